This design comes from an exercise in tuning for small area on the open sky130 flow, not from production work. Only simulation tests tie the RTL to the original design; equivalence was not proved. Order is by start time. A run may have started before the one above it ended, and the first run may already hold edits. Some runs may be left out. An edit can pass the tests and still lose a function that they never use. The clock port is modelled as an ideal driver; clocking choices that lean on that would not hold on a real chip. Power is estimated from default activity; no workload was simulated.

===== design/flow/constraint.sdc =====
create_clock -name core_clock -period 5.0 [get_ports {clk}]
set_input_delay 1.0000 -clock core_clock [delete_from_list [all_inputs] [get_ports {clk}]]
set_output_delay 1.0000 -clock core_clock [all_outputs]
set_load 0.01 [all_outputs]

===== design/flow/design.v =====
`default_nettype none
package brs_pkg;
   parameter int DATA_LEN     = 32;
   parameter int ADDR_LEN     = 32;
   parameter int RRF_SEL      = 6;
   parameter int SPECTAG_LEN  = 5;   
   parameter int ALU_OP_WIDTH = 4;
   parameter int OPCODE_LEN   = 7;
   parameter int PAYLOAD_W = ADDR_LEN + DATA_LEN + RRF_SEL + 1 + ALU_OP_WIDTH + SPECTAG_LEN
                             + OPCODE_LEN;
   parameter int RESULT_W  = DATA_LEN + RRF_SEL + 1;
   parameter int DEF_ENT_NUM    = 4;
   parameter int DEF_NUM_RESULT = 3;
   typedef struct packed {
      logic [ADDR_LEN-1:0]     pc;
      logic [DATA_LEN-1:0]     imm;
      logic [RRF_SEL-1:0]      rrftag;
      logic                    dstval;
      logic [ALU_OP_WIDTH-1:0] alu_op;
      logic [SPECTAG_LEN-1:0]  spectag;
      logic [OPCODE_LEN-1:0]   opcode;
   } rs_payload_t;
   typedef struct packed {
      rs_payload_t         payload;
      logic [DATA_LEN-1:0] src1;      
      logic [DATA_LEN-1:0] src2;
      logic                valid1;
      logic                valid2;
      logic                specbit;
   } rs_write_t;
   typedef struct packed {
      logic [DATA_LEN-1:0] data;
      logic [RRF_SEL-1:0]  dst;
      logic                kill_spec;
   } result_t;
endpackage
`default_nettype wire
`timescale 1ns/1ns
`default_nettype none
import brs_pkg::*;
module operand_wakeup #(
   parameter int NUM_RESULT = brs_pkg::DEF_NUM_RESULT
) (
   input  logic [brs_pkg::DATA_LEN-1:0] opr,
   input  logic                         opr_rdy,
   input  logic [NUM_RESULT*brs_pkg::RESULT_W-1:0] result,    
   output logic [brs_pkg::DATA_LEN-1:0] src,
   output logic                         resolved
);
   logic [RRF_SEL-1:0] tag;
   brs_pkg::result_t   r;
   assign tag = opr[RRF_SEL-1:0];
   always_comb begin
      src      = opr;
      resolved = opr_rdy;
      r        = '0;
      if (!opr_rdy) begin
         for (int i = 0; i < NUM_RESULT; i++) begin
            r = result[i*RESULT_W +: RESULT_W];
            if (!r.kill_spec && (r.dst == tag)) begin
               src      = r.data;
               resolved = 1'b1;
            end
         end
      end
   end
endmodule
`default_nettype wire
`timescale 1ns/1ns
`default_nettype none
import brs_pkg::*;
module brs_entry #(
   parameter int NUM_RESULT = brs_pkg::DEF_NUM_RESULT
) (
   input  logic                         clk,
   input  logic                         reset,
   input  logic                         busy,
   input  logic                         we,
   input  brs_pkg::rs_write_t           wdata,
   input  logic [NUM_RESULT*brs_pkg::RESULT_W-1:0] result,
   output logic [brs_pkg::DATA_LEN-1:0] ex_src1,
   output logic [brs_pkg::DATA_LEN-1:0] ex_src2,
   output logic                         ready,
   output brs_pkg::rs_payload_t         payload
);
   logic [DATA_LEN-1:0] src1;
   logic [DATA_LEN-1:0] src2;
   logic                valid1;
   logic                valid2;
   logic [DATA_LEN-1:0] src1_next;
   logic [DATA_LEN-1:0] src2_next;
   logic                valid1_next;
   logic                valid2_next;
   operand_wakeup #(.NUM_RESULT(NUM_RESULT)) u_wake1 (
      .opr      (src1),
      .opr_rdy  (valid1),
      .result   (result),
      .src      (src1_next),
      .resolved (valid1_next)
   );
   operand_wakeup #(.NUM_RESULT(NUM_RESULT)) u_wake2 (
      .opr      (src2),
      .opr_rdy  (valid2),
      .result   (result),
      .src      (src2_next),
      .resolved (valid2_next)
   );
   assign ex_src1 = src1_next;
   assign ex_src2 = src2_next;
   assign ready   = busy & valid1 & valid2;
   always_ff @(posedge clk) begin
      if (reset) begin
         valid1 <= 1'b0;
         valid2 <= 1'b0;
      end else if (we) begin
         valid1 <= wdata.valid1;
         valid2 <= wdata.valid2;
      end else begin
         valid1 <= valid1_next;
         valid2 <= valid2_next;
      end
   end
   always_ff @(posedge clk) begin
      if (we) begin
         payload <= wdata.payload;
         src1    <= wdata.src1;
         src2    <= wdata.src2;
      end else begin
         src1 <= src1_next;   
         src2 <= src2_next;
      end
   end
endmodule
`default_nettype wire
`timescale 1ns/1ns
`default_nettype none
module brs_status #(
   parameter int ENT_NUM = brs_pkg::DEF_ENT_NUM
) (
   input  logic                            clk,
   input  logic                            reset,
   input  logic                            we1,
   input  logic                            we2,
   input  logic [$clog2(ENT_NUM)-1:0]      waddr1,
   input  logic [$clog2(ENT_NUM)-1:0]      waddr2,
   input  logic                            wspecbit1,
   input  logic                            wspecbit2,
   input  logic                            clearbusy,
   input  logic [$clog2(ENT_NUM)-1:0]      issueaddr,
   input  logic                            prmiss,
   input  logic                            prsuccess,
   input  logic [brs_pkg::SPECTAG_LEN-1:0] prtag,
   input  logic [brs_pkg::SPECTAG_LEN-1:0] specfixtag,
   input  logic [ENT_NUM*brs_pkg::SPECTAG_LEN-1:0] ent_spectag,    
   output logic [ENT_NUM-1:0]              busyvec,
   output logic [ENT_NUM-1:0]              prbusyvec_next,
   output logic                            specbit
);
   logic [ENT_NUM-1:0] specbitvec;
   logic [ENT_NUM-1:0] specbitvec_next;
   logic [ENT_NUM-1:0] survive;     
   logic [ENT_NUM-1:0] keep_spec;
   always_comb begin
      for (int i = 0; i < ENT_NUM; i++) begin
         survive[i]   = (ent_spectag[i*brs_pkg::SPECTAG_LEN +: brs_pkg::SPECTAG_LEN] & specfixtag) == '0;
         keep_spec[i] = ent_spectag[i*brs_pkg::SPECTAG_LEN +: brs_pkg::SPECTAG_LEN] != prtag;
      end
   end
   assign prbusyvec_next  = busyvec & survive;
   assign specbitvec_next = specbitvec & keep_spec;
   assign specbit = prsuccess ? specbitvec_next[issueaddr] : specbitvec[issueaddr];
   always_ff @(posedge clk) begin
      if (reset) begin
         busyvec    <= '0;
         specbitvec <= '0;
      end else if (prmiss) begin
         busyvec    <= prbusyvec_next;
         specbitvec <= '0;
      end else if (prsuccess) begin
         specbitvec <= specbitvec_next;
         if (clearbusy) begin
            busyvec[issueaddr] <= 1'b0;
         end
      end else begin
         if (we1) begin
            busyvec[waddr1]    <= 1'b1;
            specbitvec[waddr1] <= wspecbit1;
         end
         if (we2) begin
            busyvec[waddr2]    <= 1'b1;
            specbitvec[waddr2] <= wspecbit2;
         end
         if (clearbusy) begin
            busyvec[issueaddr] <= 1'b0;
         end
      end
   end
endmodule
`default_nettype wire
`timescale 1ns/1ns
`default_nettype none
import brs_pkg::*;
module branch_rs #(
   parameter int ENT_NUM    = brs_pkg::DEF_ENT_NUM,
   parameter int NUM_RESULT = brs_pkg::DEF_NUM_RESULT
) (
   input  logic                            clk,
   input  logic                            reset,
   input  logic                            we1,
   input  logic                            we2,
   input  logic [$clog2(ENT_NUM)-1:0]      waddr1,
   input  logic [$clog2(ENT_NUM)-1:0]      waddr2,
   input  brs_pkg::rs_write_t              wdata1,
   input  brs_pkg::rs_write_t              wdata2,
   input  logic [NUM_RESULT*brs_pkg::RESULT_W-1:0] result,
   input  logic                            clearbusy,
   input  logic [$clog2(ENT_NUM)-1:0]      issueaddr,
   input  logic                            prmiss,
   input  logic                            prsuccess,
   input  logic [brs_pkg::SPECTAG_LEN-1:0] prtag,
   input  logic [brs_pkg::SPECTAG_LEN-1:0] specfixtag,
   output logic [ENT_NUM-1:0]              busyvec,
   output logic [ENT_NUM-1:0]              prbusyvec_next,
   output logic [ENT_NUM-1:0]              ready,
   output logic [brs_pkg::DATA_LEN-1:0]    ex_src1,
   output logic [brs_pkg::DATA_LEN-1:0]    ex_src2,
   output brs_pkg::rs_payload_t            payload,
   output logic                            specbit
);
   localparam int ENT_SEL = $clog2(ENT_NUM);
   logic [ENT_NUM*DATA_LEN-1:0]    ent_src1;
   logic [ENT_NUM*DATA_LEN-1:0]    ent_src2;
   logic [ENT_NUM*PAYLOAD_W-1:0]   ent_payload;
   logic [ENT_NUM*SPECTAG_LEN-1:0] ent_spectag;
   for (genvar e = 0; e < ENT_NUM; e++) begin : g_ent
      logic        sel1;
      logic        sel2;
      brs_pkg::rs_write_t   wdata;
      brs_pkg::rs_payload_t pl;
      assign sel1  = we1 && (waddr1 == ENT_SEL'(e));
      assign sel2  = we2 && (waddr2 == ENT_SEL'(e));
      assign wdata = sel1 ? wdata1 : wdata2;
      brs_entry #(.NUM_RESULT(NUM_RESULT)) u_ent (
         .clk     (clk),
         .reset   (reset),
         .busy    (busyvec[e]),
         .we      (sel1 | sel2),
         .wdata   (wdata),
         .result  (result),
         .ex_src1 (ent_src1[e*DATA_LEN +: DATA_LEN]),
         .ex_src2 (ent_src2[e*DATA_LEN +: DATA_LEN]),
         .ready   (ready[e]),
         .payload (pl)
      );
      assign ent_payload[e*PAYLOAD_W +: PAYLOAD_W]     = pl;
      assign ent_spectag[e*SPECTAG_LEN +: SPECTAG_LEN] = pl.spectag;
   end
   brs_status #(.ENT_NUM(ENT_NUM)) u_status (
      .clk            (clk),
      .reset          (reset),
      .we1            (we1),
      .we2            (we2),
      .waddr1         (waddr1),
      .waddr2         (waddr2),
      .wspecbit1      (wdata1.specbit),
      .wspecbit2      (wdata2.specbit),
      .clearbusy      (clearbusy),
      .issueaddr      (issueaddr),
      .prmiss         (prmiss),
      .prsuccess      (prsuccess),
      .prtag          (prtag),
      .specfixtag     (specfixtag),
      .ent_spectag    (ent_spectag),
      .busyvec        (busyvec),
      .prbusyvec_next (prbusyvec_next),
      .specbit        (specbit)
   );
   assign ex_src1 = ent_src1[issueaddr*DATA_LEN +: DATA_LEN];
   assign ex_src2 = ent_src2[issueaddr*DATA_LEN +: DATA_LEN];
   assign payload = ent_payload[issueaddr*PAYLOAD_W +: PAYLOAD_W];
endmodule
`default_nettype wire
`timescale 1ns/1ns
`default_nettype none
module brs_top (
   input  wire          clk,
   input  wire          reset,
   input  wire          we1,
   input  wire          we2,
   input  wire [1:0]    waddr1,
   input  wire [1:0]    waddr2,
   input  wire [153:0]  wdata1,
   input  wire [153:0]  wdata2,
   input  wire [116:0]  result,
   input  wire          clearbusy,
   input  wire [1:0]    issueaddr,
   input  wire          prmiss,
   input  wire          prsuccess,
   input  wire [4:0]    prtag,
   input  wire [4:0]    specfixtag,
   output wire [3:0]    busyvec,
   output wire [3:0]    prbusyvec_next,
   output wire [3:0]    ready,
   output wire [31:0]   ex_src1,
   output wire [31:0]   ex_src2,
   output wire [86:0]   payload,
   output wire          specbit
);
   brs_pkg::rs_payload_t pl;
   assign payload = pl;
   branch_rs #(.ENT_NUM(4), .NUM_RESULT(3)) u_brs (
      .clk            (clk),
      .reset          (reset),
      .we1            (we1),
      .we2            (we2),
      .waddr1         (waddr1),
      .waddr2         (waddr2),
      .wdata1         (wdata1),
      .wdata2         (wdata2),
      .result         (result),
      .clearbusy      (clearbusy),
      .issueaddr      (issueaddr),
      .prmiss         (prmiss),
      .prsuccess      (prsuccess),
      .prtag          (prtag),
      .specfixtag     (specfixtag),
      .busyvec        (busyvec),
      .prbusyvec_next (prbusyvec_next),
      .ready          (ready),
      .ex_src1        (ex_src1),
      .ex_src2        (ex_src2),
      .payload        (pl),
      .specbit        (specbit)
   );
endmodule
`default_nettype wire

===== design/flow/config.mk =====
export PLATFORM = sky130hd
export DESIGN_NAME = brs_top
export DESIGN_NICKNAME = brs_top
export VERILOG_FILES = /design/flow/design.v
export SDC_FILE = /design/flow/constraint.sdc
export NUM_CORES = 4
export LEC_CHECK = 0
export CAP_MARGIN = 20
export CORE_MARGIN = 2
export CORE_UTILIZATION = 40
export SETUP_SLACK_MARGIN = 0.2
export SLEW_MARGIN = 20

===== design/flow/run.sh =====
#!/bin/bash
# synth_recipe.tcl (not shown) runs the flow's synth.tcl, then flattens the netlist and writes it again
# the make line also repeats each setting of config.mk as NAME=value (left out here)
make -C /OpenROAD-flow-scripts/flow DESIGN_CONFIG=/design/flow/config.mk WORK_HOME=/design/flow/orfs CLKGATE_MAP_FILE= SYNTH_SCRIPT=/design/flow/synth_recipe.tcl finish

==> key figures, run 1 <==
Critical path
  – CP required: 5.56 ns
  – CP Launch Point: result[3]
  – CP Max Fanout: 6
  – Arrival time worst endpoint: 5.32 ns
  – Crit start category: input port
  – R2r startpoint: u_brs.g_ent[3].u_ent.src2[0]$_DFF_P_
  – CP most frequent cell: buf_4
  – Reg2reg end: u_brs.g_ent[3].u_ent.valid2$_SDFF_PP0_
  – Worst Reg2Reg Path Length in Cells: 30
  – CP peak stage delay: 0.38 ns
  – Crit Path Class: input port to flip-flop
  – Crit path max-delay cell type: nor4_2
  – Kind of end point of the critical path: flip-flop
  – R2R Setup Slk: 0.29 ns

Global route
  – Largest net degree at the start of global routing: 127
  – Overall routing resource usage: 38.21%
  – First-pass GRT wire length: 277,000 um
  – Grt total ovfl: 0
  – Initial antenna violation count: 41
  – Vias in the first global route: 38,281

Drt
  – DRC: 0
  – Routed wire length: 197,600 um
  – Drt wl/cell: 32.96 um
  – Pre-antenna DRT Iters: 6
  – Vias: 38,431
  – 1st-iter DRT viols: 4,421
  – Post-DRT Antenna Nets: 0
  – DR vias/cell: 6.411

Timing
  – Hold Slack: 0.5357 ns
  – Worst-Margin Slew: 1.156 ns
  – Final min period: 4.764 ns
  – Finish-stage setup viols: 0
  – Crit share post-route: 95.29%
  – Max-slew violation count: 0
  – Setup_tns: 0 ns
  – Fmax: 209.9 MHz
  – Final hold vios: 0
  – Slew HR: 22.95%
  – Final Skew: 0.04042 ns
  – RSZ-0062 raised after global routing: true

Floorplan
  – # IOs: 612
  – Core ar.: 0.09685 sq mm
  – Die Area: 0.1004 sq mm
  – Die Y: 316.8 um
  – Die X: 316.8 um
  – Row count: 114
  – Initial Util: 40.41%

Worst hold path
  – WHS Path Cells: 2
  – Hold WC Path Type: flip-flop to flip-flop
  – Worst Hold End: u_brs.g_ent[2].u_ent.src2[19]$_DFF_P_
  – Min-delay src: u_brs.g_ent[2].u_ent.src2[19]$_DFF_P_

CTS
  – CTS tree: done
  – Total clock sinks: 620
  – CTS H-tree depth: 3
  – CTS Hold Bufs: 0
  – Root buffer cell: clkbuf_16
  – CTS clk-pin slew, worst paths: 0.05 ns
  – Cts bufs inserted: 75
  – Clock Path Buffers: 3
  – Worst skew pair latency: 0.67 ns

Yosys
  – Synthesized area: 0.03914 sq mm
  – Average size of a mapped cell: 10.31 sq um
  – Seq cells post-synth: 620
  – Seq/Total Area, Yosys: 40.61%
  – Post-synth cell types: 76
  – Number of warnings issued by yosys: 3
  – Cell count after synthesis: 3,797
  – Post-synthesis async set-or-reset flop share: 0%
  – Main synth FF type: edfxtp_1
  – EDFF count, synth: 348
  – Synthesized Nets: 4,261

Place
  – DPL Wire Length: 136,300 um
  – Placed cell count: 5,765
  – Routability cong.: 1.021
  – I/O Buffers: 611

Outcome
  – Status: finished clean

Finish
  – Nets: 5,110
  – Share of cells above drive strength 1: 28.95%
  – Fin cells: 5,995
  – Reg area: 0.01590 sq mm
  – Filler cells: 8,569
  – Layout Area Growth over Synthesis: 38.46%
  – Multi-input logic area: 0.02233 sq mm

Pwr
  – Max VDD drop: 0.0002845 V
  – Power Total: 19.28 mW
  – Pwr Density: 355.7 mW/mm^2
  – Static leakage: 21.41 nW

Run
  – Max-Cap Viols: 0
[through the flow]
step | worst slack (ns) | area [sq um] | util (%)
after floorplan | 0.8806 | 39150 | -
after global placement | -0.4498 | 50050 | 51.68
after detailed placement | -0.4308 | 50050 | 51.68
after CTS | 0.1253 | 53720 | 55.47
after global routing | 0.1581 | 54180 | 55.94
final | 0.2357 | 54190 | 55.95
[metal layers]
metal	wire length (um)	global-route usage (%)	vias up
li1	-	-	16643
met1	74940	46.99	18722
met2	87000	58.98	2426
met3	22060	12.03	596
met4	13280	22.33	44
met5	290	0	-
[cell usage after synthesis, types with 65 or more instances]
cell type | instances | area share, %
a21oi_1 | 348 | 4.5
mux2i_1 | 174 | 4.5
a22o_1 | 154 | 3.4
dfxtp_1 | 272 | 14
nor2_1 | 93 | 0.89
and3_1 | 101 | 1.6
a22oi_1 | 89 | 1.7
nand2_1 | 243 | 2.3
mux2_2 | 349 | 10
clkbuf_1 | 303 | 2.9
o22ai_1 | 65 | 1.0
a211oi_1 | 130 | 2.5
xor2_1 | 111 | 2.5
mux4_2 | 87 | 5.0
o21ai_0 | 163 | 2.1
o221ai_1 | 238 | 5.3
edfxtp_1 | 348 | 27
[critical path: cells and delay by family]
kind	cells	cell delay (ns)
xor gates and xnor gates	1	0.16
and+or+nand+nor	4	0.63
AOI/OAI and AO/OA	1	0.18
buffers and inverters	26	3.35
[how the worst max path moves through the flow]
stage,slack (ns),depth (start not counted),to
2_1_floorplan,0.88,8,u_brs.g_ent[2].u_ent.valid1$_SDFF_PP0_
3_3_place_gp,-0.45,12,ex_src1[4]
3_5_place_dp,-0.43,12,ex_src1[4]
4_1_cts,0.13,14,ex_src2[2]
5_1_grt,0.16,30,u_brs.g_ent[3].u_ent.valid2$_SDFF_PP0_
6_report,0.24,32,u_brs.g_ent[3].u_ent.valid2$_SDFF_PP0_
[where the power goes]
group / internal [mW] / switching [mW]
registers: 6.35 / 0.647
logic: 3.30 / 3.37
clock network: 3.20 / 2.41
[state kept, by name (all words and copies together) (netlist names)]
signal                     count
u_brs.g_ent.u_ent.src1       128
u_brs.u_status.busyvec         4
u_brs.g_ent.u_ent.valid2       4
u_brs.g_ent.u_ent.valid1       4
u_brs.g_ent.u_ent.src2       128
u_brs.u_status.specbitvec      4
u_brs.g_ent.u_ent.payload    348
[repair_timing]
| item | CTS | global route |
|---|---|---|
| gates cloned | 3 | 1 |
| gates resized for setup | 342 | 61 |
| pin swaps | 83 | 39 |
| setup buffers | 60 | 16 |
| setup endpoints to repair | 64 | 65 |
[area by class of cell]
class                      instances  area share, %
sequential                       620          29.33
inverter                          54         0.3925
clock buffer                      98          3.810
tap                             1276          2.946
multi-input combinational       2704          41.21
antenna                           18        0.08312
clock inverter                    34         0.7712
timing repair buffer            1191          21.46
[cell usage in the layout (no fill, tap or decap), drive strengths merged, types with 131 or more instances in the layout]
cell           netlist  final
o221ai             238    238
mux2               349    349
mux2i              174    174
clkdlybuf4s50        0    528
buf                110    613
a22o               154    154
dfxtp              272    272
edfxtp             348    348
a211oi             131    131
a21oi              348    348
nand2              243    243
o21ai              164    164
[logic make-up after synthesis]
group	count (synthesis)	synth area share (%)
AOI/OAI and AO/OA	1305	23.21
xor gates and xnor gates	164	3.670
adders and majority gates	16	0.5115
buffers and inverters	473	4.901
DFF	620	40.61
muxes	610	19.50
and+or+nand+nor	609	7.596
==> inputs of run 2 (changes only) <==
==> design/flow/design.v (replaced) <==
`default_nettype none
package brs_pkg;
   parameter int DATA_LEN     = 32;
   parameter int ADDR_LEN     = 32;
   parameter int RRF_SEL      = 6;
   parameter int SPECTAG_LEN  = 5;   
   parameter int ALU_OP_WIDTH = 4;
   parameter int OPCODE_LEN   = 7;
   parameter int PAYLOAD_W = ADDR_LEN + DATA_LEN + RRF_SEL + 1 + ALU_OP_WIDTH + SPECTAG_LEN
                             + OPCODE_LEN;
   parameter int RESULT_W  = DATA_LEN + RRF_SEL + 1;
   parameter int DEF_ENT_NUM    = 4;
   parameter int DEF_NUM_RESULT = 3;
   typedef struct packed {
      logic [ADDR_LEN-1:0]     pc;
      logic [DATA_LEN-1:0]     imm;
      logic [RRF_SEL-1:0]      rrftag;
      logic                    dstval;
      logic [ALU_OP_WIDTH-1:0] alu_op;
      logic [SPECTAG_LEN-1:0]  spectag;
      logic [OPCODE_LEN-1:0]   opcode;
   } rs_payload_t;
   typedef struct packed {
      rs_payload_t         payload;
      logic [DATA_LEN-1:0] src1;      
      logic [DATA_LEN-1:0] src2;
      logic                valid1;
      logic                valid2;
      logic                specbit;
   } rs_write_t;
   typedef struct packed {
      logic [DATA_LEN-1:0] data;
      logic [RRF_SEL-1:0]  dst;
      logic                kill_spec;
   } result_t;
endpackage
`default_nettype wire
`timescale 1ns/1ns
`default_nettype none
module brs_top (
   input  wire          clk,
   input  wire          reset,
   input  wire          we1,
   input  wire          we2,
   input  wire [1:0]    waddr1,
   input  wire [1:0]    waddr2,
   input  wire [153:0]  wdata1,
   input  wire [153:0]  wdata2,
   input  wire [116:0]  result,
   input  wire          clearbusy,
   input  wire [1:0]    issueaddr,
   input  wire          prmiss,
   input  wire          prsuccess,
   input  wire [4:0]    prtag,
   input  wire [4:0]    specfixtag,
   output wire [3:0]    busyvec,
   output wire [3:0]    prbusyvec_next,
   output wire [3:0]    ready,
   output wire [31:0]   ex_src1,
   output wire [31:0]   ex_src2,
   output wire [86:0]   payload,
   output wire          specbit
);
   wire [2:0]  live;
   wire [5:0]  dst  [3];
   wire [31:0] data [3];
   for (genvar b = 0; b < 3; b++) begin : g_bus
      assign live[b] = ~result[39*b];
      assign dst[b]  = result[39*b+1 +: 6];
      assign data[b] = result[39*b+7 +: 32];
   end
   reg  [3:0]  busy;
   reg  [3:0]  spec;
   reg  [3:0]  valid1, valid2;
   reg  [31:0] src1 [4];
   reg  [31:0] src2 [4];
   reg  [86:0] pl   [4];
   wire [3:0]  isel;               
   wire [3:0]  sel1, sel2, we;
   wire [2:0]  m1 [4];             
   wire [2:0]  m2 [4];
   wire [3:0]  survive, keep_spec;
   for (genvar e = 0; e < 4; e++) begin : g_ent
      assign isel[e] = issueaddr == 2'(e);
      assign sel1[e] = we1 & (waddr1 == 2'(e));
      assign sel2[e] = we2 & (waddr2 == 2'(e));
      assign we[e]   = sel1[e] | sel2[e];
      for (genvar b = 0; b < 3; b++) begin : g_m
         assign m1[e][b] = ~valid1[e] & live[b] & (src1[e][5:0] == dst[b]);
         assign m2[e][b] = ~valid2[e] & live[b] & (src2[e][5:0] == dst[b]);
      end
      wire        hold  = ~we[e];
      wire        any1  = |m1[e];
      wire        any2  = |m2[e];
      wire [2:0]  h1    = m1[e] & {3{hold}};
      wire [2:0]  h2    = m2[e] & {3{hold}};
      wire        keep1 = hold & ~any1;
      wire        keep2 = hold & ~any2;
      always_ff @(posedge clk) begin
         src1[e] <= ({32{sel1[e]}} & wdata1[66:35]) | ({32{sel2[e]}} & wdata2[66:35])
                  | ({32{h1[0]}} & data[0]) | ({32{h1[1]}} & data[1]) | ({32{h1[2]}} & data[2])
                  | ({32{keep1}} & src1[e]);
         src2[e] <= ({32{sel1[e]}} & wdata1[34:3]) | ({32{sel2[e]}} & wdata2[34:3])
                  | ({32{h2[0]}} & data[0]) | ({32{h2[1]}} & data[1]) | ({32{h2[2]}} & data[2])
                  | ({32{keep2}} & src2[e]);
         pl[e]   <= ({87{sel1[e]}} & wdata1[153:67]) | ({87{sel2[e]}} & wdata2[153:67])
                  | ({87{hold}} & pl[e]);
      end
      always_ff @(posedge clk) begin
         if (reset) begin
            valid1[e] <= 1'b0;
            valid2[e] <= 1'b0;
         end else begin
            valid1[e] <= (sel1[e] & wdata1[2]) | (sel2[e] & wdata2[2]) | (hold & (valid1[e] | any1));
            valid2[e] <= (sel1[e] & wdata1[1]) | (sel2[e] & wdata2[1]) | (hold & (valid2[e] | any2));
         end
      end
      assign survive[e]   = (pl[e][11:7] & specfixtag) == 5'd0;
      assign keep_spec[e] = pl[e][11:7] != prtag;
      assign ready[e]     = busy[e] & valid1[e] & valid2[e];
   end
   assign busyvec        = busy;
   assign prbusyvec_next = busy & survive;
   wire [3:0] spec_next = spec & keep_spec;
   assign specbit = |(isel & (prsuccess ? spec_next : spec));
   always_ff @(posedge clk) begin
      if (reset) begin
         busy <= 4'd0;
         spec <= 4'd0;
      end else if (prmiss) begin
         busy <= busy & survive;
         spec <= 4'd0;
      end else if (prsuccess) begin
         spec <= spec_next;
         busy <= busy & ~({4{clearbusy}} & isel);
      end else begin
         busy <= (busy | we) & ~({4{clearbusy}} & isel);
         spec <= (spec & ~we) | (sel1 & {4{wdata1[0]}}) | (sel2 & {4{wdata2[0]}});
      end
   end
   wire [2:0] f1, f2;
   wire [3:0] r1, r2;
   assign f1 = ({3{isel[0]}} & m1[0]) | ({3{isel[1]}} & m1[1]) | ({3{isel[2]}} & m1[2]) | ({3{isel[3]}} & m1[3]);
   assign f2 = ({3{isel[0]}} & m2[0]) | ({3{isel[1]}} & m2[1]) | ({3{isel[2]}} & m2[2]) | ({3{isel[3]}} & m2[3]);
   assign r1 = isel & {4{~|f1}};
   assign r2 = isel & {4{~|f2}};
   assign ex_src1 = ({32{r1[0]}} & src1[0]) | ({32{r1[1]}} & src1[1]) | ({32{r1[2]}} & src1[2]) | ({32{r1[3]}} & src1[3])
                  | ({32{f1[0]}} & data[0]) | ({32{f1[1]}} & data[1]) | ({32{f1[2]}} & data[2]);
   assign ex_src2 = ({32{r2[0]}} & src2[0]) | ({32{r2[1]}} & src2[1]) | ({32{r2[2]}} & src2[2]) | ({32{r2[3]}} & src2[3])
                  | ({32{f2[0]}} & data[0]) | ({32{f2[1]}} & data[1]) | ({32{f2[2]}} & data[2]);
   assign payload = ({87{isel[0]}} & pl[0]) | ({87{isel[1]}} & pl[1]) | ({87{isel[2]}} & pl[2]) | ({87{isel[3]}} & pl[3]);
endmodule
`default_nettype wire
==> design/flow/flow/run.sh (new file) <==
#!/bin/bash
# Standard ORFS layout (standard.sh, unchanged synthesis), with port buffers
# made from the smallest buffer cell and power/area recovery after global routing.
set -euo pipefail
bash standard.sh \
  "BUFFER_PORTS_ARGS=-buffer_cell sky130_fd_sc_hd__buf_1" \
  "RECOVER_POWER=100" \
  finish > standard_flow.log 2>&1
==> design/flow/standard.sh (new file) <==
#!/bin/bash
# synth_recipe.tcl (not shown) runs the flow's synth.tcl, then flattens the netlist and writes it again
# the make line also repeats each setting of config.mk as NAME=value (left out here)
make -C /OpenROAD-flow-scripts/flow DESIGN_CONFIG=/design/flow/config.mk WORK_HOME=/design/flow/orfs CLKGATE_MAP_FILE= SYNTH_SCRIPT=/design/flow/synth_recipe.tcl "${@:-finish}"
--- a/design/flow/config.mk
+++ b/design/flow/config.mk
@@ -7,6 +7,6 @@
 export LEC_CHECK = 0
-export CAP_MARGIN = 20
+export CAP_MARGIN = 0
 export CORE_MARGIN = 2
 export CORE_UTILIZATION = 40
-export SETUP_SLACK_MARGIN = 0.2
-export SLEW_MARGIN = 20
+export SETUP_SLACK_MARGIN = 0.05
+export SLEW_MARGIN = 0
removed: design/flow/run.sh
==> key figures, run 2 <==
Worst hold path
  – Hold WC Path Type: flip-flop to flip-flop
  – Min-delay src: pl[2][55]$_DFF_P_
  – Worst Hold End: pl[2][55]$_DFF_P_
  – WHS Path Cells: 2

CTS
  – Total clock sinks: 620
  – Cts bufs inserted: 75
  – CTS clk-pin slew, worst paths: 0.06 ns
  – Worst skew pair latency: 0.66 ns
  – Clock Path Buffers: 3
  – CTS tree: done
  – CTS H-tree depth: 3
  – Root buffer cell: clkbuf_16
  – CTS Hold Bufs: 0

Global route
  – First-pass GRT wire length: 242,700 um
  – Largest net degree at the start of global routing: 156
  – Overall routing resource usage: 36.83%
  – Vias in the first global route: 35,117
  – Grt total ovfl: 0
  – Initial antenna violation count: 59

Yosys
  – Yosys top cell area share: 36.25%
  – Cell count after synthesis: 3,991
  – Synthesized Nets: 4,439
  – EDFF count, synth: 0
  – Post-synthesis async set-or-reset flop share: 0%
  – Seq cells post-synth: 620
  – Cell taking the most area after synthesis: dfxtp_1
  – Number of warnings issued by yosys: 4
  – Main synth FF type: dfxtp_1
  – Average size of a mapped cell: 8.579 sq um
  – Largest cells by area after synthesis: dfxtp_1 (36%), a22oi_1 (14%), nand2_1 (12%)
  – Most common cell in the synthesized netlist: nand2_1
  – Post-synth cell types: 43
  – Synth cell count leaders: nand2_1 (1,059), a22oi_1 (627), dfxtp_1 (620), clkbuf_1 (385), nand3_1 (285)
  – Seq/Total Area, Yosys: 36.25%
  – Synthesized area: 0.03424 sq mm

Pwr
  – Sw frac: 33.75%
  – Comb power frac: 24.7%
  – Max VDD drop: 0.0003853 V
  – Pwr Density: 422.3 mW/mm^2
  – Flop pwr share: 40.6%
  – Sw Pwr: 5.734 mW
  – Static leakage: 15.78 nW
  – Cell Int Power: 11.26 mW
  – Clock power frac: 34.7%

Finish
  – Layout Area Growth over Synthesis: 17.49%
  – Largest register FFs: 348
  – Commonest non-fill, non-tap cell in the layout: nand2_1
  – Reg area: 0.01241 sq mm
  – Largest registers: pl (348), src1 (128), src2 (128)
  – Final instance area: 0.04023 sq mm
  – Most frequent cells in the layout: nand2_1 (1,059), a22oi_1 (627), dfxtp_1 (620), buf_1 (596), nand3_1 (285)
  – Nets: 4,775
  – Share of cells above drive strength 1: 9.756%
  – Multi-input logic area: 0.02034 sq mm
  – Filler cells: 8,404
  – Register with the most flip-flops: pl

Critical path
  – Crit start category: input port
  – Reg2reg end: src1[3][4]$_DFF_P_
  – Kind of end point of the critical path: output port
  – Worst Reg2Reg Path Length in Cells: 7
  – R2r startpoint: src1[3][5]$_DFF_P_
  – CP Max Fanout: 32
  – CP required: 4.00 ns
  – R2R Setup Slk: 2.09 ns
  – Crit Path Class: input port to output port
  – Arrival time worst endpoint: 3.82 ns

Floorplan
  – Core ar.: 0.08501 sq mm
  – Die Area: 0.08795 sq mm
  – # IOs: 612
  – Die Y: 296.6 um
  – Initial Util: 40.27%
  – Die X: 296.6 um
  – Row count: 107

Timing
  – Worst-Margin Slew: 3.239 ns
  – Finish-stage setup viols: 0
  – Final setup margin: 0.1820 ns
  – Hold Slack: 0.4368 ns
  – Max-slew violation count: 610
  – Final min period: 4.818 ns
  – Final hold vios: 0
  – Fmax: 207.6 MHz
  – Slew HR: -116.8%
  – RSZ-0062 raised after global routing: false
  – Crit share post-route: 96.36%
  – Final Skew: 0.03309 ns
  – Setup_tns: 0 ns

Drt
  – Routed wire length: 171,400 um
  – Drt wl/cell: 30.67 um
  – 1st-iter DRT viols: 6,751
  – Pre-antenna DRT Iters: 17
  – DRC: 0
  – Vias: 37,991
  – Post-DRT Antenna Nets: 0
  – DR vias/cell: 6.799

Outcome
  – Violated Checks: max-capacitance violations, max-slew violations
  – Status: complete, but fails checks

Place
  – DPL Wire Length: 102,100 um
  – Routability cong.: 0.9774
  – Pre-CTS WS: 0.1464 ns
  – Post-place instance area: 0.03756 sq mm
  – I/O Buffers: 611

Run
  – Max-Cap Viols: 7
-- run 2: cell types whose count changed in the layout (fill, tap and decap cells not counted), sizes merged, moves of 234 or more --
cell,before,now
mux2,349,1
nand2,243,1059
clkdlybuf4s50,528,0
nand3,44,285
a21oi,348,17
edfxtp,348,0
o221ai,238,4
a22oi,89,627
dfxtp,272,620
a222oi,0,256
-- run 2: worst max-delay path, cell delays in order --
cell	delay [ns]
buf_1	0.13
xor2_1	0.18
nor3_1	0.41
nand4_1	0.30
o22ai_1	0.43
buf_4	0.52
a22o_1	0.23
a221oi_1	0.04
nand2_1	0.28
clkbuf_1	0.26
-- run 2: final cells by class --
class	count	area share, %
clock inverters	28	1.291
clock buffers	109	5.281
well taps	1144	3.558
inverters	3	0.02799
multi-input cells	2907	50.56
diodes	57	0.3546
repair buffers	720	8.071
flip-flops and latches	620	30.85
-- run 2: what timing repair did --
item,4_1_cts,5_1_grt
endpoints found under the hold margin,0,0
gates resized for setup,0,1
setup endpoints to repair,0,7
setup buffers,0,1
-- run 2: how the worst max path moves through the flow --
stage	slack, ns	start	end
after detailed placement	0.15	result[0]	ex_src1[15]
after CTS	0.12	result[0]	ex_src1[15]
after global routing	0.14	result[45]	ex_src1[0]
after global placement	0.19	result[0]	ex_src1[12]
after floorplan	1.19	result[3]	ex_src2[10]
final	0.18	result[45]	ex_src1[0]
-- run 2: logic make-up (layout without fill, tap and decap cells) --
family | count (synthesis) | count (layout) | share of synthesized area [%]
and+or+nand+nor | 1517 | 1517 | 18.45
AOI/OAI and AO/OA | 1072 | 1072 | 25.75
DFF | 620 | 620 | 36.25
buffers and inverters | 464 | 860 | 5.335
xor gates and xnor gates | 164 | 164 | 4.195
muxes | 154 | 154 | 10.02
other | 0 | 57 | 0
-- run 2: metal layers --
metal	wire length, um	track usage (%)	vias to the layer above	part of all wire (%)
li1	-	-	15978	-
met1	62620	47.40	18161	37
met2	74430	54.50	3124	43
met3	24400	11.80	702	14
met4	9698	20.34	26	5.7
met5	210	0.2772	-	0.12
-- run 2: per-stage QoR --
stage	util [%]	instances	power (mW)
after detailed placement	44.18	5393	11.03
after global placement	44.18	5393	10.98
final	47.32	5588	16.99
after CTS	47.29	5530	16.89
after floorplan	-	3991	9.346
after global routing	47.25	5566	17.62
-- run 2: power by group through the flow --
stage          clock (mW)  sequential, mW  combinational [mW]
2_1_floorplan           0            6.62                2.72
3_3_place_gp            0            6.93                4.05
3_5_place_dp            0            6.93                4.10
4_1_cts              5.94            6.84                4.12
5_1_grt              6.13            6.97                4.52
6_report             5.90            6.89                4.20
==> inputs of run 3 (changes only) <==
==> design/flow/flow/run.sh (replaced) <==
#!/bin/bash
# Standard ORFS layout through standard.sh, with two changes:
#  - synthesis is synth_recipe.tcl unchanged except that Yosys's abc call uses an
#    area-oriented ABC script (flow/abc_area.script); registers are mapped before abc,
#    so they are exactly those of the standard synthesis;
#    abc also leaves out a222oi_1, whose pins the detailed router struggles to reach;
#  - port buffers use the smallest buffer cell.
# Each tool's output goes to logs under orfs/logs; make's output to standard_flow.log.
set -euo pipefail
W=$(pwd)
export MY_ABC_SCRIPT="$W/flow/abc_area.script"
{
  head -n 1 synth_recipe.tcl
  cat <<'EOT'
proc abc {args} {
  set i [lsearch -exact $args -script]
  if {$i >= 0} { lset args [expr {$i + 1}] $::env(MY_ABC_SCRIPT) }
  yosys abc {*}$args -dont_use sky130_fd_sc_hd__a222oi_1
}
EOT
  tail -n +2 synth_recipe.tcl
} > "$W/area_synth.tcl"
bash standard.sh \
  "SYNTH_SCRIPT=$W/area_synth.tcl" \
  "BUFFER_PORTS_ARGS=-buffer_cell sky130_fd_sc_hd__buf_1" \
  finish > standard_flow.log 2>&1
==> design/flow/flow/abc_area.script (new file) <==
strash
&get -n
&st
&dch
&nf -R 1000
&st
&dch
&nf -R 1000
&put
==> key figures, run 3 <==
Global route
  – Largest net degree at the start of global routing: 155
  – Initial antenna violation count: 57
  – Grt total ovfl: 0
  – First-pass GRT wire length: 246,800 um
  – Overall routing resource usage: 39.46%
  – Vias in the first global route: 37,835

Timing
  – Final setup margin: 0.09806 ns
  – Final min period: 4.902 ns
  – Final hold vios: 0
  – Fmax: 204.0 MHz
  – Max-slew violation count: 0
  – Hold Slack: 0.4341 ns
  – Final Skew: 0.02539 ns
  – Slew HR: 5.947%
  – Setup_tns: 0 ns
  – RSZ-0062 raised after global routing: false
  – Worst-Margin Slew: 1.411 ns
  – Crit share post-route: 98.04%
  – Finish-stage setup viols: 0

CTS
  – Cts bufs inserted: 74
  – Clock Path Buffers: 3
  – Worst skew pair latency: 0.63 ns
  – CTS H-tree depth: 3
  – CTS clk-pin slew, worst paths: 0.06 ns
  – Total clock sinks: 620
  – CTS Hold Bufs: 0
  – CTS tree: done
  – Root buffer cell: clkbuf_16

Worst hold path
  – Hold WC Path Type: flip-flop to flip-flop
  – WHS Path Cells: 2

Yosys
  – Synthesized area: 0.03171 sq mm
  – Average size of a mapped cell: 7.871 sq um
  – Largest cells by area after synthesis: dfxtp_1 (39%), a22oi_1 (26%), nand2_1 (17%)
  – Cell count after synthesis: 4,028
  – Yosys top cell area share: 39.15%
  – Number of warnings issued by yosys: 4
  – Most common cell in the synthesized netlist: nand2_1
  – Seq/Total Area, Yosys: 39.15%
  – Cell taking the most area after synthesis: dfxtp_1
  – Post-synthesis async set-or-reset flop share: 0%
  – Synth cell count leaders: nand2_1 (1,403), a22oi_1 (1,111), dfxtp_1 (620), nand4_1 (295), nor2_1 (74)
  – Seq cells post-synth: 620
  – Post-synth cell types: 36
  – Main synth FF type: dfxtp_1
  – Synthesized Nets: 4,476
  – EDFF count, synth: 0

Place
  – I/O Buffers: 611
  – Post-place instance area: 0.03742 sq mm
  – Pre-CTS WS: -0.2368 ns
  – Routability cong.: 1.049
  – Placed cell count: 5,872
  – DPL Wire Length: 99,740 um

Drt
  – Pre-antenna DRT Iters: 7
  – Routed wire length: 169,500 um
  – 1st-iter DRT viols: 5,162
  – Post-DRT Antenna Nets: 0
  – DRC: 0
  – Vias: 40,434
  – Drt wl/cell: 27.99 um
  – DR vias/cell: 6.678

Finish
  – Most frequent cells in the layout: nand2_1 (1,401), a22oi_1 (1,111), dfxtp_1 (618), buf_1 (602), nand4_1 (295)
  – Filler cells: 7,906
  – Largest registers: pl (348), src1 (128), src2 (128)
  – Register with the most flip-flops: pl
  – Nets: 5,359
  – Reg area: 0.01241 sq mm
  – Final instance area: 0.04025 sq mm
  – Largest register FFs: 348
  – Share of cells above drive strength 1: 8.013%
  – Commonest non-fill, non-tap cell in the layout: nand2_1
  – Fin cells: 6,055
  – Layout Area Growth over Synthesis: 26.94%
  – Multi-input logic area: 0.01962 sq mm
  – Fin util: 51.11%

Pwr
  – Flop pwr share: 42.1%
  – Pwr Density: 416.6 mW/mm^2
  – Sw frac: 35.16%
  – Cell Int Power: 10.87 mW
  – Max VDD drop: 0.0002712 V
  – Comb power frac: 24.8%
  – Sw Pwr: 5.895 mW
  – Power Total: 16.77 mW
  – Static leakage: 15.72 nW
  – Clock power frac: 33.2%

Critical path
  – CP Max Fanout: 9
  – CP required: 4.00 ns
  – Crit Path Class: flip-flop to output port
  – Crit start category: flip-flop
  – Crit-path cells: clkinv_1 -> o22ai_1 -> a21oi_1 -> nand4_1 -> o22ai_1 -> or2_2 -> or3_1 -> buf_12 -> nor2_4 -> buf_12 -> a22oi_1 -> nand4_1 -> clkbuf_2
  – Worst Reg2Reg Path Length in Cells: 9
  – CP peak stage delay: 0.54 ns
  – Crit path max-delay cell type: dfxtp_1
  – WP buf/inv: 4
  – Critical path depth in cells: 13
  – Crit path max-delay family: simple AND/OR/NAND/NOR gates
  – Arrival time worst endpoint: 3.90 ns
  – R2R Setup Slk: 1.84 ns
  – Kind of end point of the critical path: output port

Floorplan
  – Die X: 285.5 um
  – Die Y: 285.5 um
  – # IOs: 612
  – Core ar.: 0.07874 sq mm
  – Row count: 103
  – Die Area: 0.08153 sq mm
  – Initial Util: 40.27%

Outcome
  – Status: finished clean

Run
  – Max-Cap Viols: 0
-- run 3: changes by cell type after synthesis, sizes merged, moves of 76 or more --
cell	change
buf	-76
nand3	-231
nand2	+344
mux4	-151
clkbuf	-385
a222oi	-256
a22oi	+484
nand4	+256
-- run 3: final timing paths --
kind,startpoint,end
hold / removal,pl[3][13]$_DFF_P_,pl[3][13]$_DFF_P_
setup reg to reg,src2[1][4]$_DFF_P_,src2[1][29]$_DFF_P_
setup / recovery,src2[1][2]$_DFF_P_,ex_src2[2]
hold reg to reg,pl[3][13]$_DFF_P_,pl[3][13]$_DFF_P_
-- run 3: layer usage --
metal	routed length (um)	global-route usage [%]	vias to the layer above
li1	-	-	17523
met1	63200	49.04	19219
met2	73610	60.42	2898
met3	21170	11.77	748
met4	11160	23.32	46
met5	312	0	-
-- run 3: final cells by class --
type / count / area share, %
Tap cell: 1050 / 3.264
Timing Repair Buffer: 805 / 10.28
Multi-Input combinational cell: 3356 / 48.74
Antenna cell: 38 / 0.2363
Clock inverter: 22 / 0.6622
Inverter: 54 / 0.5036
Sequential cell: 620 / 30.85
Clock buffer: 110 / 5.462
-- run 3: cell families (layout without fill, tap and decap cells) --
group	count (synthesis)	in the layout	share of synthesized area (%)
AND/OR/NAND/NOR	1868	1870	25.03
flip-flops	620	620	39.15
buffers and inverters	54	991	0.6393
other	0	38	0
XOR/XNOR	65	65	1.796
AO/OA/AOI/OAI	1421	1421	33.39
-- run 3: worst register-to-register path, stage by stage (launching register included) --
cell and delay (ns):
dfxtp_1 0.55, clkinv_1 0.25, a2111oi_1 0.55, nand4_1 0.30, buf_4 0.23, buf_4 0.13
nor2_4 0.44, buf_4 0.38, a22oi_1 0.14, nand4_1 0.13
-- run 3: repair_timing --
item | 4_1_cts | 5_1_grt
gates resized for setup | 5 | 34
pin swaps | 3 | 12
setup buffers | 6 | 5
cloned | 2 | 0
endpoints found under the setup margin | 32 | 59
-- run 3: power groups by stage --
| stage | logic [mW] | clock network, mW | registers [mW] |
|---|---|---|---|
| floorplan | 2.26 | 0 | 6.77 |
| global placement | 3.94 | 0 | 7.08 |
| detailed placement | 3.99 | 0 | 7.07 |
| CTS | 4.03 | 5.59 | 6.98 |
| global route | 4.50 | 5.77 | 7.14 |
| finish | 4.15 | 5.56 | 7.05 |
==> inputs of run 4 (changes only) <==
--- a/design/flow/config.mk
+++ b/design/flow/config.mk
@@ -10,2 +10,5 @@
 export CORE_UTILIZATION = 40
+export CTS_BUF_LIST = sky130_fd_sc_hd__clkbuf_16
+export CTS_CLUSTER_DIAMETER = 80
+export CTS_CLUSTER_SIZE = 20
 export SETUP_SLACK_MARGIN = 0.05
==> key figures, run 4 <==
Finish
  – Share of cells above drive strength 1: 7.236%
  – Commonest non-fill, non-tap cell in the layout: nand2_1
  – Largest registers: pl (348), src1 (128), src2 (128)
  – Layout Area Growth over Synthesis: 23.61%
  – Fin cells: 5,992
  – Register with the most flip-flops: pl
  – Largest register FFs: 348
  – Nets: 5,330
  – Most frequent cells in the layout: nand2_1 (1,401), a22oi_1 (1,110), dfxtp_1 (617), buf_1 (603), nand4_1 (295)
  – Fin util: 49.77%
  – Final instance area: 0.03919 sq mm

Yosys
  – Largest cells by area after synthesis: dfxtp_1 (39%), a22oi_1 (26%), nand2_1 (17%)
  – EDFF count, synth: 0
  – Seq cells post-synth: 620
  – Most common cell in the synthesized netlist: nand2_1
  – Cell count after synthesis: 4,028
  – Average size of a mapped cell: 7.871 sq um
  – Simple-gate share of the synthesized area: 25.03%
  – Synthesized Nets: 4,476
  – Main synth FF type: dfxtp_1
  – Adder and majority cell fraction of the synthesized area: 0%
  – Seq/Total Area, Yosys: 39.15%
  – Synth cell count leaders: nand2_1 (1,403), a22oi_1 (1,111), dfxtp_1 (620), nand4_1 (295), nor2_1 (74)
  – Mux cell area share after synthesis: 0%
  – Cell taking the most area after synthesis: dfxtp_1
  – XOR/XNOR share of the synthesized area: 1.796%
  – Largest family of logic cells by synthesized area: compound AO/OA/AOI/OAI gates
  – Compound-gate portion of the synthesized area: 33.39%
  – Synthesized area: 0.03171 sq mm
  – Post-synth cell types: 36
  – Number of warnings issued by yosys: 4
  – Post-synthesis async set-or-reset flop share: 0%
  – Yosys top cell area share: 39.15%

Place
  – I/O Buffers: 611
  – DPL Wire Length: 99,740 um
  – Pre-CTS WS: -0.2368 ns
  – Post-place instance area: 0.03742 sq mm
  – Placed cell count: 5,872
  – Routability cong.: 1.049

Pwr
  – Pwr Density: 382.6 mW/mm^2
  – Static leakage: 15.19 nW
  – Cell Int Power: 9.339 mW
  – Flop pwr share: 46.9%
  – Max VDD drop: 0.0002451 V
  – Sw frac: 37.72%
  – Sw Pwr: 5.656 mW
  – Power Total: 15.00 mW
  – Clock power frac: 25.3%
  – Comb power frac: 27.8%

Floorplan
  – Core ar.: 0.07874 sq mm
  – Die X: 285.5 um
  – Die Y: 285.5 um
  – # IOs: 612
  – Die Area: 0.08153 sq mm
  – Row count: 103
  – Initial Util: 40.27%

CTS
  – Total clock sinks: 620
  – CTS H-tree depth: 2
  – CTS tree: done
  – Cts bufs inserted: 44
  – Clock Path Buffers: 3
  – CTS Hold Bufs: 0
  – Root buffer cell: clkbuf_16
  – Worst skew pair latency: 0.63 ns
  – CTS clk-pin slew, worst paths: 0.08 ns

Critical path
  – Arrival time worst endpoint: 3.89 ns
  – Crit Path Class: input port to output port
  – Kind of end point of the critical path: output port
  – WP buf/inv: 6
  – CP Max Fanout: 9
  – CP required: 4.00 ns
  – Crit start category: input port
  – Crit path max-delay family: simple AND/OR/NAND/NOR gates
  – Crit-path cells: buf_1 -> buf_4 -> buf_4 -> xor2_1 -> a221oi_1 -> nand4_1 -> o22ai_1 -> or2_2 -> or3_1 -> buf_12 -> nor2_4 -> buf_12 -> a22oi_1 -> nand4_1 -> buf_1
  – Crit path max-delay cell type: or3_1
  – CP peak stage delay: 0.40 ns

Drt
  – 1st-iter DRT viols: 5,138
  – Pre-antenna DRT Iters: 7
  – Post-DRT Antenna Nets: 0
  – Routed wire length: 168,500 um
  – DR vias/cell: 6.675
  – Drt wl/cell: 28.13 um
  – DRC: 0
  – Vias: 39,995

Timing
  – Final Skew: 0.04237 ns
  – Final min period: 4.894 ns
  – Worst-Margin Slew: 1.347 ns
  – Max-slew violation count: 0
  – Hold Slack: 0.4380 ns
  – Setup_tns: 0 ns
  – Slew HR: 10.20%
  – Crit share post-route: 97.88%
  – Final hold vios: 0
  – Fmax: 204.3 MHz
  – Final setup margin: 0.1061 ns
  – Finish-stage setup viols: 0

Outcome
  – Status: finished clean

Run
  – Max-Cap Viols: 0

Global route
  – Initial antenna violation count: 57
  – First-pass GRT wire length: 246,000 um
  – Vias in the first global route: 37,413
  – Overall routing resource usage: 39.26%
  – Grt total ovfl: 0
  – Largest net degree at the start of global routing: 155

Worst hold path
  – Hold WC Path Type: flip-flop to flip-flop
[run 4: cell families (layout without fill, tap and decap cells)]
logic type | after synthesis | in the layout
simple gates | 1868 | 1870
xor+xnor | 65 | 65
compound gates | 1421 | 1421
other cells | 0 | 36
buf+inv | 54 | 930
flops | 620 | 620
[run 4: final timing paths]
kind	start	to	slack, ns	cells after the start
setup / recovery	result[41]	ex_src2[2]	0.11	15
hold / removal	pl[0][60]$_DFF_P_	pl[0][60]$_DFF_P_	0.44	2
setup reg to reg	src1[1][2]$_DFF_P_	src1[1][0]$_DFF_P_	1.89	11
hold reg to reg	pl[0][60]$_DFF_P_	pl[0][60]$_DFF_P_	0.44	2
[run 4: area by class of cell]
cell class                 instances  area, sq um
antenna                           36        90.09
clock buffer                      46         1151
clock inverter                    24        225.2
fill                            7991        39550
inverter                          54        202.7
multi-input combinational       3356        19650
sequential                       620        12420
tap                             1050         1314
timing repair buffer             806         4149
[run 4: power groups by stage]
stage / Combinational, mW / Clock, mW / Sequential (mW)
final: 4.16 / 3.80 / 7.04
after global routing: 4.52 / 3.99 / 7.13
after CTS: 4.03 / 3.82 / 6.97
after detailed placement: 3.99 / 0 / 7.07
after global placement: 3.94 / 0 / 7.08
after floorplan: 2.26 / 0 / 6.77
[run 4: what timing repair did]
item | CTS | global route
endpoints found under the setup margin | 32 | 59
pin swaps | 3 | 11
cloned | 2 | 0
setup buffers | 6 | 6
gates resized for setup | 5 | 43
[run 4: layer usage]
layer,share of wire (%),vias to the layer above,GRT usage (%),wire [um]
met5,0.20,-,0,332
met4,6.0,50,22.49,10160
met3,12,682,11.30,20990
met2,44,2932,60.16,73590
met1,38,18910,49.32,63470
li1,-,17421,-,-
[run 4: worst min-delay path: stages (launching register included)]
cell	delay [ns]
dfxtp_1	0.32
nand2_1	0.05
nand2_1	0.04
==> inputs of run 5 (changes only) <==
--- a/design/flow/design.v
+++ b/design/flow/design.v
@@ -98,11 +98,20 @@
       wire        keep2 = hold & ~any2;
+      wire [31:0] src1_d, src2_d;
+      wire [86:0] pl_d;
+      for (genvar i = 0; i < 32; i++) begin : g_op
+         brs_ao6 u_s1 (.a1(sel1[e]), .a2(wdata1[35+i]), .b1(sel2[e]), .b2(wdata2[35+i]),
+                       .c1(h1[0]), .c2(data[0][i]), .d1(h1[1]), .d2(data[1][i]),
+                       .e1(h1[2]), .e2(data[2][i]), .f1(keep1), .f2(src1[e][i]), .y(src1_d[i]));
+         brs_ao6 u_s2 (.a1(sel1[e]), .a2(wdata1[3+i]), .b1(sel2[e]), .b2(wdata2[3+i]),
+                       .c1(h2[0]), .c2(data[0][i]), .d1(h2[1]), .d2(data[1][i]),
+                       .e1(h2[2]), .e2(data[2][i]), .f1(keep2), .f2(src2[e][i]), .y(src2_d[i]));
+      end
+      for (genvar i = 0; i < 87; i++) begin : g_pl
+         brs_ao3 u_p (.a1(sel1[e]), .a2(wdata1[67+i]), .b1(sel2[e]), .b2(wdata2[67+i]),
+                      .c1(hold), .c2(pl[e][i]), .y(pl_d[i]));
+      end
       always_ff @(posedge clk) begin
-         src1[e] <= ({32{sel1[e]}} & wdata1[66:35]) | ({32{sel2[e]}} & wdata2[66:35])
-                  | ({32{h1[0]}} & data[0]) | ({32{h1[1]}} & data[1]) | ({32{h1[2]}} & data[2])
-                  | ({32{keep1}} & src1[e]);
-         src2[e] <= ({32{sel1[e]}} & wdata1[34:3]) | ({32{sel2[e]}} & wdata2[34:3])
-                  | ({32{h2[0]}} & data[0]) | ({32{h2[1]}} & data[1]) | ({32{h2[2]}} & data[2])
-                  | ({32{keep2}} & src2[e]);
-         pl[e]   <= ({87{sel1[e]}} & wdata1[153:67]) | ({87{sel2[e]}} & wdata2[153:67])
-                  | ({87{hold}} & pl[e]);
+         src1[e] <= src1_d;
+         src2[e] <= src2_d;
+         pl[e]   <= pl_d;
       end
@@ -146,7 +155,28 @@
    assign r2 = isel & {4{~|f2}};
-   assign ex_src1 = ({32{r1[0]}} & src1[0]) | ({32{r1[1]}} & src1[1]) | ({32{r1[2]}} & src1[2]) | ({32{r1[3]}} & src1[3])
-                  | ({32{f1[0]}} & data[0]) | ({32{f1[1]}} & data[1]) | ({32{f1[2]}} & data[2]);
-   assign ex_src2 = ({32{r2[0]}} & src2[0]) | ({32{r2[1]}} & src2[1]) | ({32{r2[2]}} & src2[2]) | ({32{r2[3]}} & src2[3])
-                  | ({32{f2[0]}} & data[0]) | ({32{f2[1]}} & data[1]) | ({32{f2[2]}} & data[2]);
-   assign payload = ({87{isel[0]}} & pl[0]) | ({87{isel[1]}} & pl[1]) | ({87{isel[2]}} & pl[2]) | ({87{isel[3]}} & pl[3]);
+   for (genvar i = 0; i < 32; i++) begin : g_ex
+      brs_ao7 u_x1 (.a1(r1[0]), .a2(src1[0][i]), .b1(r1[1]), .b2(src1[1][i]),
+                    .c1(r1[2]), .c2(src1[2][i]), .d1(r1[3]), .d2(src1[3][i]),
+                    .e1(f1[0]), .e2(data[0][i]), .f1(f1[1]), .f2(data[1][i]),
+                    .g1(f1[2]), .g2(data[2][i]), .y(ex_src1[i]));
+      brs_ao7 u_x2 (.a1(r2[0]), .a2(src2[0][i]), .b1(r2[1]), .b2(src2[1][i]),
+                    .c1(r2[2]), .c2(src2[2][i]), .d1(r2[3]), .d2(src2[3][i]),
+                    .e1(f2[0]), .e2(data[0][i]), .f1(f2[1]), .f2(data[1][i]),
+                    .g1(f2[2]), .g2(data[2][i]), .y(ex_src2[i]));
+   end
+   for (genvar i = 0; i < 87; i++) begin : g_rd
+      brs_ao4 u_rd (.a1(isel[0]), .a2(pl[0][i]), .b1(isel[1]), .b2(pl[1][i]),
+                    .c1(isel[2]), .c2(pl[2][i]), .d1(isel[3]), .d2(pl[3][i]), .y(payload[i]));
+   end
+endmodule
+module brs_ao3 (input wire a1, a2, b1, b2, c1, c2, output wire y);
+   assign y = (a1 & a2) | (b1 & b2) | (c1 & c2);
+endmodule
+module brs_ao4 (input wire a1, a2, b1, b2, c1, c2, d1, d2, output wire y);
+   assign y = (a1 & a2) | (b1 & b2) | (c1 & c2) | (d1 & d2);
+endmodule
+module brs_ao6 (input wire a1, a2, b1, b2, c1, c2, d1, d2, e1, e2, f1, f2, output wire y);
+   assign y = (a1 & a2) | (b1 & b2) | (c1 & c2) | (d1 & d2) | (e1 & e2) | (f1 & f2);
+endmodule
+module brs_ao7 (input wire a1, a2, b1, b2, c1, c2, d1, d2, e1, e2, f1, f2, g1, g2, output wire y);
+   assign y = (a1 & a2) | (b1 & b2) | (c1 & c2) | (d1 & d2) | (e1 & e2) | (f1 & f2) | (g1 & g2);
 endmodule
--- a/design/flow/flow/run.sh
+++ b/design/flow/flow/run.sh
@@ -5,2 +5,4 @@
 #    so they are exactly those of the standard synthesis;
+#    the brs_ao* bit cells keep their hierarchy through abc, so each is mapped on its own,
+#    and are flattened afterwards as synth_recipe.tcl does;
 #    abc also leaves out a222oi_1, whose pins the detailed router struggles to reach;
@@ -24,2 +26,3 @@
   "SYNTH_SCRIPT=$W/area_synth.tcl" \
+  "SYNTH_KEEP_MODULES=brs_ao3 brs_ao4 brs_ao6 brs_ao7" \
   "BUFFER_PORTS_ARGS=-buffer_cell sky130_fd_sc_hd__buf_1" \
==> key figures, run 5 <==
Critical path
  – CP required: 4.00 ns
  – Arrival time worst endpoint: 3.87 ns
  – Crit path max-delay cell type: a2111oi_1
  – CP peak stage delay: 0.42 ns
  – Crit start category: input port
  – Kind of end point of the critical path: output port
  – Crit path max-delay family: compound AO/OA/AOI/OAI gates
  – CP Max Fanout: 15
  – CP Launch Point: result[40]
  – R2r startpoint: src1[2][0]$_DFF_P_
  – Crit-path cells: buf_1 -> clkinv_1 -> o22ai_1 -> a2111oi_1 -> nand2_1 -> nor3b_1 -> buf_4 -> a21oi_1 -> o221ai_4 -> or3_4 -> nor2_4 -> buf_12 -> a22o_1 -> a221oi_1 -> nand3_1 -> buf_1
  – WP buf/inv: 5
  – Crit Path Class: input port to output port
  – CP most frequent cell: buf_1

Floorplan
  – Core ar.: 0.07747 sq mm
  – Die Area: 0.08061 sq mm
  – # IOs: 612
  – Die X: 283.9 um
  – Row count: 102
  – Die Y: 283.9 um
  – Initial Util: 40.46%

Yosys
  – Largest cells by area after synthesis: dfxtp_1 (40%), a22oi_1 (33%), nand2_1 (10%)
  – Cell taking the most area after synthesis: dfxtp_1
  – EDFF count, synth: 0
  – Number of warnings issued by yosys: 7
  – Average size of a mapped cell: 8.399 sq um
  – Simple-gate share of the synthesized area: 17.59%
  – Mux cell area share after synthesis: 0%
  – Compound-gate portion of the synthesized area: 40.09%
  – Seq/Total Area, Yosys: 39.60%
  – Most common cell in the synthesized netlist: a22oi_1
  – Seq cells post-synth: 620
  – Synthesized area: 0.03134 sq mm
  – Post-synth cell types: 36
  – Post-synthesis async set-or-reset flop share: 0%
  – Adder and majority cell fraction of the synthesized area: 0%
  – Synthesized Nets: 4,180
  – Synth cell count leaders: a22oi_1 (1,370), nand2_1 (862), dfxtp_1 (620), nand3_1 (348), a221oi_1 (76)
  – Main synth FF type: dfxtp_1
  – Cell count after synthesis: 3,732
  – XOR/XNOR share of the synthesized area: 2.040%
  – Largest family of logic cells by synthesized area: compound AO/OA/AOI/OAI gates
  – Yosys top cell area share: 39.60%

Finish
  – Nets: 5,028
  – Register with the most flip-flops: pl
  – Fin cells: 5,684
  – Share of cells above drive strength 1: 9.190%
  – Commonest non-fill, non-tap cell in the layout: a22oi_1
  – Layout Area Growth over Synthesis: 24.54%
  – Final instance area: 0.03904 sq mm
  – Largest register FFs: 348
  – Most frequent cells in the layout: a22oi_1 (1,370), nand2_1 (775), dfxtp_1 (618), buf_1 (603), nand3_1 (348)
  – Largest registers: pl (348), src1 (128), src2 (128)

Pwr
  – Pwr Density: 388.6 mW/mm^2
  – Static leakage: 15.23 nW
  – Power Total: 15.17 mW
  – Max VDD drop: 0.0002768 V

Global route
  – Initial antenna violation count: 55
  – Grt total ovfl: 0
  – Vias in the first global route: 36,989
  – Overall routing resource usage: 39.91%
  – Largest net degree at the start of global routing: 155
  – First-pass GRT wire length: 246,800 um

CTS
  – CTS clk-pin slew, worst paths: 0.08 ns
  – Clock Path Buffers: 3
  – CTS Hold Bufs: 0
  – CTS H-tree depth: 2
  – Worst skew pair latency: 0.62 ns
  – Total clock sinks: 620
  – CTS tree: done
  – Root buffer cell: clkbuf_16
  – Cts bufs inserted: 43

Timing
  – Finish-stage setup viols: 0
  – Worst-Margin Slew: 1.310 ns
  – Max-slew violation count: 0
  – Crit share post-route: 97.41%
  – RSZ-0062 raised after global routing: true
  – Final setup margin: 0.1296 ns
  – Setup_tns: 0 ns
  – Final Skew: 0.02633 ns
  – Slew HR: 12.44%
  – Fmax: 205.3 MHz
  – Final min period: 4.870 ns
  – Final hold vios: 0

Place
  – Post-place instance area: 0.03745 sq mm
  – Routability cong.: 1.028
  – Pre-CTS WS: -0.05739 ns
  – I/O Buffers: 611
  – DPL Wire Length: 101,300 um
  – Placed cell count: 5,570

Drt
  – 1st-iter DRT viols: 4,986
  – Routed wire length: 169,500 um
  – Post-DRT Antenna Nets: 0
  – DR vias/cell: 6.845
  – Pre-antenna DRT Iters: 8
  – DRC: 0
  – Vias: 38,906
  – Drt wl/cell: 29.82 um

Worst hold path
  – Hold WC Path Type: flip-flop to flip-flop
  – Min-delay src: pl[3][43]$_DFF_P_

Run
  – Max-Cap Viols: 0

Outcome
  – Status: finished clean
==> run 5: changes by cell type after synthesis, sizes merged, moves of 10 or more <==
cell / change
o22ai: -15
nand3: +294
a22oi: +259
nand4: -286
a221oi: +28
a21oi: -33
nor2: -10
nand2: -541
==> run 5: stage by stage <==
| step | utilization, % | hold slack (ns) |
|---|---|---|
| floorplan | - | 0.4160 |
| global placement | 48.35 | 0.4237 |
| detailed placement | 48.35 | 0.4285 |
| CTS | 50.19 | 0.4404 |
| global route | 50.34 | 0.4531 |
| finish | 50.39 | 0.4378 |
==> run 5: repair_timing <==
action / CTS / global route
gates resized for setup: 2 / 20
endpoints found under the setup margin: 56 / 56
pin swaps: 1 / 3
setup buffers: 3 / 2
hold endpoints to repair: 0 / 0
==> run 5: worst reg2reg max path: stages (launching register included) <==
cell and delay (ns):
dfxtp_1 0.55, o22ai_1 0.16, a2111oi_1 0.42, nand2_1 0.11
nor3b_1 0.26, buf_4 0.17, and2_2 0.51, buf_4 0.49
a22oi_1 0.12, nand3_1 0.13
==> run 5: cells by family (layout without fill, tap and decap cells) <==
| kind of cell | Yosys count | in the layout |
|---|---|---|
| AO/OA/AOI/OAI | 1662 | 1662 |
| XOR/XNOR | 73 | 73 |
| buffers and inverters | 57 | 928 |
| flip-flops | 620 | 620 |
| other | 0 | 41 |
| AND/OR/NAND/NOR | 1320 | 1320 |
==> run 5: final timing paths <==
path	end	slack, ns	cells past startpoint
setup / recovery	ex_src1[25]	0.13	16
setup reg to reg	src1[2][1]$_DFF_P_	2.01	9
hold reg to reg	pl[3][43]$_DFF_P_	0.44	2
hold / removal	pl[3][43]$_DFF_P_	0.44	2
==> run 5: metal layers <==
| layer | vias to the layer above | share of wire (%) | track usage [%] | wire length (um) |
|---|---|---|---|---|
| met2 | 2776 | 45 | 62.16 | 75630 |
| met4 | 40 | 5.8 | 22.28 | 9759 |
| met3 | 644 | 12 | 10.30 | 19700 |
| li1 | 16814 | - | - | - |
| met1 | 18632 | 38 | 50.18 | 64130 |
| met5 | - | 0.15 | 0 | 251 |
==> run 5: area by class of cell <==
type                            count  area (sq um)
Fill cell                        7900         38430
Antenna cell                       41         102.6
Multi-Input combinational cell   3055         19400
Timing Repair Buffer              803          4203
Clock buffer                       44          1101
Clock inverter                     24         269.0
Inverter                           57         246.5
Tap cell                         1040          1301
Sequential cell                   620         12410
==> run 5: per-module statistics from Yosys (local to each module, per instance) <==
module	cell area, sq um	flops+latches	cells
brs_ao6	27.53	0	4
brs_ao7	33.78	0	5
brs_top	15280	620	1083
brs_ao4	18.77	0	3
brs_ao3	15.01	0	3
==> run 5: report_power, final <==
part	internal [mW]	switching [mW]	total (mW)
registers	6.10	0.959	7.06
logic	1.67	2.66	4.32
clock network	1.76	2.03	3.79
total	9.52	5.65	15.2
==> inputs of run 6 (changes only) <==
--- a/design/flow/config.mk
+++ b/design/flow/config.mk
@@ -9,7 +9,7 @@
 export CORE_MARGIN = 2
-export CORE_UTILIZATION = 40
+export CORE_UTILIZATION = 50
 export CTS_BUF_LIST = sky130_fd_sc_hd__clkbuf_16
-export CTS_CLUSTER_DIAMETER = 80
-export CTS_CLUSTER_SIZE = 20
-export SETUP_SLACK_MARGIN = 0.05
+export CTS_CLUSTER_DIAMETER = 100
+export CTS_CLUSTER_SIZE = 25
+export SETUP_SLACK_MARGIN = 0.03
 export SLEW_MARGIN = 0
==> key figures, run 6 <==
Outcome
  – Status: finished clean

Finish
  – Largest register FFs: 348
  – Register with the most flip-flops: pl
  – Nets: 5,015
  – Largest registers: pl (348), src1 (128), src2 (128)
  – Fin util: 62.04%
  – Most frequent cells in the layout: a22oi_1 (1,370), nand2_1 (775), dfxtp_1 (617), buf_1 (606), nand3_1 (345)
  – Share of cells above drive strength 1: 8.896%
  – Layout Area Growth over Synthesis: 22.38%
  – Final instance area: 0.03836 sq mm
  – Commonest non-fill, non-tap cell in the layout: a22oi_1

Yosys
  – Seq/Total Area, Yosys: 39.60%
  – Synthesized area: 0.03134 sq mm
  – Number of warnings issued by yosys: 7
  – Main synth FF type: dfxtp_1
  – Post-synth cell types: 36
  – Average size of a mapped cell: 8.399 sq um
  – EDFF count, synth: 0
  – Seq cells post-synth: 620
  – Cell count after synthesis: 3,732
  – Post-synthesis async set-or-reset flop share: 0%
  – Largest cells by area after synthesis: dfxtp_1 (40%), a22oi_1 (33%), nand2_1 (10%)
  – Most common cell in the synthesized netlist: a22oi_1
  – Yosys top cell area share: 39.60%
  – Synthesized Nets: 4,180
  – Synth cell count leaders: a22oi_1 (1,370), nand2_1 (862), dfxtp_1 (620), nand3_1 (348), a221oi_1 (76)
  – Cell taking the most area after synthesis: dfxtp_1

Timing
  – RSZ-0062 raised after global routing: true
  – Finish-stage setup viols: 0
  – Final hold vios: 0
  – Crit share post-route: 98.48%
  – Fmax: 203.1 MHz
  – Worst-Margin Slew: 1.426 ns
  – Slew HR: 4.951%
  – Final setup margin: 0.07619 ns
  – Final min period: 4.924 ns
  – Final Skew: 0.03702 ns
  – Max-slew violation count: 0

CTS
  – Cts bufs inserted: 31
  – Worst skew pair latency: 0.68 ns
  – CTS H-tree depth: 1
  – Clock Path Buffers: 3
  – CTS clk-pin slew, worst paths: 0.09 ns
  – Total clock sinks: 620
  – CTS tree: done
  – Root buffer cell: clkbuf_16

Pwr
  – Pwr Density: 375.4 mW/mm^2
  – Static leakage: 14.99 nW
  – Max VDD drop: 0.0002769 V
  – Power Total: 14.40 mW

Critical path
  – CP required: 4.00 ns
  – CP Max Fanout: 5
  – Reg2reg end: src2[3][30]$_DFF_P_
  – Kind of end point of the critical path: output port
  – R2R Setup Slk: 2.02 ns
  – Arrival time worst endpoint: 3.92 ns
  – Worst Reg2Reg Path Length in Cells: 10
  – R2r startpoint: src2[3][4]$_DFF_P_
  – Crit start category: flip-flop
  – Crit Path Class: flip-flop to output port

Floorplan
  – Die Area: 0.06471 sq mm
  – # IOs: 612
  – Die Y: 254.4 um
  – Core ar.: 0.06183 sq mm
  – Die X: 254.4 um
  – Row count: 91
  – Initial Util: 50.70%

Worst hold path
  – Min-delay src: pl[1][64]$_DFF_P_
  – Worst Hold End: pl[1][64]$_DFF_P_
  – WHS Path Cells: 2
  – Hold WC Path Type: flip-flop to flip-flop

Global route
  – Overall routing resource usage: 48.26%
  – Grt total ovfl: 0
  – Initial antenna violation count: 49
  – Largest net degree at the start of global routing: 155
  – Vias in the first global route: 35,945
  – First-pass GRT wire length: 237,400 um

Drt
  – Post-DRT Antenna Nets: 0
  – 1st-iter DRT viols: 6,540
  – Drt wl/cell: 30.20 um
  – Pre-antenna DRT Iters: 9
  – DR vias/cell: 7.280
  – DRC: 0
  – Vias: 39,795
  – Routed wire length: 165,100 um

Place
  – DPL Wire Length: 101,000 um
  – I/O Buffers: 611
  – Routability cong.: 1.046
  – Pre-CTS WS: -0.07945 ns
  – Post-place instance area: 0.03718 sq mm

Run
  – Max-Cap Viols: 0
run 6: changes by cell type in the layout (fill, tap and decap cells not counted), moves of 4 or more:
cell,delta
clkbuf_16,-13
diode_2,+13
a2111oi_2,+5
buf_12,-4
clkbuf_2,-4
clkinv_8,-4
run 6: how the worst max path moves through the flow:
stage | start | to | cells past startpoint
4_1_cts | src1[2][5]$_DFF_P_ | ex_src1[25] | 12
5_1_grt | result[82] | ex_src1[1] | 15
2_1_floorplan | we1 | busy[0]$_SDFF_PP0_ | 8
3_3_place_gp | result[43] | ex_src1[31] | 14
6_report | src2[3][4]$_DFF_P_ | ex_src2[25] | 11
3_5_place_dp | result[40] | ex_src1[31] | 16
run 6: kinds of logic after synthesis:
family	after synthesis	share of synthesized area (%)
buf+inv	57	0.6826
xor+xnor	73	2.040
compound gates	1662	40.09
flops	620	39.60
simple gates	1320	17.59
run 6: critical path, stage by stage (launching register included):
cell	delay, ns
dfxtp_1	0.51
clkinv_1	0.23
a221oi_1	0.45
o221a_1	0.26
o2111ai_1	0.22
o221ai_4	0.23
or3_4	0.24
nor2_4	0.10
a22o_1	0.25
a221oi_1	0.28
nand3_2	0.28
buf_1	0.20
run 6: layer usage:
metal | global-route usage, % | part of all wire (%)
met1 | 60.47 | 35
met2 | 71.17 | 42
met3 | 15.46 | 14
met4 | 31.51 | 8.0
met5 | 0.3008 | 0.10
run 6: Yosys stat by module (local to each module, per instance):
module | cells inside | flops+latches | cell area, sq um
brs_ao7 | 5 | 0 | 33.78
brs_ao6 | 4 | 0 | 27.53
brs_ao3 | 3 | 0 | 15.01
brs_ao4 | 3 | 0 | 18.77
brs_top | 1083 | 620 | 15280
run 6: area by class of cell:
class / instances / area (sq um)
Clock inverter: 10 / 123.9
Sequential cell: 620 / 12420
Timing Repair Buffer: 800 / 4126
Tap cell: 837 / 1047
Fill cell: 5777 / 23470
Multi-Input combinational cell: 3057 / 19480
Antenna cell: 54 / 135.1
Inverter: 57 / 250.2
Clock buffer: 31 / 775.7
run 6: repair_timing:
item	in CTS	in global routing
cloned	2	0
pin swaps	4	3
setup buffers	2	1
endpoints found under the setup margin	38	62
gates resized for setup	8	28
hold buffers	0	0
run 6: where the power goes:
part	switching [mW]	internal (mW)
Combinational	2.71	1.66
Clock	1.81	1.16
Sequential	0.954	6.10
Total	5.48	8.92
run 6: metrics by stage:
stage          hold slack [ns]  TNS [ns]  std cells
2_1_floorplan           0.4160    -46.36       3732
3_3_place_gp            0.4236   -0.3847       5366
3_5_place_dp            0.4288   -0.1877       5366
4_1_cts                 0.4422         0       5411
5_1_grt                 0.4572         0       5441
6_report                0.4405         0       5466
==> inputs of run 7 (changes only) <==
--- a/design/flow/design.v
+++ b/design/flow/design.v
@@ -177,3 +177,9 @@
 module brs_ao6 (input wire a1, a2, b1, b2, c1, c2, d1, d2, e1, e2, f1, f2, output wire y);
-   assign y = (a1 & a2) | (b1 & b2) | (c1 & c2) | (d1 & d2) | (e1 & e2) | (f1 & f2);
+   wire n1, n2;
+   brs_aoi222 u_lo (.a1(a1), .a2(a2), .b1(b1), .b2(b2), .c1(c1), .c2(c2), .y(n1));
+   brs_aoi222 u_hi (.a1(d1), .a2(d2), .b1(e1), .b2(e2), .c1(f1), .c2(f2), .y(n2));
+   assign y = ~(n1 & n2);
+endmodule
+module brs_aoi222 (input wire a1, a2, b1, b2, c1, c2, output wire y);
+   assign y = ~((a1 & a2) | (b1 & b2) | (c1 & c2));
 endmodule
--- a/design/flow/flow/run.sh
+++ b/design/flow/flow/run.sh
@@ -1,3 +1,3 @@
 #!/bin/bash
-# Standard ORFS layout through standard.sh, with two changes:
+# Standard ORFS layout through standard.sh, with these changes:
 #  - synthesis is synth_recipe.tcl unchanged except that Yosys's abc call uses an
@@ -7,3 +7,5 @@
 #    and are flattened afterwards as synth_recipe.tcl does;
-#    abc also leaves out a222oi_1, whose pins the detailed router struggles to reach;
+#  - a222oi_1 cells, whose pins the detailed router struggles to reach, get one free site
+#    on each side in every detailed placement (flow/pad_a222oi.tcl, run before
+#    detailed placement, clock tree synthesis and global routing);
 #  - port buffers use the smallest buffer cell.
@@ -19,3 +21,3 @@
   if {$i >= 0} { lset args [expr {$i + 1}] $::env(MY_ABC_SCRIPT) }
-  yosys abc {*}$args -dont_use sky130_fd_sc_hd__a222oi_1
+  yosys abc {*}$args
 }
@@ -26,3 +28,6 @@
   "SYNTH_SCRIPT=$W/area_synth.tcl" \
-  "SYNTH_KEEP_MODULES=brs_ao3 brs_ao4 brs_ao6 brs_ao7" \
+  "SYNTH_KEEP_MODULES=brs_ao3 brs_ao4 brs_ao6 brs_ao7 brs_aoi222" \
+  "PRE_DETAIL_PLACE_TCL=$W/flow/pad_a222oi.tcl" \
+  "PRE_CTS_TCL=$W/flow/pad_a222oi.tcl" \
+  "PRE_GLOBAL_ROUTE_TCL=$W/flow/pad_a222oi.tcl" \
   "BUFFER_PORTS_ARGS=-buffer_cell sky130_fd_sc_hd__buf_1" \
==> design/flow/flow/pad_a222oi.tcl (new file) <==
# Room beside each a222oi_1 for the detailed router to reach its pins.
set_placement_padding -masters sky130_fd_sc_hd__a222oi_1 -left 1 -right 1
--- a/design/flow/config.mk
+++ b/design/flow/config.mk
@@ -9,3 +9,3 @@
 export CORE_MARGIN = 2
-export CORE_UTILIZATION = 50
+export CORE_UTILIZATION = 45
 export CTS_BUF_LIST = sky130_fd_sc_hd__clkbuf_16
==> key figures, run 7 <==
Floorplan
  – Initial Util: 45.34%
  – # IOs: 612
  – Die X: 260.9 um
  – Row count: 94
  – Die Y: 260.9 um

Yosys
  – Post-synth cell types: 37
  – Cell count after synthesis: 3,060
  – Seq cells post-synth: 620
  – Most common cell in the synthesized netlist: a222oi_1
  – Seq/Total Area, Yosys: 41.79%
  – Synthesized Nets: 3,508
  – EDFF count, synth: 0
  – Cell taking the most area after synthesis: dfxtp_1
  – Number of warnings issued by yosys: 7
  – Synthesized area: 0.02970 sq mm
  – Post-synthesis async set-or-reset flop share: 0%
  – Largest cells by area after synthesis: dfxtp_1 (42%), a222oi_1 (31%), a22oi_1 (8.1%)
  – Average size of a mapped cell: 9.706 sq um
  – Synth cell count leaders: a222oi_1 (931), dfxtp_1 (620), clkinv_1 (410), nand2_1 (357), a22oi_1 (319)
  – Main synth FF type: dfxtp_1
  – Yosys top cell area share: 41.79%

Timing
  – WEP type: top-level output
  – GRT worst endpoint: ex_src2[28]

Outcome
  – First error: [ERROR DPL-0033] detailed placement checks failed during check placement.
  – Fail Step: global routing (5_1_grt)
  – Status: stopped before the end

Place
  – DPL Wire Length: 104,500 um
  – Pre-CTS WS: -0.1936 ns
  – I/O Buffers: 611
  – Routability cong.: 1.002
  – Placed cell count: 4,715

Global route
  – Initial antenna violation count: 43
  – Largest net degree at the start of global routing: 155

CTS
  – Total clock sinks: 620
  – CTS Hold Bufs: 0
  – Cts bufs inserted: 30
[run 7: changes by cell type after synthesis, sizes merged, moves of 3 or more]
cell and change:
a22oi -1051, clkinv +353, nand2 -505, a2111oi -3
a221oi -64, nand3 -258, a222oi +931, a22o -66
[run 7: how the worst max path moves through the flow]
| stage | endpoint | from | depth (start not counted) |
|---|---|---|---|
| 4_1_cts | ex_src1[24] | src1[3][1]$_DFF_P_ | 12 |
| 3_5_place_dp | ex_src1[24] | result[84] | 14 |
| 3_3_place_gp | ex_src1[31] | result[84] | 13 |
| 2_1_floorplan | busy[0]$_SDFF_PP0_ | we2 | 8 |
[run 7: repair_timing]
action                                  4_1_cts
endpoints found under the setup margin       57
hold endpoints to repair                      0
gates resized for setup                       8
cloned                                        0
pin swaps                                     2
setup buffers                                 0
[run 7: cells by family after synthesis]
logic type	share of synthesized area [%]
buf+inv	5.182
flops	41.79
xor+xnor	2.094
simple gates	7.819
compound gates	43.11
[run 7: Yosys stat by module (local to each module, per instance)]
| module | cells inside | flops+latches | cell area, sq um | copies in the design |
|---|---|---|---|---|
| brs_ao3 | 2 | 0 | 13.76 | 348 |
| brs_ao4 | 3 | 0 | 18.77 | 87 |
| brs_ao6 | 1 | 0 | 3.754 | 256 |
| brs_ao7 | 4 | 0 | 30.03 | 64 |
| brs_aoi222 | 1 | 0 | 10.01 | 512 |
| brs_top | 1079 | 620 | 15270 | 1 |
[run 7: power groups by stage]
stage / sequential [mW] / clock, mW / combinational (mW)
CTS: 7.02 / 2.91 / 4.38
detailed placement: 7.13 / 0 / 4.35
floorplan: 6.74 / 0 / 2.54
global placement: 7.08 / 0 / 4.23
[run 7: metrics by stage]
stage          power [mW]  hold WS (ns)  area [sq um]
3_5_place_dp        11.48        0.4620         35190
4_1_cts             14.30        0.4868         36090
3_3_place_gp        11.31        0.4549         35190
2_1_floorplan       9.280        0.4467         29850
==> inputs of run 8 (changes only) <==
--- a/design/flow/design.v
+++ b/design/flow/design.v
@@ -177,9 +177,3 @@
 module brs_ao6 (input wire a1, a2, b1, b2, c1, c2, d1, d2, e1, e2, f1, f2, output wire y);
-   wire n1, n2;
-   brs_aoi222 u_lo (.a1(a1), .a2(a2), .b1(b1), .b2(b2), .c1(c1), .c2(c2), .y(n1));
-   brs_aoi222 u_hi (.a1(d1), .a2(d2), .b1(e1), .b2(e2), .c1(f1), .c2(f2), .y(n2));
-   assign y = ~(n1 & n2);
-endmodule
-module brs_aoi222 (input wire a1, a2, b1, b2, c1, c2, output wire y);
-   assign y = ~((a1 & a2) | (b1 & b2) | (c1 & c2));
+   assign y = (a1 & a2) | (b1 & b2) | (c1 & c2) | (d1 & d2) | (e1 & e2) | (f1 & f2);
 endmodule
==> design/flow/flow/run.sh (replaced) <==
#!/bin/bash
# Standard ORFS layout through standard.sh, with two changes:
#  - synthesis is synth_recipe.tcl unchanged except that Yosys's abc call uses an
#    area-oriented ABC script (flow/abc_area.script); registers are mapped before abc,
#    so they are exactly those of the standard synthesis;
#    the brs_ao* bit cells keep their hierarchy through abc, so each is mapped on its own,
#    and are flattened afterwards as synth_recipe.tcl does;
#    abc also leaves out a222oi_1, whose pins the detailed router struggles to reach;
#  - port buffers use the smallest buffer cell.
# Each tool's output goes to logs under orfs/logs; make's output to standard_flow.log.
set -euo pipefail
W=$(pwd)
export MY_ABC_SCRIPT="$W/flow/abc_area.script"
{
  head -n 1 synth_recipe.tcl
  cat <<'EOT'
proc abc {args} {
  set i [lsearch -exact $args -script]
  if {$i >= 0} { lset args [expr {$i + 1}] $::env(MY_ABC_SCRIPT) }
  yosys abc {*}$args -dont_use sky130_fd_sc_hd__a222oi_1
}
EOT
  tail -n +2 synth_recipe.tcl
} > "$W/area_synth.tcl"
bash standard.sh \
  "SYNTH_SCRIPT=$W/area_synth.tcl" \
  "SYNTH_KEEP_MODULES=brs_ao3 brs_ao4 brs_ao6 brs_ao7" \
  "BUFFER_PORTS_ARGS=-buffer_cell sky130_fd_sc_hd__buf_1" \
  finish > standard_flow.log 2>&1
--- a/design/flow/config.mk
+++ b/design/flow/config.mk
@@ -9,3 +9,3 @@
 export CORE_MARGIN = 2
-export CORE_UTILIZATION = 45
+export CORE_UTILIZATION = 50
 export CTS_BUF_LIST = sky130_fd_sc_hd__clkbuf_16
@@ -13,2 +13,3 @@
 export CTS_CLUSTER_SIZE = 25
+export PLACE_DENSITY = 0.7
 export SETUP_SLACK_MARGIN = 0.03
removed: design/flow/flow/pad_a222oi.tcl
==> key figures, run 8 <==
Timing
  – Finish-stage setup viols: 0
  – RSZ-0062 raised after global routing: false
  – Final setup margin: 0.1620 ns
  – Slew HR: 11.49%
  – Final hold vios: 0
  – Max-slew violation count: 0
  – Worst-Margin Slew: 1.328 ns
  – Final Skew: 0.01668 ns
  – Final min period: 4.838 ns
  – Crit share post-route: 96.76%
  – Fmax: 206.7 MHz

Yosys
  – Number of warnings issued by yosys: 7
  – EDFF count, synth: 0
  – Cell count after synthesis: 3,732
  – Synthesized area: 0.03134 sq mm
  – Post-synth cell types: 36
  – Main synth FF type: dfxtp_1
  – Post-synthesis async set-or-reset flop share: 0%
  – Synthesized Nets: 4,180
  – Seq/Total Area, Yosys: 39.60%
  – Seq cells post-synth: 620
  – Synth cell count leaders: a22oi_1 (1,370), nand2_1 (862), dfxtp_1 (620), nand3_1 (348), a221oi_1 (76)
  – Most common cell in the synthesized netlist: a22oi_1
  – Average size of a mapped cell: 8.399 sq um
  – Yosys top cell area share: 39.60%
  – Largest cells by area after synthesis: dfxtp_1 (40%), a22oi_1 (33%), nand2_1 (10%)
  – Cell taking the most area after synthesis: dfxtp_1

Floorplan
  – # IOs: 612
  – Row count: 91
  – Die Y: 254.4 um
  – Die X: 254.4 um
  – Die Area: 0.06471 sq mm
  – Core ar.: 0.06183 sq mm
  – Initial Util: 50.70%

Finish
  – Register with the most flip-flops: pl
  – Final instance area: 0.03814 sq mm
  – Filler cells: 5,885
  – Commonest non-fill, non-tap cell in the layout: a22oi_1
  – Reg area: 0.01242 sq mm
  – Share of cells above drive strength 1: 8.447%
  – Largest register FFs: 348
  – Fin util: 61.69%
  – Largest registers: pl (348), src1 (128), src2 (128)
  – Nets: 4,994
  – Multi-input logic area: 0.01942 sq mm
  – Layout Area Growth over Synthesis: 21.69%
  – Fin cells: 5,435
  – Most frequent cells in the layout: a22oi_1 (1,370), nand2_1 (775), dfxtp_1 (616), buf_1 (603), nand3_1 (347)

Drt
  – DRC: 0
  – Top sig layer: met5
  – Wire length on met3: 22,860 um
  – Routed wire length: 157,700 um
  – Pre-antenna DRT Iters: 8
  – Vias: 39,252
  – Met2 wire len: 66,960 um
  – Drt wl/cell: 29.01 um
  – Metal1 wirelength: 56,640 um
  – 1st-iter DRT viols: 5,690
  – Post-DRT Antenna Nets: 0
  – DR vias/cell: 7.222

Critical path
  – R2R Setup Slk: 1.96 ns
  – Crit path max-delay family: compound AO/OA/AOI/OAI gates
  – Kind of end point of the critical path: output port
  – Crit-path cells: buf_1 -> xor2_1 -> a221oi_1 -> or4b_1 -> o22a_1 -> o221ai_4 -> or3_4 -> buf_12 -> nor2_4 -> buf_12 -> a22o_1 -> a221oi_1 -> nand3_1 -> buf_1
  – Crit start category: input port
  – Reg2reg end: src1[1][9]$_DFF_P_
  – Crit Path Class: input port to output port
  – CP required: 4.00 ns
  – Worst Reg2Reg Path Length in Cells: 8
  – CP Max Fanout: 17
  – Crit path max-delay cell type: or4b_1
  – R2r startpoint: src1[1][1]$_DFF_P_
  – Arrival time worst endpoint: 3.84 ns
  – WP buf/inv: 4
  – CP peak stage delay: 0.51 ns

Place
  – Post-place instance area: 0.03701 sq mm
  – I/O Buffers: 611
  – Routability cong.: 1.023
  – Placed cell count: 5,348
  – DPL Wire Length: 94,660 um
  – Pre-CTS WS: -0.01924 ns

Global route
  – Vias in the first global route: 35,518
  – Grt total ovfl: 0
  – First-pass GRT wire length: 230,100 um
  – Overall routing resource usage: 46.20%
  – Largest net degree at the start of global routing: 155
  – Initial antenna violation count: 52

Pwr
  – Pwr Density: 374.8 mW/mm^2
  – Static leakage: 14.90 nW
  – Max VDD drop: 0.0002568 V
  – Power Total: 14.29 mW

Run
  – Max-Cap Viols: 0

CTS
  – CTS H-tree depth: 1
  – CTS tree: done
  – Worst skew pair latency: 0.66 ns
  – CTS clk-pin slew, worst paths: 0.10 ns
  – Root buffer cell: clkbuf_16
  – Total clock sinks: 620
  – Clock Path Buffers: 3
  – Cts bufs inserted: 31

Outcome
  – Status: finished clean

Worst hold path
  – Min-delay src: pl[3][54]$_DFF_P_
  – WHS Path Cells: 2
  – Hold WC Path Type: flip-flop to flip-flop
  – Worst Hold End: pl[3][54]$_DFF_P_
[run 8: cell types whose count changed after synthesis, sizes merged, moves of 3 or more]
cell / change
clkinv: -353
a22oi: +1051
nand3: +258
a222oi: -931
a22o: +66
a221oi: +64
nand2: +505
a2111oi: +3
[run 8: worst max-delay path by stage]
stage / start / end / cells after the start
after global placement: result[3] / ex_src1[17] / 14
after CTS: result[84] / ex_src1[11] / 15
final: result[3] / ex_src1[1] / 14
after floorplan: we1 / busy[0]$_SDFF_PP0_ / 8
after global routing: result[80] / ex_src2[16] / 14
after detailed placement: result[42] / ex_src1[17] / 13
[run 8: per-module statistics from Yosys, one instance, submodules excluded]
module | times used | cells
brs_top | 1 | 1083
brs_ao7 | 64 | 5
brs_ao6 | 256 | 4
brs_ao4 | 87 | 3
brs_ao3 | 348 | 3
[run 8: layout make-up]
cell class | count | share of cell area [%]
multi-input combinational | 3055 | 50.92
sequential | 620 | 32.55
timing repair buffer | 781 | 10.38
tap | 837 | 2.746
clock buffer | 31 | 2.034
inverter | 57 | 0.6462
clock inverter | 14 | 0.4658
antenna | 40 | 0.2624
[run 8: cell families (layout without fill, tap and decap cells)]
kind of cell,count (synthesis),in the layout,share of synthesized area (%)
xor gates and xnor gates,73,73,2.040
other,0,40,0
and+or+nand+nor,1320,1320,17.59
DFF,620,620,39.60
AOI/OAI and AO/OA,1662,1662,40.09
buffers and inverters,57,883,0.6826
[run 8: metrics by stage]
step	hold slack, ns	setup TNS [ns]
finish	0.4399	0
global route	0.4531	0
CTS	0.4426	0
detailed placement	0.4291	-0.03827
global placement	0.4243	0
floorplan	0.4160	-46.36
[run 8: layer usage]
| metal | GRT usage, % | vias up |
|---|---|---|
| li1 | - | 16743 |
| met1 | 58.86 | 18393 |
| met2 | 67.86 | 3292 |
| met3 | 14.77 | 786 |
| met4 | 28.20 | 38 |
| met5 | 0.2256 | - |
[run 8: power breakdown]
part	internal, mW	switching [mW]	total [mW]
logic	1.63	2.58	4.21
clock network	1.27	1.80	3.07
registers	6.10	0.918	7.01
total	8.99	5.30	14.3
[run 8: what timing repair did]
| action | CTS | global route |
|---|---|---|
| pin swaps | 0 | 5 |
| gates cloned | 0 | 0 |
| hold buffers | 0 | 0 |
| endpoints found under the setup margin | 9 | 64 |
| setup buffers | 0 | 2 |
| gates resized for setup | 1 | 30 |
[run 8: worst register-to-register path: stages, from the launching register on]
cell and delay (ns):
dfxtp_1 0.60, o22ai_1 0.12, a2111oi_0 0.43, nand3_1 0.22, buf_4 0.20, nor2_4 0.88
buf_4 0.33, a22oi_1 0.10, nand3_1 0.12
==> inputs of run 9 (changes only) <==
--- a/design/flow/config.mk
+++ b/design/flow/config.mk
@@ -14,3 +14,3 @@
 export PLACE_DENSITY = 0.7
-export SETUP_SLACK_MARGIN = 0.03
+export SETUP_SLACK_MARGIN = 0.015
 export SLEW_MARGIN = 0
==> key figures, run 9 <==
Outcome
  – Status: finished clean

Place
  – Placed cell count: 5,333
  – DPL Wire Length: 93,110 um
  – Pre-CTS WS: 0.07837 ns
  – Post-place instance area: 0.03689 sq mm
  – Routability cong.: 1.068
  – I/O Buffers: 611

CTS
  – Cts bufs inserted: 31
  – Total clock sinks: 620
  – CTS tree: done
  – Root buffer cell: clkbuf_16
  – CTS H-tree depth: 1
  – Worst skew pair latency: 0.67 ns
  – Clock Path Buffers: 3
  – CTS clk-pin slew, worst paths: 0.11 ns

Floorplan
  – Row count: 91
  – Core ar.: 0.06183 sq mm
  – Die Y: 254.4 um
  – Die X: 254.4 um
  – Die Area: 0.06471 sq mm
  – # IOs: 612
  – Initial Util: 50.70%

Finish
  – Register with the most flip-flops: pl
  – Fin cells: 5,427
  – Fin util: 61.52%
  – Nets: 4,979
  – Largest register FFs: 348
  – Final instance area: 0.03804 sq mm
  – Commonest non-fill, non-tap cell in the layout: a22oi_1
  – Share of cells above drive strength 1: 8.082%
  – Layout Area Growth over Synthesis: 21.35%
  – Largest registers: pl (348), src1 (128), src2 (128)
  – Most frequent cells in the layout: a22oi_1 (1,370), nand2_1 (775), dfxtp_1 (619), buf_1 (604), nand3_1 (347)
  – Filler cells: 5,788

Timing
  – Final min period: 4.862 ns
  – Worst-Margin Slew: 1.263 ns
  – Max-slew violation count: 0
  – Finish-stage setup viols: 0
  – Final Skew: 0.03889 ns
  – Final hold vios: 0
  – Final setup margin: 0.1376 ns
  – Slew HR: 15.82%
  – Fmax: 205.7 MHz
  – Crit share post-route: 97.25%

Critical path
  – Reg2reg end: src1[2][5]$_DFF_P_
  – CP required: 4.00 ns
  – Worst Reg2Reg Path Length in Cells: 8
  – CP Max Fanout: 26
  – Kind of end point of the critical path: output port
  – Crit start category: flip-flop
  – R2R Setup Slk: 1.88 ns
  – Arrival time worst endpoint: 3.86 ns
  – Worst setup path endpoint: ex_src1[29]
  – CP Launch Point: src1[2][5]$_DFF_P_
  – R2r startpoint: src1[2][5]$_DFF_P_
  – Crit Path Class: flip-flop to output port

Yosys
  – Post-synthesis async set-or-reset flop share: 0%
  – Seq cells post-synth: 620
  – Synth cell count leaders: a22oi_1 (1,370), nand2_1 (862), dfxtp_1 (620), nand3_1 (348), a221oi_1 (76)
  – Synthesized area: 0.03134 sq mm
  – EDFF count, synth: 0
  – Main synth FF type: dfxtp_1
  – Synthesized Nets: 4,180
  – Post-synth cell types: 36
  – Cell count after synthesis: 3,732
  – Largest cells by area after synthesis: dfxtp_1 (40%), a22oi_1 (33%), nand2_1 (10%)
  – Cell taking the most area after synthesis: dfxtp_1
  – Average size of a mapped cell: 8.399 sq um
  – Yosys top cell area share: 39.60%
  – Seq/Total Area, Yosys: 39.60%
  – Most common cell in the synthesized netlist: a22oi_1
  – Number of warnings issued by yosys: 7

Global route
  – Largest net degree at the start of global routing: 155
  – M2 GR Usage: 67.36%
  – Vias in the first global route: 35,602
  – Global-route layer with the greatest usage: met2
  – Met1 usage: 58.01%
  – Grt met3 use: 15.50%
  – Grt total ovfl: 0
  – Initial antenna violation count: 47
  – First-pass GRT wire length: 228,200 um
  – Overall routing resource usage: 45.90%

Drt
  – Routed wire length: 157,600 um
  – Drt wl/cell: 29.05 um
  – Post-DRT Antenna Nets: 0
  – Vias: 39,086
  – DRC: 0
  – DR vias/cell: 7.202
  – Pre-antenna DRT Iters: 9
  – 1st-iter DRT viols: 6,388

Pwr
  – Max VDD drop: 0.0003242 V
  – Static leakage: 14.80 nW
  – Pwr Density: 374.9 mW/mm^2

Worst hold path
  – Hold WC Path Type: flip-flop to flip-flop

Run
  – Max-Cap Viols: 0
run 9: per-layer routing:
layer / vias up / share of wire, %
li1: 16685 / -
met1: 18207 / 35
met2: 3347 / 42
met3: 833 / 15
met4: 14 / 7.7
met5: - / 0.057
run 9: cell families after synthesis:
family / count (synthesis) / share of synthesized area, %
and+or+nand+nor: 1320 / 17.59
AOI/OAI and AO/OA: 1662 / 40.09
DFF: 620 / 39.60
buffers and inverters: 57 / 0.6826
xor gates and xnor gates: 73 / 2.040
run 9: worst max-delay path, stage by stage, from the launching register on:
cell	delay, ns
dfxtp_1	0.52
clkinv_1	0.22
a221oi_1	0.26
or4b_1	0.52
o22a_1	0.26
o221ai_4	0.07
or3_4	0.23
nor2_4	0.06
buf_12	0.20
a22o_1	0.26
a221oi_1	0.22
nand3_1	0.19
buf_1	0.18
run 9: repair_timing:
item,4_1_cts,5_1_grt
setup buffers,0,2
gates resized for setup,1,27
hold buffers,0,0
hold endpoints to repair,0,0
endpoints found under the setup margin,1,64
pin swaps,0,5
run 9: power by group:
group / internal (mW) / switching, mW
sequential: 6.09 / 0.920
clock: 1.21 / 1.81
combinational: 1.62 / 2.60
total: 8.93 / 5.33
run 9: area by class of cell:
cell class,count,area [sq um],share of cell area [%]
Inverter,57,242.7,0.6382
Clock buffer,31,775.7,2.039
Antenna cell,49,122.6,0.3224
Tap cell,837,1047,2.753
Sequential cell,620,12410,32.63
Clock inverter,12,156.4,0.4112
Timing Repair Buffer,766,3836,10.09
Multi-Input combinational cell,3055,19440,51.12
run 9: metrics by stage:
| stage | total power, mW | TNS (ns) | hold slack (ns) |
|---|---|---|---|
| finish | 14.26 | 0 | 0.4403 |
| global route | 14.83 | -0.03234 | 0.4548 |
| CTS | 14.03 | 0 | 0.4426 |
| detailed placement | 11.11 | 0 | 0.4288 |
| global placement | 11.06 | 0 | 0.4233 |
| floorplan | 9.213 | -46.38 | 0.4160 |
run 9: how the worst min path moves through the flow:
| stage | startpoint | to | depth (start not counted) |
|---|---|---|---|
| 6_report | pl[1][77]$_DFF_P_ | pl[1][77]$_DFF_P_ | 2 |
| 5_1_grt | pl[1][21]$_DFF_P_ | pl[1][21]$_DFF_P_ | 2 |
| 4_1_cts | pl[1][84]$_DFF_P_ | pl[1][84]$_DFF_P_ | 2 |
| 3_5_place_dp | pl[1][84]$_DFF_P_ | pl[1][84]$_DFF_P_ | 2 |
| 3_3_place_gp | pl[2][73]$_DFF_P_ | pl[2][73]$_DFF_P_ | 2 |
| 2_1_floorplan | pl[2][0]$_DFF_P_ | pl[2][0]$_DFF_P_ | 2 |
run 9: modules after synthesis, one instance, submodules excluded:
module | times used | flops+latches | cell area [sq um] | cells inside
brs_top | 1 | 620 | 15280 | 1083
brs_ao3 | 348 | 0 | 15.01 | 3
brs_ao7 | 64 | 0 | 33.78 | 5
brs_ao4 | 87 | 0 | 18.77 | 3
brs_ao6 | 256 | 0 | 27.53 | 4

==> re-timing with driven ports <==
In the flow no input, the clock included, has a driving cell. The finished layouts below were timed again as built, in two steps. Step 1, drivers: a clkbuf_16 drives clk and a buf_2 each remaining input, both assumed. Step 2, shift: input delay + t, output delay - t, t = (earliest + latest rising clock arrival at the registers) / 2. This alone moves slack from input paths to output paths. Slacks: ideal / step 1 / step 2; pairs: ideal / step 1.
run	shift t [ns]	setup slack, ns	worst setup path after step 2	latest minus earliest clock arrival (ns)	pins driven straight from the clock port
run 1	0.722	0.236 / 0.236 / -0.438	input to register	0.042 / 0.042	1
run 2	0.710	0.182 / 0.121 / -0.556	input to register	0.034 / 0.033	1
run 3	0.694	0.098 / 0.022 / 0.091	input to output	0.026 / 0.026	1
run 4	0.684	0.106 / 0.030 / 0.063	input to output	0.044 / 0.043	1
run 5	0.678	0.130 / 0.070 / 0.107	input to output	0.027 / 0.027	1
run 6	0.732	0.076 / 0.008 / 0.052	input to output	0.040 / 0.040	1
run 8	0.719	0.162 / 0.111 / 0.129	input to output	0.020 / 0.020	1
run 9	0.721	0.138 / 0.070 / 0.127	input to output	0.040 / 0.040	1
For run 2, which loses most, drivers alone change the setup slack by -0.061 ns; drivers and shift together by -0.738 ns.
